Context: an optimization exercise on an open-source flow, tuned for small area. The choices shown serve that exercise and are no tape-out recipe.
RTL that was checked went through simulation tests only; none was proved equivalent to the original.
The runs stand in the order in which they began. Some may have run side by side, so a run need not build on the results above it, and the first need not be the original design.
Some runs may be left out. An edit can pass the tests and still lose a function that they never use.
The RTL of runs 3 and 4 was laid out without a check of its function.
Power and IR drop assume default switching activity.

--- design/flow/constraint.sdc ---
create_clock -name core_clock -period 12.0 [get_ports {clk}]
set_input_delay 2.4000 -clock core_clock [delete_from_list [all_inputs] [get_ports {clk}]]
set_output_delay 2.4000 -clock core_clock [all_outputs]
set_load 0.01 [all_outputs]
--- design/flow/run.sh ---
#!/bin/bash
# synth_recipe.tcl (not shown) runs the flow's synth.tcl, then flattens the netlist and writes it again
# the make line also repeats each setting of config.mk as NAME=value (left out here)
make -C /OpenROAD-flow-scripts/flow DESIGN_CONFIG=/design/flow/config.mk WORK_HOME=/design/flow/orfs CLKGATE_MAP_FILE= SYNTH_SCRIPT=/design/flow/synth_recipe.tcl finish
--- design/flow/design.v ---
`timescale 1ns / 1ps
package ppcm_pkg;
	localparam int FS_BITS = 12;
	localparam int NUM_KNOBS   = 3;
	localparam int NUM_PRESETS = 32;
	localparam int VAL_W       = 8;
	localparam int STORE_BITS  = NUM_KNOBS * NUM_PRESETS * VAL_W;
	localparam int MAX_DEPTH = 100;
endpackage
`timescale 1ns / 1ps
module ppcm_ram (
	input  logic                       clk,
	input  logic                       we,
	input  logic [ppcm_pkg::VAL_W-1:0] wdata,
	output logic [ppcm_pkg::VAL_W-1:0] head
);
	localparam int W = ppcm_pkg::VAL_W;
	localparam int N = ppcm_pkg::STORE_BITS;
	logic [N-1:0] ring_q;
	always_ff @(posedge clk) begin
		ring_q <= {(we ? wdata : ring_q[W-1:0]), ring_q[N-1:W]};
	end
	assign head = ring_q[W-1:0];
endmodule
`timescale 1ns / 1ps
module ppcm_lvl_div (
	input  logic [8:0] a,
	input  logic [8:0] b,
	input  logic       cin,
	output logic [9:0] sum
);
	assign sum = {1'b0, a} + {1'b0, b} + {9'd0, cin};
endmodule
`timescale 1ns / 1ps
module pot_pickup_cv_mixer (
	input  logic        clk,
	input  logic        arst_n,
	input  logic        in_valid,
	output logic        in_ready,
	input  logic [1:0]  in_kind,
	input  logic [4:0]  in_preset,
	input  logic [1:0]  in_knob,
	input  logic [11:0] in_knob_reading,
	input  logic [11:0] in_cv_reading,
	input  logic [7:0]  in_range_low,
	input  logic [7:0]  in_range_high,
	input  logic [7:0]  in_load_value,
	output logic        out_valid,
	input  logic        out_ready,
	output logic [11:0] out_drive_level,
	output logic [7:0]  out_param_value,
	output logic        out_picked_up,
	input  logic        cfg_we,
	input  logic [1:0]  cfg_index,
	input  logic [6:0]  cfg_data
);
	localparam logic [4:0]
		ST_IDLE   = 5'd0,
		ST_LDC    = 5'd1,    
		ST_MULD   = 5'd2,    
		ST_DIV100 = 5'd3,    
		ST_LVC    = 5'd4,    
		ST_MULC   = 5'd5,    
		ST_FINC   = 5'd6,    
		ST_VVC    = 5'd7,    
		ST_INITH  = 5'd8,    
		ST_DIV200 = 5'd9,    
		ST_LVH    = 5'd10,   
		ST_MULH   = 5'd11,   
		ST_FINH   = 5'd12,   
		ST_VVH    = 5'd13,   
		ST_CLIPD  = 5'd14,   
		ST_LDP    = 5'd15,   
		ST_MULP   = 5'd16,   
		ST_FINP   = 5'd17,   
		ST_VVP    = 5'd18,   
		ST_CLIPV  = 5'd19,   
		ST_HEAD   = 5'd20,   
		ST_CMP    = 5'd21,   
		ST_DIVM   = 5'd22,   
		ST_LVM    = 5'd23,   
		ST_WAIT   = 5'd24;   
	logic [4:0] st_q;
	logic [3:0] cnt_q;
	logic       last;
	logic [1:0] cv_mode_q;
	logic [1:0] cv_target_q;
	logic [6:0] d_q;
	logic [2:0] flags_q;
	logic       out_valid_q;
	logic [4:0] pos_p_q;
	logic [1:0] pos_k_q;
	logic [7:0]  h_q;
	logic [11:0] l_q;
	logic [9:0]  vv_q;
	logic [13:0] lv_q;
	logic        pu_q;
	logic [7:0] head;
	logic       at_entry;
	logic       take, we;
	logic [7:0] wdata;
	logic [8:0] span;
	logic       neg;
	logic [7:0] ms;
	logic       ms_zero;
	logic       cv_sel, mix, mode2, knob3;
	logic       flag_cur, hit, flag_new;
	logic [8:0] add_a, add_b;
	logic       add_ci;
	logic [9:0] add_s;
	logic       corr, qnz;
	logic [7:0] fin8;
	logic [7:0] mul_m, div_d;
	always_comb begin
		span    = {1'b0, in_range_high} - {1'b0, in_range_low};
		neg     = span[8];
		ms      = neg ? 8'(-span) : span[7:0];
		ms_zero = ms == 8'd0;
		knob3   = in_knob == 2'd3;
		cv_sel  = (cv_target_q == in_knob) && (d_q != 7'd0);
		mix     = cv_sel && (cv_mode_q == 2'd1 || cv_mode_q == 2'd2);
		mode2   = cv_mode_q == 2'd2;
		flag_cur = flags_q[in_knob];
		at_entry = (pos_p_q == in_preset) && (pos_k_q == in_knob);
		last    = cnt_q == 4'd11;
	end
	always_comb begin
		mul_m = (st_q == ST_MULD) ? {1'b0, d_q} : ms;
		unique case (st_q)
			ST_DIV100: div_d = 8'd100;
			ST_DIV200: div_d = 8'd200;
			default:   div_d = ms;
		endcase
	end
	always_comb begin
		corr = (l_q[11:8] == 4'hF) && ({1'b0, h_q} + {1'b0, l_q[7:0]} >= 9'd255);
		qnz  = (h_q != 8'd0) || corr;
	end
	always_comb begin
		add_a  = {1'b0, h_q};
		add_b  = 9'd0;
		add_ci = 1'b0;
		unique case (st_q)
			ST_MULD, ST_MULC, ST_MULH, ST_MULP: begin
				add_b = l_q[0] ? {1'b0, mul_m} : 9'd0;
			end
			ST_DIV100, ST_DIV200, ST_DIVM: begin
				add_a  = {h_q, l_q[11]};
				add_b  = ~{1'b0, div_d};
				add_ci = 1'b1;
			end
			ST_FINC, ST_FINH, ST_FINP: begin
				add_b  = {1'b0, in_range_low};
				add_ci = corr;
			end
			ST_INITH: begin
				add_a = 9'h0FF;
				add_b = {2'b00, d_q};
			end
			ST_HEAD: begin
				add_a = {1'b0, head ^ {8{neg}}};
				add_b = {1'b0, in_range_low ^ {8{~neg}}};
			end
			ST_CMP: begin
				add_b  = ~{1'b0, ms};
				add_ci = 1'b1;
			end
			default: ;
		endcase
	end
	ppcm_lvl_div u_add (
		.a   (add_a),
		.b   (add_b),
		.cin (add_ci),
		.sum (add_s)
	);
	always_comb begin
		fin8 = neg ? (qnz ? in_range_low : in_range_high) : add_s[7:0];
	end
	always_comb begin
		hit      = (st_q == ST_HEAD) && (h_q == head);
		flag_new = flag_cur || hit;
	end
	always_comb begin
		take  = 1'b0;
		we    = 1'b0;
		wdata = vv_q[7:0];
		if (st_q == ST_WAIT) begin
			take = knob3 || at_entry;
			we   = !knob3 && at_entry && in_kind == 2'd1;
			wdata = in_load_value;
		end else if (st_q == ST_HEAD && at_entry) begin
			take = cv_sel || flag_new || ms_zero;
			we   = cv_sel || flag_new;
		end
		in_ready = take;
	end
	ppcm_ram u_ram (
		.clk   (clk),
		.we    (we),
		.wdata (wdata),
		.head  (head)
	);
	always_ff @(posedge clk or negedge arst_n) begin
		if (!arst_n) begin
			pos_p_q <= '0;
			pos_k_q <= '0;
		end else begin
			if (pos_k_q == 2'd2) begin
				pos_k_q <= 2'd0;
				pos_p_q <= pos_p_q + 5'd1;
			end else begin
				pos_k_q <= pos_k_q + 2'd1;
			end
		end
	end
	always_ff @(posedge clk or negedge arst_n) begin
		if (!arst_n) begin
			cv_mode_q   <= '0;
			cv_target_q <= '0;
			d_q         <= '0;
		end else if (cfg_we) begin
			unique case (cfg_index)
				2'd0: cv_mode_q   <= cfg_data[1:0];
				2'd1: cv_target_q <= cfg_data[1:0];
				2'd2: d_q         <= (cfg_data > 7'd100) ? 7'd100 : cfg_data;
				default: ;
			endcase
		end
	end
	always_ff @(posedge clk or negedge arst_n) begin
		if (!arst_n) begin
			st_q  <= ST_IDLE;
			cnt_q <= '0;
		end else begin
			cnt_q <= '0;
			unique case (st_q)
				ST_IDLE: if (in_valid && !out_valid_q) begin
					if (in_kind != 2'd0 || knob3) st_q <= ST_WAIT;
					else if (mix)                 st_q <= ST_LDC;
					else                          st_q <= ST_LDP;
				end
				ST_MULD, ST_DIV100, ST_MULC, ST_DIV200, ST_MULH, ST_MULP, ST_DIVM: begin
					cnt_q <= cnt_q + 4'd1;
					if (last) begin
						cnt_q <= '0;
						st_q  <= st_q + 5'd1;
					end
				end
				ST_VVC:   st_q <= mode2 ? ST_INITH : ST_LDP;
				ST_CLIPV: st_q <= ST_HEAD;
				ST_VVP:   st_q <= mix ? ST_CLIPV : ST_HEAD;
				ST_HEAD: if (at_entry) begin
					if (take)            st_q <= ST_IDLE;
					else if (add_s[8])   st_q <= ST_CMP;
					else                 st_q <= ST_WAIT;
				end
				ST_CMP:   st_q <= add_s[9] ? ST_WAIT : ST_DIVM;
				ST_LVM:   st_q <= ST_WAIT;
				ST_WAIT:  if (take) st_q <= ST_IDLE;
				default:  st_q <= st_q + 5'd1;
			endcase
		end
	end
	always_ff @(posedge clk) begin
		unique case (st_q)
			ST_LDC: begin
				h_q <= '0;
				l_q <= in_cv_reading;
			end
			ST_LDP: begin
				h_q <= '0;
				l_q <= in_knob_reading;
			end
			ST_LVC, ST_LVH: h_q <= '0;
			ST_MULD, ST_MULC, ST_MULH, ST_MULP: begin
				h_q <= add_s[8:1];
				l_q <= {add_s[0], l_q[11:1]};
			end
			ST_DIV100, ST_DIV200, ST_DIVM: begin
				h_q <= add_s[9] ? add_s[7:0] : {h_q[6:0], l_q[11]};
				l_q <= {l_q[10:0], add_s[9]};
			end
			ST_FINC, ST_FINH, ST_FINP: h_q <= fin8;
			ST_INITH: begin
				h_q <= add_s[7:0];
				l_q <= {4'hF, ~add_s[7:0]};
			end
			ST_HEAD: if (at_entry) begin
				h_q <= add_s[7:0];
				l_q <= {4'hF, ~add_s[7:0]};
			end
			default: ;
		endcase
	end
	logic signed [9:0] vv_s, vv_hi, vv_lo;
	always_comb begin
		vv_s  = $signed(vv_q);
		vv_hi = $signed({2'b00, in_range_high});
		vv_lo = $signed({2'b00, in_range_low});
	end
	always_ff @(posedge clk) begin
		unique case (st_q)
			ST_VVC: vv_q <= {2'b00, h_q};
			ST_VVH: vv_q <= vv_q - {2'b00, h_q};
			ST_CLIPD: begin
				if (vv_s > vv_hi)       vv_q <= vv_hi;
				else if (vv_s < -vv_hi) vv_q <= -vv_hi;
			end
			ST_VVP: vv_q <= mix ? vv_q + {2'b00, h_q} : {2'b00, h_q};
			ST_CLIPV: begin
				if (vv_s < vv_lo)       vv_q <= vv_lo;
				else if (vv_s > vv_hi)  vv_q <= vv_hi;
			end
			ST_HEAD: if (at_entry && !take) vv_q <= {2'b00, head};
			default: ;
		endcase
		if (take) begin
			if (knob3)                   vv_q <= '0;
			else if (st_q == ST_WAIT)    vv_q <= (in_kind == 2'd1) ? {2'b00, in_load_value}
			                                                       : {2'b00, head};
			else if (!we)                vv_q <= {2'b00, head};
		end
	end
	always_ff @(posedge clk) begin
		unique case (st_q)
			ST_LVC: lv_q <= {2'b00, in_knob_reading} + {2'b00, l_q};
			ST_LVH: lv_q <= lv_q - {2'b00, l_q};
			ST_LVM: lv_q <= {2'b00, l_q};
			ST_CMP: lv_q <= add_s[9] ? 14'h0FFF : lv_q;
			ST_HEAD: if (at_entry) begin
				if (!mix && (cv_sel || flag_new)) lv_q <= {2'b00, in_knob_reading};
				else if (!mix)                    lv_q <= '0;
			end
			ST_WAIT: if (in_kind != 2'd0 || knob3) lv_q <= '0;
			default: ;
		endcase
	end
	always_ff @(posedge clk or negedge arst_n) begin
		if (!arst_n) begin
			flags_q <= '0;
		end else if (take) begin
			if (in_kind == 2'd2)
				flags_q <= '0;
			else if (in_kind == 2'd0 && !knob3 && hit)
				flags_q[in_knob] <= 1'b1;
		end
	end
	always_ff @(posedge clk) begin
		if (take) begin
			if (knob3 || in_kind == 2'd2) pu_q <= 1'b0;
			else if (in_kind == 2'd0)     pu_q <= flag_new;
			else                          pu_q <= flag_cur;
		end
	end
	always_ff @(posedge clk or negedge arst_n) begin
		if (!arst_n) begin
			out_valid_q <= 1'b0;
		end else if (take) begin
			out_valid_q <= 1'b1;
		end else if (out_ready) begin
			out_valid_q <= 1'b0;
		end
	end
	assign out_valid       = out_valid_q;
	assign out_param_value = vv_q[7:0];
	assign out_picked_up   = pu_q;
	assign out_drive_level = lv_q[13] ? 12'd0 : (lv_q[12] ? 12'hFFF : lv_q[11:0]);
endmodule
--- design/flow/config.mk ---
export PLATFORM = sky130hd
export DESIGN_NAME = pot_pickup_cv_mixer
export DESIGN_NICKNAME = pot_pickup_cv_mixer
export VERILOG_FILES = /design/flow/design.v
export SDC_FILE = /design/flow/constraint.sdc
export NUM_CORES = 4
export LEC_CHECK = 0
export CAP_MARGIN = 20
export CORE_MARGIN = 2
export CORE_UTILIZATION = 40
export SLEW_MARGIN = 20
==> results.yml, run 1 <==
setup_path:
  critPathArrivalTime_ns: 7.57
  crit_fanout: 17
  path_class: "in -> out"
  critPathSlowestCell: "a31oi_4"
  crit_required_ns: 9.60
  rrSetupSlack_ns: 5.35
  worstPathCellList: "clkdlybuf4s50_1 -> inv_1 -> ha_1 -> inv_1 -> fa_1 -> a211oi_2 -> o21ai_2 -> a31oi_4 -> nand2_2 -> a211o_1 -> a2111oi_2 -> nand2_1 -> a32o_2 -> inv_2 -> clkdlybuf4s50_1"
  reg2reg_depth: 19
  endpoint_kind: "output port"
  cpPeakStageDelay_ns: 0.69
  start_kind: "primary input"
layout:
  drive_above_1_share_pct: 9.19
  nNetsFinal: 2355
  diodes: 0
  area_delta_synth_final_pct: 17.6
  utilization_pct: 47.6
routing:
  drt-total-wl_um: 58200
  dr.first_iter.drc_count: 1413
  drc_errors: 0
  vias: 16000
  wire_per_inst_um: 18.9
  firstDrtPassIters: 5
  drt-vias-per-instance: 5.17
  ant_nets: 0
floorplan:
  ios: 94
  core-area_um2: 63200
  die_h_um: 257
  rows: 92
  die_w_um: 257
  start_util_pct: 40.5
  dieArea_um2: 66000
place:
  dp_hpwl_um: 40400
  pre_cts_ws_ns: 2.12
  place.gp.congestion: 0.991
  placement.io_buffers: 93
sta:
  worst_pin_slew_ns: 1.00
  rsz0062_at_grt: "false"
  relSlewSlack_pct: 32.7
  fin_crit_sh_pct: 83.1
  final.min_clock_period_ns: 9.97
  maxSlewViolCount: 0
  tns_ns: 0
  setup_ws_ns: 2.03
  fin_worst_skew_ns: 0.0308
  finalHoldViolCount: 0
  finalSetupViolCount: 0
  max_freq_mhz: 100
pwr:
  power_frac_clock_pct: 29.7
  switching_power_uw: 2930
  p_leak_uw: 0.0121
  combPwrFrac_pct: 31.8
  irDropWorstVdd_v: 0.000140
  fin_total_pwr_uw: 8470
  intPower_uw: 5540
  power_frac_seq_pct: 38.5
  swShare_pct: 34.6
  p_per_area_nw_per_um2: 281
clocking:
  postCtsSetupBuffers: 0
  cts_root_buf: "clkbuf_16"
  holdBufCountCts: 0
  clk_latency_ns: 0.61
  cts.path.max_buffers: 3
  cts-buffers-inserted: 77
  clkSlewWorstSetupHoldPaths_ns: 0.06
  htreeDepth: 3
  cts_resized: 0
  clock_sinks: 844
  cts_tree: "done"
global_routing:
  antenna_found_initial: 0
  grt_max_degree: 32
  grt.overflow.total: 0
  grt_pass1_wl_um: 90600
  grt_pass1_vias: 15700
  track_usage_pct: 17.5
worst_hold_path:
  min_path_type: "reg -> reg"
  hold_depth: 0
outcome:
  status: "no timing/DRC/antenna violations"
synth:
  yosys_warnings: 2
  async_flop_share_pct: 3.67
  synth_edf_count: 35
  postSynthCellCount: 2048
  synth.avg_cell_area_um2: 12.5
  synth_fp_nets: 2225
  syn_area_um2: 25600
  ys_types: 107
  synth_seq_cells: 844
  yosysSeqAreaShare_pct: 68.0
  synth_ff_type: "dfxtp_1"
job:
  drv_cap: 0
registers in the layout, summed over array words and instances (netlist names):
signal        cells
pos_k_q           2
vv_q             10
lv_q             14
u_ram.ring_q    768
flags_q           3
pu_q              1
cv_mode_q         2
d_q               7
pos_p_q           5
cv_target_q       2
out_valid_q       1
cnt_q             4
l_q              12
h_q               8
st_q              5
synth_stat cells (9+ instances only):
master,count,area [um2]
a221oi_1,25,219
a211oi_1,14,105
a222oi_1,10,100
nor3_1,22,110
inv_1,76,285
nor2b_1,15,93.8
nand2_1,102,383
buf_4,9,67.6
xor2_1,27,236
o211ai_1,22,165
o21ai_0,87,435
a31oi_1,14,87.6
mux2i_1,36,360
xnor2_1,45,394
nand3_1,23,115
edfxtp_1,35,1050
o221ai_1,16,140
dfrtp_1,31,776
o22ai_1,11,68.8
and3_1,10,62.6
nand4_1,14,87.6
clkbuf_1,40,150
nor2_1,125,469
ha_1,98,1230
dfxtp_1,778,15600
nand2b_1,13,81.3
a21oi_1,106,531
or3_1,9,56.3
o21a_1,17,128
a21o_1,15,113
mux2_2,11,124
layout by cell type (no fill, tap or decap), types with 11 or more instances in the layout:
cell type        Yosys  final
clkbuf_8             3     13
a31oi_1             14     14
o21ai_0             87     87
nor2_1             125    124
nor3_1              22     22
dfxtp_1            778    778
mux2_2              11     11
o21a_1              17     17
edfxtp_1            35     35
clkinv_2             0     16
a221oi_1            25     25
o211ai_1            22     22
dfrtp_1             31     31
o22ai_1             11     11
nand2_1            102    102
xnor2_1             45     45
a21o_1              15     15
a211oi_1            14     14
nand2b_1            13     13
clkbuf_16            0     80
buf_4                9     21
xor2_1              27     27
a21oi_1            106    106
nand3_1             23     23
ha_1                98     98
nor2b_1             15     15
o221ai_1            16     16
clkdlybuf4s50_1      0     93
inv_1               76     76
mux2i_1             36     36
nand4_1             14     14
final timing paths:
check | from | to
hold / removal | u_ram.ring_q[755]$_DFF_P_ | u_ram.ring_q[747]$_DFF_P_
min in group asynchronous | arst_n | flags_q[2]$_DFFE_PN0P_
setup / recovery | in_range_high[0] | in_ready
setup reg to reg | st_q[4]$_DFFE_PN0P_ | lv_q[0]$_DFFE_PP_
max in group asynchronous | arst_n | st_q[3]$_DFFE_PN0P_
hold reg to reg | u_ram.ring_q[755]$_DFF_P_ | u_ram.ring_q[747]$_DFF_P_
critical path: cells and delay by family:
kind | cells | cell delay, ns
AO/OA/AOI/OAI | 6 | 2.39
adder cells (fa/ha/maj) | 2 | 0.62
AND/OR/NAND/NOR | 2 | 0.35
buffers and inverters | 5 | 1.78
through the flow:
stage / area [um2] / std cells / hold slack (ns)
after floorplan: 25600 / 2048 / 0.310
after global placement: 27400 / 2945 / 0.310
after detailed placement: 27400 / 2945 / 0.312
after CTS: 30100 / 3088 / 0.323
after global routing: 30100 / 3088 / 0.323
final: 30100 / 3088 / 0.319
power groups by stage:
stage | sequential, uW | combinational, uW | clock (uW)
3_3_place_gp | 3310 | 2580 | 0
3_5_place_dp | 3310 | 2610 | 0
5_1_grt | 3270 | 2910 | 2700
2_1_floorplan | 3170 | 1880 | 0
4_1_cts | 3250 | 2630 | 2580
6_report | 3260 | 2690 | 2510
area by class of cell:
class	instances	area, um2
Clock buffer	102	2210
Clock inverter	41	467
Fill cell	5562	33100
Inverter	78	293
Multi-Input combinational cell	1063	7560
Sequential cell	844	17400
Tap cell	846	1060
Timing Repair Buffer	114	1090
metal layers:
metal  vias up  share of wire [%]  GRT usage [%]
met5         -                  0              0
met4         0                2.3           5.14
met3       104                7.6           3.70
met2       626                 41           25.1
met1      7740                 49           26.5
li1       7482                  -              -
logic make-up after synthesis:
kind of cell	synth area share (%)
flip-flops	68.0
AO/OA/AOI/OAI	12.3
AND/OR/NAND/NOR	7.37
buffers and inverters	2.46
adder cells (fa/ha/maj)	5.42
XOR/XNOR	2.53
multiplexers	1.89
==> run 2, diff against run 1 <==
==> design/flow/design.v (replaced) <==
`timescale 1ns / 1ps
package ppcm_pkg;
	localparam int FS_BITS = 12;
	localparam int NUM_KNOBS   = 3;
	localparam int NUM_PRESETS = 32;
	localparam int VAL_W       = 8;
	localparam int STORE_BITS  = NUM_KNOBS * NUM_PRESETS * VAL_W;
	localparam int MAX_DEPTH = 100;
endpackage
`timescale 1ns / 1ps
module ppcm_ram (
	input  logic                       clk,
	input  logic                       we,
	input  logic [ppcm_pkg::VAL_W-1:0] wdata,
	output logic [ppcm_pkg::VAL_W-1:0] head
);
	localparam int W = ppcm_pkg::VAL_W;
	localparam int N = ppcm_pkg::STORE_BITS;
	logic [N-1:0] ring_q;
	always_ff @(posedge clk) begin
		ring_q <= {(we ? wdata : ring_q[W-1:0]), ring_q[N-1:W]};
	end
	assign head = ring_q[W-1:0];
endmodule
`timescale 1ns / 1ps
module ppcm_lvl_div (
	input  logic [9:0] a,
	input  logic [9:0] b,
	input  logic       cin,
	output logic [9:0] sum
);
	assign sum = a + b + {9'd0, cin};
endmodule
`timescale 1ns / 1ps
module pot_pickup_cv_mixer (
	input  logic        clk,
	input  logic        arst_n,
	input  logic        in_valid,
	output logic        in_ready,
	input  logic [1:0]  in_kind,
	input  logic [4:0]  in_preset,
	input  logic [1:0]  in_knob,
	input  logic [11:0] in_knob_reading,
	input  logic [11:0] in_cv_reading,
	input  logic [7:0]  in_range_low,
	input  logic [7:0]  in_range_high,
	input  logic [7:0]  in_load_value,
	output logic        out_valid,
	input  logic        out_ready,
	output logic [11:0] out_drive_level,
	output logic [7:0]  out_param_value,
	output logic        out_picked_up,
	input  logic        cfg_we,
	input  logic [1:0]  cfg_index,
	input  logic [6:0]  cfg_data
);
	localparam logic [4:0]
		ST_IDLE   = 5'd0,
		ST_LDC    = 5'd1,    
		ST_MULD   = 5'd2,    
		ST_DIV100 = 5'd3,    
		ST_ZH1    = 5'd4,    
		ST_MULC   = 5'd5,    
		ST_CORC   = 5'd6,    
		ST_FINC   = 5'd7,    
		ST_VVC    = 5'd8,    
		ST_INITH  = 5'd9,    
		ST_DIV200 = 5'd10,   
		ST_ZH2    = 5'd11,   
		ST_MULH   = 5'd12,   
		ST_CORH   = 5'd13,
		ST_FINH   = 5'd14,   
		ST_VVH    = 5'd15,   
		ST_CD1    = 5'd16,   
		ST_CD2    = 5'd17,
		ST_CD3    = 5'd18,
		ST_LDP    = 5'd19,   
		ST_MULP   = 5'd20,   
		ST_CORP   = 5'd21,
		ST_FINP   = 5'd22,   
		ST_VVP    = 5'd23,   
		ST_CL1    = 5'd24,   
		ST_CL2    = 5'd25,
		ST_CL3    = 5'd26,
		ST_HEAD   = 5'd27,   
		ST_CMP    = 5'd28,   
		ST_DIVM   = 5'd29,   
		ST_CPY    = 5'd30,   
		ST_WAIT   = 5'd31;   
	logic [4:0] st_q;
	logic [3:0] cnt_q;
	logic       last;
	logic [1:0] cv_mode_q;
	logic [1:0] cv_target_q;
	logic [6:0] d_q;
	logic [2:0] flags_q;
	logic       out_valid_q;
	logic [4:0] pos_p_q;
	logic [1:0] pos_k_q;
	logic [7:0]  h_q;
	logic [11:0] l_q;
	logic [9:0]  vv_q;
	logic [11:0] lv_q;
	logic [1:0]  lx_q;    
	logic        lc_q;    
	logic        f_q, g_q;
	logic        pu_q;
	logic [7:0] head;
	logic       at_entry;
	logic       take, we;
	logic [8:0] span;
	logic       neg;
	logic [7:0] dx;
	logic       ms_zero;
	logic       cv_sel, mix, mode2, knob3;
	logic       flag_cur, hit, flag_new;
	logic [9:0] add_a, add_b;
	logic       add_ci;
	logic [9:0] add_s;
	logic       corr, qnz, qb;
	logic is_mul, is_div;
	always_comb begin
		span    = {1'b0, in_range_high} - {1'b0, in_range_low};
		neg     = span[8];
		dx      = span[7:0] ^ {8{neg}};    
		ms_zero = span[7:0] == 8'd0;
		knob3   = in_knob == 2'd3;
		cv_sel  = (cv_target_q == in_knob) && (d_q != 7'd0);
		mix     = cv_sel && (cv_mode_q == 2'd1 || cv_mode_q == 2'd2);
		mode2   = cv_mode_q == 2'd2;
		flag_cur = flags_q[in_knob];
		at_entry = (pos_p_q == in_preset) && (pos_k_q == in_knob);
		last    = cnt_q == 4'd11;
		is_mul  = st_q == ST_MULD || st_q == ST_MULC || st_q == ST_MULH || st_q == ST_MULP;
		is_div  = st_q == ST_DIV100 || st_q == ST_DIV200 || st_q == ST_DIVM;
		corr    = f_q && (l_q[11:8] == 4'hF);
		qnz     = (h_q != 8'd0) || corr;
	end
	always_comb begin
		add_a  = {2'b00, h_q};
		add_b  = 10'd0;
		add_ci = 1'b0;
		unique case (st_q)
			ST_MULD: add_b = l_q[0] ? {3'b000, d_q} : 10'd0;
			ST_MULC, ST_MULH, ST_MULP: begin
				add_b  = l_q[0] ? {2'b00, dx} : 10'd0;
				add_ci = l_q[0] && neg;
			end
			ST_DIV100: begin
				add_a  = {1'b0, h_q, l_q[11]};
				add_b  = ~10'd100;
				add_ci = 1'b1;
			end
			ST_DIV200: begin
				add_a  = {1'b0, h_q, l_q[11]};
				add_b  = ~10'd200;
				add_ci = 1'b1;
			end
			ST_DIVM: begin
				add_a  = {1'b0, h_q, l_q[11]};
				add_b  = ~{2'b00, dx};
				add_ci = !neg;
			end
			ST_CMP: begin
				add_b  = ~{2'b00, dx};
				add_ci = !neg;
			end
			ST_CORC, ST_CORH, ST_CORP: begin
				add_b  = {2'b00, l_q[7:0]};
				add_ci = 1'b1;
			end
			ST_FINC, ST_FINH, ST_FINP: begin
				add_a  = neg ? 10'd0 : {2'b00, h_q};
				add_b  = {2'b00, (neg && !qnz) ? in_range_high : in_range_low};
				add_ci = !neg && corr;
			end
			ST_INITH: begin
				add_a = 10'h0FF;
				add_b = {3'b000, d_q};
			end
			ST_HEAD: begin
				add_a = {2'b00, head ^ {8{neg}}};
				add_b = {2'b00, in_range_low ^ {8{~neg}}};
			end
			ST_VVC: begin
				add_a = 10'd0;
				add_b = {2'b00, h_q};
			end
			ST_VVH: begin
				add_a  = vv_q;
				add_b  = ~{2'b00, h_q};
				add_ci = 1'b1;
			end
			ST_VVP: begin
				add_a  = mix ? vv_q : 10'd0;
				add_b  = {2'b00, h_q};
			end
			ST_CD1: begin
				add_a = vv_q;
				add_b = {2'b00, in_range_high};
			end
			ST_CL1: begin
				add_a  = vv_q;
				add_b  = ~{2'b00, in_range_low};
				add_ci = 1'b1;
			end
			ST_CD2, ST_CL2: begin
				add_a = vv_q;
				add_b = ~{2'b00, in_range_high};
			end
			ST_CD3: begin
				add_a  = 10'd0;
				add_b  = f_q ? ~{2'b00, in_range_high} : {2'b00, in_range_high};
				add_ci = f_q;
			end
			ST_CL3: begin
				add_a = 10'd0;
				add_b = {2'b00, f_q ? in_range_low : in_range_high};
			end
			ST_IDLE, ST_ZH1, ST_ZH2, ST_LDC, ST_LDP: add_a = 10'd0;
			default: ;
		endcase
	end
	ppcm_lvl_div u_add (
		.a   (add_a),
		.b   (add_b),
		.cin (add_ci),
		.sum (add_s)
	);
	assign qb = !add_s[9];
	always_comb begin
		hit      = (st_q == ST_HEAD) && (h_q == head);
		flag_new = flag_cur || hit;
	end
	always_comb begin
		take = 1'b0;
		we   = 1'b0;
		if (st_q == ST_WAIT) begin
			take = knob3 || at_entry;
			we   = !knob3 && at_entry && in_kind == 2'd1;
		end else if (st_q == ST_HEAD && at_entry) begin
			take = cv_sel || flag_new || ms_zero;
			we   = cv_sel || flag_new;
		end
		in_ready = take;
	end
	ppcm_ram u_ram (
		.clk   (clk),
		.we    (we),
		.wdata (vv_q[7:0]),
		.head  (head)
	);
	always_ff @(posedge clk or negedge arst_n) begin
		if (!arst_n) begin
			pos_p_q <= '0;
			pos_k_q <= '0;
		end else begin
			if (pos_k_q == 2'd2) begin
				pos_k_q <= 2'd0;
				pos_p_q <= pos_p_q + 5'd1;
			end else begin
				pos_k_q <= pos_k_q + 2'd1;
			end
		end
	end
	always_ff @(posedge clk or negedge arst_n) begin
		if (!arst_n) begin
			cv_mode_q   <= '0;
			cv_target_q <= '0;
			d_q         <= '0;
		end else if (cfg_we) begin
			unique case (cfg_index)
				2'd0: cv_mode_q   <= cfg_data[1:0];
				2'd1: cv_target_q <= cfg_data[1:0];
				2'd2: d_q         <= (cfg_data > 7'd100) ? 7'd100 : cfg_data;
				default: ;
			endcase
		end
	end
	always_ff @(posedge clk or negedge arst_n) begin
		if (!arst_n) begin
			st_q <= ST_IDLE;
		end else begin
			unique case (st_q)
				ST_IDLE: if (in_valid && !out_valid_q) begin
					if (in_kind != 2'd0 || knob3) st_q <= ST_WAIT;
					else if (mix)                 st_q <= ST_LDC;
					else                          st_q <= ST_LDP;
				end
				ST_MULD, ST_DIV100, ST_MULC, ST_DIV200, ST_MULH, ST_MULP, ST_DIVM:
					if (last) st_q <= st_q + 5'd1;
				ST_VVC:  st_q <= mode2 ? ST_INITH : ST_LDP;
				ST_VVP:  st_q <= mix ? ST_CL1 : ST_HEAD;
				ST_HEAD: if (at_entry) begin
					if (take)          st_q <= ST_IDLE;
					else if (add_s[8]) st_q <= ST_CMP;
					else               st_q <= ST_WAIT;
				end
				ST_CMP:  st_q <= qb ? ST_WAIT : ST_DIVM;
				ST_CPY:  if (last) st_q <= ST_WAIT;
				ST_WAIT: if (take) st_q <= ST_IDLE;
				default: st_q <= st_q + 5'd1;
			endcase
		end
	end
	always_ff @(posedge clk) begin
		if ((is_mul || is_div || st_q == ST_CPY) && !last) cnt_q <= cnt_q + 4'd1;
		else cnt_q <= '0;
	end
	always_ff @(posedge clk) begin
		unique case (st_q)
			ST_LDC: begin
				h_q <= add_s[7:0];
				l_q <= in_cv_reading;
			end
			ST_LDP: begin
				h_q <= add_s[7:0];
				l_q <= in_knob_reading;
			end
			ST_ZH1, ST_ZH2, ST_FINC, ST_FINH, ST_FINP: h_q <= add_s[7:0];
			ST_MULD, ST_MULC, ST_MULH, ST_MULP: begin
				h_q <= add_s[8:1];
				l_q <= {add_s[0], l_q[11:1]};
			end
			ST_DIV100, ST_DIV200, ST_DIVM: begin
				h_q <= qb ? add_s[7:0] : {h_q[6:0], l_q[11]};
				l_q <= {l_q[10:0], qb};
			end
			ST_INITH: begin
				h_q <= add_s[7:0];
				l_q <= {4'hF, ~add_s[7:0]};
			end
			ST_HEAD: if (at_entry) begin
				h_q <= add_s[7:0];
				l_q <= {4'hF, ~add_s[7:0]};
			end
			ST_CPY: l_q <= {l_q[0], l_q[11:1]};
			default: ;
		endcase
	end
	always_ff @(posedge clk) begin
		unique case (st_q)
			ST_CORC, ST_CORH, ST_CORP: f_q <= add_s[8];
			ST_CD1, ST_CL1: f_q <= add_s[9];
			default: ;
		endcase
		g_q <= !f_q && !add_s[9];
	end
	always_ff @(posedge clk) begin
		unique case (st_q)
			ST_IDLE: if (in_valid && !out_valid_q) vv_q <= knob3 ? add_s : {2'b00, in_load_value};
			ST_VVC, ST_VVH, ST_VVP: vv_q <= add_s;
			ST_CD3, ST_CL3: if (f_q || g_q) vv_q <= add_s;
			default: ;
		endcase
		if ((take || (st_q == ST_HEAD && at_entry)) && !we && !knob3) vv_q <= {2'b00, head};
	end
	logic lv_en, lv_copy, lv_sub, fa_a, fa_b, fa_c, fa_s, fa_co;
	always_comb begin
		lv_en   = st_q == ST_MULC || st_q == ST_MULH || st_q == ST_MULP || st_q == ST_CPY;
		lv_copy = st_q == ST_MULC || st_q == ST_CPY || (st_q == ST_MULP && !mix);
		lv_sub  = st_q == ST_MULH;
		fa_a    = lv_q[0] && !lv_copy;
		fa_b    = l_q[0] ^ lv_sub;
		fa_c    = (cnt_q == 4'd0) ? lv_sub : lc_q;
		{fa_co, fa_s} = {1'b0, fa_a} + {1'b0, fa_b} + {1'b0, fa_c};
	end
	always_ff @(posedge clk) begin
		if (lv_en) begin
			lv_q <= {fa_s, lv_q[11:1]};
			lc_q <= fa_co;
			if (last) lx_q <= (lv_copy ? 2'b00 : lx_q) + {lv_sub, lv_sub} + {1'b0, fa_co};
		end
		unique case (st_q)
			ST_IDLE: if (in_valid && !out_valid_q) lx_q <= 2'b10;
			ST_HEAD: if (at_entry && !mix && !flag_new && !cv_sel) lx_q <= 2'b10;
			ST_CMP:  if (qb) lx_q <= 2'b01;
			default: ;
		endcase
	end
	always_ff @(posedge clk or negedge arst_n) begin
		if (!arst_n) begin
			flags_q <= '0;
		end else if (take) begin
			if (in_kind == 2'd2)
				flags_q <= '0;
			else if (hit)
				flags_q[in_knob] <= 1'b1;
		end
	end
	always_ff @(posedge clk) begin
		if (take) pu_q <= (knob3 || in_kind == 2'd2) ? 1'b0 : flag_new;
	end
	always_ff @(posedge clk or negedge arst_n) begin
		if (!arst_n) begin
			out_valid_q <= 1'b0;
		end else if (take) begin
			out_valid_q <= 1'b1;
		end else if (out_ready) begin
			out_valid_q <= 1'b0;
		end
	end
	assign out_valid       = out_valid_q;
	assign out_param_value = vv_q[7:0];
	assign out_picked_up   = pu_q;
	assign out_drive_level = lx_q[1] ? 12'd0 : (lx_q[0] ? 12'hFFF : lv_q);
endmodule
==> run 2 against run 1 <==
  * Largest power group unchanged
  * Still clean
  * Register-to-register slack better by 0.61 ns
  * Hold slack worse by 0.0045 ns
  * Largest cell class unchanged
  * Synthesized area down 13%
==> results.yml, run 2 <==
outcome:
  status: "no timing/DRC/antenna violations"
synth:
  yosys_warnings: 2
  synth_fp_nets: 1661
  postSynthCellCount: 1559
  synth_ff_type: "dfxtp_1"
  synth_top_area_share_pct: 69.8
  yosysSeqAreaShare_pct: 78.6
  synth_top_cell_by_area: "dfxtp_1"
  synth_common_cells: "dfxtp_1 (777), nor2_1 (95), nand2_1 (54)"
  synth_edf_count: 43
  ys_types: 75
  async_flop_share_pct: 3.19
  syn_area_um2: 22300
  synth_area_leaders: "dfxtp_1 (70%), edfxtp_1 (5.8%), dfrtp_1 (3.0%)"
  synth_seq_cells: 847
  synth.avg_cell_area_um2: 14.3
  synth.most_common_cell: "dfxtp_1"
setup_path:
  cpPeakStageDelay_ns: 0.68
  path_class: "in -> out"
  worstPathCellList: "clkdlybuf4s50_1 -> xnor2_1 -> nand4_1 -> nor4_4 -> nand2_1 -> or4_4 -> o41ai_4 -> buf_4 -> clkdlybuf4s50_1"
  critPathSlowestCell: "clkdlybuf4s50_1"
  crit_fanout: 14
  cpLargestDelayFamily: "buffers and inverters"
  crit_required_ns: 9.60
  critPathArrivalTime_ns: 5.74
  critPathMostFrequentCell: "clkdlybuf4s50_1"
  endpoint_kind: "output port"
  crit_buf_inv: 3
  start_kind: "primary input"
layout:
  largest_reg_flops: 768
  nNetsFinal: 1792
  top_register: "u_ram.ring_q"
  utilization_pct: 48.5
  diodes: 0
  fin_area_um2: 26700
  drive_above_1_share_pct: 10.4
  area_delta_synth_final_pct: 20.0
  fillers: 4745
  reg.largest.list: "u_ram.ring_q (768), l_q (12), lv_q (12)"
  mostFrequentLayoutCell: "dfxtp_1"
  final_cell_mix: "dfxtp_1 (777), nor2_1 (93), clkdlybuf4s50_1 (93)"
clocking:
  cts_root_buf: "clkbuf_16"
  cts_resized: 0
  clkSlewWorstSetupHoldPaths_ns: 0.07
  clk_latency_ns: 0.61
  htreeDepth: 3
  holdBufCountCts: 0
  clock_sinks: 847
  cts.path.max_buffers: 3
  cts-buffers-inserted: 78
  cts_tree: "done"
  postCtsSetupBuffers: 0
floorplan:
  die_w_um: 240
  rows: 86
  core-area_um2: 55100
  die_h_um: 240
  ios: 94
  dieArea_um2: 57600
  start_util_pct: 40.4
pwr:
  p_per_area_nw_per_um2: 298
  fin_total_pwr_uw: 7960
  p_leak_uw: 0.0106
  irDropWorstVdd_v: 0.000235
global_routing:
  grt_pass1_wl_um: 68900
  antenna_found_initial: 0
  grt.overflow.total: 0
  grt_max_degree: 28
  track_usage_pct: 15.7
  grt_pass1_vias: 11700
sta:
  fin_crit_sh_pct: 67.8
  fin_worst_skew_ns: 0.0180
  maxSlewViolCount: 0
  max_freq_mhz: 123
  worst_pin_slew_ns: 1.15
  relSlewSlack_pct: 22.8
  tns_ns: 0
  finalSetupViolCount: 0
  rsz0062_at_grt: "false"
  final.min_clock_period_ns: 8.14
  finalHoldViolCount: 0
routing:
  vias: 11600
  dr.first_iter.drc_count: 875
  firstDrtPassIters: 6
  drt-vias-per-instance: 4.64
  wire_per_inst_um: 17.7
  ant_nets: 0
  drc_errors: 0
  drt-total-wl_um: 44300
place:
  placed_cell_area_um2: 24000
  dp_hpwl_um: 29300
  placement.io_buffers: 93
  place.gp.congestion: 0.899
job:
  drv_cap: 0
worst_hold_path:
  min_path_type: "reg -> reg"
run 2: cell types whose count changed in the layout (fill, tap and decap cells not counted), moves of 10 or more:
cell and delta:
o21ai_0 -45, xor2_1 -15, o211ai_1 -10, nand2_1 -48, a221o_1 +15, nor2_1 -31, a221oi_1 -13, a21oi_1 -59
ha_1 -72, inv_1 -48
run 2: area by class of cell:
class	instances	area, um2	share of cell area [%]
Clock inverter	45	571	2.13
Sequential cell	847	17500	65.5
Clock buffer	100	2180	8.15
Timing Repair Buffer	106	1030	3.85
Multi-Input combinational cell	628	4400	16.4
Tap cell	748	936	3.50
Inverter	29	109	0.407
run 2: stage by stage:
step	cells	hold WS (ns)	setup WS, ns
after floorplan	1559	0.310	4.98
after global placement	2358	0.310	3.73
after detailed placement	2358	0.312	3.66
after CTS	2503	0.309	3.86
after global routing	2503	0.316	3.66
final	2503	0.315	3.86
run 2: where the power goes:
part	leakage [uW]	internal [uW]	total, uW	switching (uW)
Sequential	0.00699	3050	3200	142
Combinational	0.00225	812	2240	1430
Clock	0.00134	1480	2520	1040
Total	0.0106	5350	7960	2610
run 2: path summary, 6_finish.rpt:
kind / startpoint / endpoint / slack, ns / cells after the start
setup reg to reg: st_q[0]$_DFFE_PN0P_ / h_q[1]$_DFFE_PP_ / 5.96 / 17
setup / recovery: in_knob[0] / in_ready / 3.86 / 9
hold / removal: u_ram.ring_q[85]$_DFF_P_ / u_ram.ring_q[77]$_DFF_P_ / 0.31 / 0
max in group asynchronous: arst_n / cv_mode_q[0]$_DFFE_PN0P_ / 9.53 / 2
hold reg to reg: u_ram.ring_q[85]$_DFF_P_ / u_ram.ring_q[77]$_DFF_P_ / 0.31 / 0
min in group asynchronous: arst_n / out_valid_q$_DFFE_PN0P_ / 2.18 / 2
run 2: kinds of logic (layout without fill, tap and decap cells):
family	Yosys count	count (layout)	share of synthesized area [%]
AO/OA/AOI/OAI	232	232	7.41
XOR/XNOR	62	62	2.50
adder cells (fa/ha/maj)	31	31	1.91
buffers and inverters	84	280	1.68
flip-flops	847	847	78.6
multiplexers	48	48	2.24
AND/OR/NAND/NOR	255	255	5.62
run 2: layer usage:
| metal | GRT usage [%] | routed length (um) |
|---|---|---|
| met1 | 23.1 | 22000 |
| met2 | 22.8 | 19000 |
| met3 | 3.30 | 2450 |
| met4 | 5.82 | 901 |
| met5 | 0 | 0 |
==> run 3, diff against run 2 <==
==> design/flow/design.v (replaced) <==
`timescale 1ns / 1ps
package ppcm_pkg;
	localparam int FS_BITS = 12;
	localparam int NUM_KNOBS   = 3;
	localparam int NUM_PRESETS = 32;
	localparam int VAL_W       = 8;
	localparam int STORE_BITS  = NUM_KNOBS * NUM_PRESETS * VAL_W;
	localparam int MAX_DEPTH = 100;
endpackage
`timescale 1ns / 1ps
module ppcm_ram (
	input  logic                       clk,
	input  logic                       we,
	input  logic [ppcm_pkg::VAL_W-1:0] wdata,
	output logic [ppcm_pkg::VAL_W-1:0] head
);
	localparam int W = ppcm_pkg::VAL_W;
	localparam int N = ppcm_pkg::STORE_BITS;
	logic [N-1:0] ring_q;
	always_ff @(posedge clk) begin
		ring_q <= {(we ? wdata : ring_q[W-1:0]), ring_q[N-1:W]};
	end
	assign head = ring_q[W-1:0];
endmodule
`timescale 1ns / 1ps
module ppcm_lvl_div #(
	parameter int W = 10
) (
	input  logic [W-1:0] a,
	input  logic [W-1:0] b,
	input  logic         cin,
	output logic [W-1:0] sum,
	output logic         cout
);
	logic [W:0] c;
	always_comb begin
		c[0] = cin;
		for (int i = 0; i < W; i++) begin
			sum[i]   = a[i] ^ b[i] ^ c[i];
			c[i + 1] = (a[i] & b[i]) | (c[i] & (a[i] ^ b[i]));
		end
		cout = c[W];
	end
endmodule
`timescale 1ns / 1ps
module pot_pickup_cv_mixer (
	input  logic        clk,
	input  logic        arst_n,
	input  logic        in_valid,
	output logic        in_ready,
	input  logic [1:0]  in_kind,
	input  logic [4:0]  in_preset,
	input  logic [1:0]  in_knob,
	input  logic [11:0] in_knob_reading,
	input  logic [11:0] in_cv_reading,
	input  logic [7:0]  in_range_low,
	input  logic [7:0]  in_range_high,
	input  logic [7:0]  in_load_value,
	output logic        out_valid,
	input  logic        out_ready,
	output logic [11:0] out_drive_level,
	output logic [7:0]  out_param_value,
	output logic        out_picked_up,
	input  logic        cfg_we,
	input  logic [1:0]  cfg_index,
	input  logic [6:0]  cfg_data
);
	localparam logic [4:0]
		ST_IDLE   = 5'd0,
		ST_LDC    = 5'd1,    
		ST_MULD   = 5'd2,    
		ST_DIV100 = 5'd3,    
		ST_ZH1    = 5'd4,    
		ST_MULC   = 5'd5,    
		ST_CORC   = 5'd6,    
		ST_ACCC   = 5'd7,    
		ST_INITH  = 5'd8,    
		ST_DIV200 = 5'd9,    
		ST_ZH2    = 5'd10,   
		ST_MULH   = 5'd11,   
		ST_CORH   = 5'd12,
		ST_ACCH   = 5'd13,   
		ST_CD1    = 5'd14,   
		ST_CD2    = 5'd15,
		ST_CD3    = 5'd16,
		ST_LDP    = 5'd17,   
		ST_MULP   = 5'd18,   
		ST_CORP   = 5'd19,
		ST_ACCP   = 5'd20,   
		ST_FINP   = 5'd21,   
		ST_ADDLO  = 5'd22,   
		ST_FV1    = 5'd23,   
		ST_FV2    = 5'd24,   
		ST_HEAD   = 5'd25,   
		ST_CMP    = 5'd26,   
		ST_DIVM   = 5'd27,   
		ST_CPY    = 5'd28,   
		ST_WAIT   = 5'd29;   
	logic [4:0] st_q;
	logic [3:0] cnt_q;
	logic       last;
	logic [1:0] cv_mode_q;
	logic [1:0] cv_target_q;
	logic [6:0] d_q;
	logic [2:0] flags_q;
	logic       out_valid_q;
	logic [4:0] pos_p_q;
	logic [1:0] pos_k_q;
	logic [7:0]  h_q;
	logic [11:0] l_q;
	logic [9:0]  w_q;
	logic [11:0] lv_q;
	logic [1:0]  lx_q;    
	logic        lc_q;    
	logic        f_q, g_q;
	logic        pu_q;
	logic [7:0] head;
	logic       at_entry, start;
	logic       take, we;
	logic [7:0] span_lo;
	logic       span_c;
	logic [9:0] span;     
	logic       neg;
	logic       ms_zero;
	logic       cv_sel, mix, mode2, knob3;
	logic       flag_cur, hit, flag_new;
	logic [9:0] add_a, add_src, add_b;
	logic       add_inv, add_ci;
	logic [9:0] add_s;
	logic       add_co;
	logic       corr, qnz, qb, valid;
	logic is_mul, is_div, is_cor, is_acc, acc_sub;
	ppcm_lvl_div #(.W(8)) u_span (
		.a    (in_range_high),
		.b    (~in_range_low),
		.cin  (1'b1),
		.sum  (span_lo),
		.cout (span_c)
	);
	always_comb begin
		neg     = !span_c;
		span    = {neg, neg, span_lo};
		ms_zero = span_lo == 8'd0;
		knob3   = in_knob == 2'd3;
		cv_sel  = (cv_target_q == in_knob) && (d_q != 7'd0);
		mix     = cv_sel && (cv_mode_q == 2'd1 || cv_mode_q == 2'd2);
		mode2   = cv_mode_q == 2'd2;
		flag_cur = flags_q[in_knob];
		at_entry = (pos_p_q == in_preset) && (pos_k_q == in_knob);
		start   = in_valid && !out_valid_q;
		last    = cnt_q == 4'd11;
		is_mul  = st_q == ST_MULD || st_q == ST_MULC || st_q == ST_MULH || st_q == ST_MULP;
		is_div  = st_q == ST_DIV100 || st_q == ST_DIV200 || st_q == ST_DIVM;
		is_cor  = st_q == ST_CORC || st_q == ST_CORH || st_q == ST_CORP;
		is_acc  = st_q == ST_ACCC || st_q == ST_ACCH || st_q == ST_ACCP;
		acc_sub = st_q == ST_ACCH;
		corr    = f_q && (l_q[11:8] == 4'hF);
		qnz     = (h_q != 8'd0) || corr;
	end
	always_comb begin
		add_a   = {2'b00, h_q};
		add_src = 10'd0;
		add_inv = 1'b0;
		add_ci  = 1'b0;
		unique case (st_q)
			ST_MULD: add_src = l_q[0] ? {3'b000, d_q} : 10'd0;
			ST_MULC, ST_MULH, ST_MULP: begin
				add_src = l_q[0] ? span : 10'd0;
				add_inv = l_q[0] && neg;
				add_ci  = l_q[0] && neg;
			end
			ST_DIV100, ST_DIV200, ST_DIVM: begin
				add_a   = {1'b0, h_q, l_q[11]};
				add_src = (st_q == ST_DIV100) ? 10'd100 : ((st_q == ST_DIV200) ? 10'd200 : span);
				add_inv = (st_q == ST_DIVM) ? !neg : 1'b1;
				add_ci  = (st_q == ST_DIVM) ? !neg : 1'b1;
			end
			ST_CMP: begin
				add_src = span;
				add_inv = !neg;
				add_ci  = !neg;
			end
			ST_CORC, ST_CORH, ST_CORP: begin
				add_src = {2'b00, l_q[7:0]};
				add_ci  = 1'b1;
			end
			ST_ACCC, ST_ACCH, ST_ACCP: begin
				add_a   = (st_q == ST_ACCC || (st_q == ST_ACCP && !mix)) ? 10'd0 : w_q;
				add_src = neg ? (qnz ? 10'd0 : span) : {2'b00, h_q};
				add_inv = acc_sub;
				add_ci  = neg ? acc_sub : (corr ^ acc_sub);
			end
			ST_FINP: begin
				add_a   = neg ? 10'd0 : {2'b00, h_q};
				add_src = {2'b00, (neg && !qnz) ? in_range_high : in_range_low};
				add_ci  = !neg && corr;
			end
			ST_INITH: begin
				add_a   = 10'h0FF;
				add_src = {3'b000, d_q};
			end
			ST_HEAD: begin
				add_a   = {2'b00, head ^ {8{neg}}};
				add_src = {2'b00, in_range_low};
				add_inv = !neg;
			end
			ST_CD1: begin
				add_a   = w_q;
				add_src = {2'b00, in_range_high};
			end
			ST_CD2: begin
				add_a   = w_q;
				add_src = {2'b00, in_range_high};
				add_inv = 1'b1;
			end
			ST_CD3: begin
				add_a   = 10'd0;
				add_src = {2'b00, in_range_high};
				add_inv = f_q;
				add_ci  = f_q;
			end
			ST_ADDLO: begin
				add_a   = w_q;
				add_src = {2'b00, in_range_low};
			end
			ST_FV1: begin
				add_a   = w_q;
				add_src = span;
				add_inv = 1'b1;
			end
			ST_FV2: begin
				if (!mix) begin
					add_a   = 10'd0;
					add_src = {2'b00, h_q};
				end else begin
					add_a   = (w_q[9] || g_q) ? 10'd0 : w_q;
					add_src = {2'b00, (g_q && !w_q[9]) ? in_range_high : in_range_low};
				end
			end
			ST_IDLE: begin
				add_a   = 10'd0;
				add_src = knob3 ? 10'd0 : {2'b00, in_load_value};
			end
			ST_ZH1, ST_ZH2, ST_LDC, ST_LDP: add_a = 10'd0;
			default: ;
		endcase
		add_b = add_src ^ {10{add_inv}};
	end
	ppcm_lvl_div #(.W(10)) u_add (
		.a    (add_a),
		.b    (add_b),
		.cin  (add_ci),
		.sum  (add_s),
		.cout (add_co)
	);
	assign qb    = !add_s[9];
	assign valid = add_s[8] ^ !neg;
	always_comb begin
		hit      = (st_q == ST_HEAD) && (h_q == head);
		flag_new = flag_cur || hit;
	end
	always_comb begin
		take = 1'b0;
		we   = 1'b0;
		if (st_q == ST_WAIT) begin
			take = knob3 || at_entry;
			we   = !knob3 && at_entry && in_kind == 2'd1;
		end else if (st_q == ST_HEAD && at_entry) begin
			take = cv_sel || flag_new || ms_zero;
			we   = cv_sel || flag_new;
		end
		in_ready = take;
	end
	ppcm_ram u_ram (
		.clk   (clk),
		.we    (we),
		.wdata (w_q[7:0]),
		.head  (head)
	);
	always_ff @(posedge clk or negedge arst_n) begin
		if (!arst_n) begin
			pos_p_q <= '0;
			pos_k_q <= '0;
		end else begin
			if (pos_k_q == 2'd2) begin
				pos_k_q <= 2'd0;
				pos_p_q <= pos_p_q + 5'd1;
			end else begin
				pos_k_q <= pos_k_q + 2'd1;
			end
		end
	end
	always_ff @(posedge clk or negedge arst_n) begin
		if (!arst_n) begin
			cv_mode_q   <= '0;
			cv_target_q <= '0;
			d_q         <= '0;
		end else if (cfg_we) begin
			unique case (cfg_index)
				2'd0: cv_mode_q   <= cfg_data[1:0];
				2'd1: cv_target_q <= cfg_data[1:0];
				2'd2: d_q         <= (cfg_data > 7'd100) ? 7'd100 : cfg_data;
				default: ;
			endcase
		end
	end
	always_ff @(posedge clk or negedge arst_n) begin
		if (!arst_n) begin
			st_q <= ST_IDLE;
		end else begin
			unique case (st_q)
				ST_IDLE: if (start) begin
					if (in_kind != 2'd0 || knob3) st_q <= ST_WAIT;
					else if (mix)                 st_q <= ST_LDC;
					else                          st_q <= ST_LDP;
				end
				ST_MULD, ST_DIV100, ST_MULC, ST_DIV200, ST_MULH, ST_MULP, ST_DIVM:
					if (last) st_q <= st_q + 5'd1;
				ST_ACCC: st_q <= mode2 ? ST_INITH : ST_LDP;
				ST_FINP: st_q <= !mix ? ST_FV2 : (mode2 ? ST_FV1 : ST_ADDLO);
				ST_HEAD: if (at_entry) begin
					if (take)       st_q <= ST_IDLE;
					else if (valid) st_q <= ST_CMP;
					else            st_q <= ST_WAIT;
				end
				ST_CMP:  st_q <= qb ? ST_WAIT : ST_DIVM;
				ST_CPY:  if (last) st_q <= ST_WAIT;
				ST_WAIT: if (take) st_q <= ST_IDLE;
				default: st_q <= st_q + 5'd1;
			endcase
		end
	end
	always_ff @(posedge clk) begin
		if ((is_mul || is_div || st_q == ST_CPY) && !last) cnt_q <= cnt_q + 4'd1;
		else cnt_q <= '0;
	end
	always_ff @(posedge clk) begin
		unique case (st_q)
			ST_LDC: begin
				h_q <= add_s[7:0];
				l_q <= in_cv_reading;
			end
			ST_LDP: begin
				h_q <= add_s[7:0];
				l_q <= in_knob_reading;
			end
			ST_ZH1, ST_ZH2, ST_FINP: h_q <= add_s[7:0];
			ST_MULD, ST_MULC, ST_MULH, ST_MULP: begin
				h_q <= add_s[8:1];
				l_q <= {add_s[0], l_q[11:1]};
			end
			ST_DIV100, ST_DIV200, ST_DIVM: begin
				h_q <= qb ? add_s[7:0] : {h_q[6:0], l_q[11]};
				l_q <= {l_q[10:0], qb};
			end
			ST_INITH: begin
				h_q <= add_s[7:0];
				l_q <= {4'hF, ~add_s[7:0]};
			end
			ST_HEAD: if (at_entry) begin
				h_q <= add_s[7:0];
				l_q <= {4'hF, ~add_s[7:0]};
			end
			ST_CPY: l_q <= {l_q[0], l_q[11:1]};
			default: ;
		endcase
	end
	always_ff @(posedge clk) begin
		if (is_cor) f_q <= add_s[8];
		if (st_q == ST_CD1) f_q <= add_s[9];
		g_q <= !add_s[9] && !(st_q == ST_CD2 && f_q);
	end
	always_ff @(posedge clk) begin
		unique case (st_q)
			ST_IDLE: if (start) w_q <= add_s;
			ST_ACCC, ST_ACCH, ST_ACCP, ST_ADDLO, ST_FV2: w_q <= add_s;
			ST_CD3: if (f_q || g_q) w_q <= add_s;
			default: ;
		endcase
		if ((take || (st_q == ST_HEAD && at_entry)) && !we && !knob3) w_q <= {2'b00, head};
	end
	logic lv_en, lv_copy, lv_sub, fa_a, fa_b, fa_c, fa_s, fa_co;
	always_comb begin
		lv_en   = st_q == ST_MULC || st_q == ST_MULH || st_q == ST_MULP || st_q == ST_CPY;
		lv_copy = st_q == ST_MULC || st_q == ST_CPY || (st_q == ST_MULP && !mix);
		lv_sub  = st_q == ST_MULH;
		fa_a    = lv_q[0] && !lv_copy;
		fa_b    = l_q[0] ^ lv_sub;
		fa_c    = (cnt_q == 4'd0) ? lv_sub : lc_q;
		fa_s    = fa_a ^ fa_b ^ fa_c;
		fa_co   = (fa_a & fa_b) | (fa_c & (fa_a ^ fa_b));
	end
	always_ff @(posedge clk) begin
		if (lv_en) begin
			lv_q <= {fa_s, lv_q[11:1]};
			lc_q <= fa_co;
			if (last) lx_q <= (lv_copy ? 2'b00 : lx_q) + {lv_sub, lv_sub} + {1'b0, fa_co};
		end
		unique case (st_q)
			ST_IDLE: if (start) lx_q <= 2'b10;
			ST_HEAD: if (at_entry && !flag_new && !cv_sel) lx_q <= 2'b10;
			ST_CMP:  if (qb) lx_q <= 2'b01;
			default: ;
		endcase
	end
	always_ff @(posedge clk or negedge arst_n) begin
		if (!arst_n) begin
			flags_q <= '0;
		end else if (take) begin
			if (in_kind == 2'd2)
				flags_q <= '0;
			else if (hit)
				flags_q[in_knob] <= 1'b1;
		end
	end
	always_ff @(posedge clk) begin
		if (take) pu_q <= (knob3 || in_kind == 2'd2) ? 1'b0 : flag_new;
	end
	always_ff @(posedge clk or negedge arst_n) begin
		if (!arst_n) begin
			out_valid_q <= 1'b0;
		end else if (take) begin
			out_valid_q <= 1'b1;
		end else if (out_ready) begin
			out_valid_q <= 1'b0;
		end
	end
	assign out_valid       = out_valid_q;
	assign out_param_value = w_q[7:0];
	assign out_picked_up   = pu_q;
	assign out_drive_level = lx_q[1] ? 12'd0 : (lx_q[0] ? 12'hFFF : lv_q);
endmodule
==> design/flow/flow/run.sh (new file) <==
#!/bin/bash
# Standard layout with smaller clock-tree and port buffers.
set -euo pipefail
export CTS_ARGS="-sink_clustering_enable -repair_clock_nets -dont_use_dummy_load -sink_clustering_size 16 -sink_clustering_max_diameter 50 -buf_list sky130_fd_sc_hd__clkbuf_8"
export BUFFER_PORTS_ARGS="-buffer_cell sky130_fd_sc_hd__buf_1"
bash standard.sh > standard_make.log 2>&1
==> design/flow/standard.sh (new file) <==
#!/bin/bash
# synth_recipe.tcl (not shown) runs the flow's synth.tcl, then flattens the netlist and writes it again
# the make line also repeats each setting of config.mk as NAME=value (left out here)
make -C /OpenROAD-flow-scripts/flow DESIGN_CONFIG=/design/flow/config.mk WORK_HOME=/design/flow/orfs CLKGATE_MAP_FILE= SYNTH_SCRIPT=/design/flow/synth_recipe.tcl "${@:-finish}"
--- a/design/flow/config.mk
+++ b/design/flow/config.mk
@@ -7,5 +7,5 @@
 export LEC_CHECK = 0
 export CAP_MARGIN = 20
 export CORE_MARGIN = 2
-export CORE_UTILIZATION = 40
+export CORE_UTILIZATION = 70
 export SLEW_MARGIN = 20
removed: design/flow/run.sh
==> run 3 against run 2 <==
  * Routed wire length is 11% higher
  * Highest routed layer unchanged
  * Clock skew is 0.080 ns higher
  * Cell count is 17% lower
  * Utilization is 28 points higher
  * Sequential share of layout area is 7.4 points higher
  * Hold slack worse by 0.037 ns
==> results.yml, run 3 <==
clocking:
  clock_sinks: 847
  cts_root_buf: "clkbuf_8"
  clk_latency_ns: 0.62
  cts_tree: "done"
  holdBufCountCts: 0
  cts.path.max_buffers: 3
  cts-buffers-inserted: 67
  clkSlewWorstSetupHoldPaths_ns: 0.10
  postCtsSetupBuffers: 0
  htreeDepth: 3
  cts_resized: 0
routing:
  firstDrtPassIters: 7
  drt-vias-per-instance: 5.80
  ant_nets: 0
  drt-total-wl_um: 49000
  wire_per_inst_um: 23.5
  vias: 12100
  drc_errors: 0
  dr.first_iter.drc_count: 1392
floorplan:
  dieArea_um2: 33400
  rows: 65
  core-area_um2: 31500
  ios: 94
  die_h_um: 183
  start_util_pct: 71.0
  die_w_um: 183
pwr:
  intPower_uw: 4770
  p_per_area_nw_per_um2: 313
  switching_power_uw: 2740
  p_leak_uw: 0.00947
  irDropWorstVdd_v: 0.000289
  combPwrFrac_pct: 38.9
  swShare_pct: 36.5
  fin_total_pwr_uw: 7510
  power_frac_seq_pct: 43.7
  power_frac_clock_pct: 17.5
layout:
  mostFrequentLayoutCell: "dfxtp_1"
  drive_above_1_share_pct: 7.53
  fin_area_um2: 24000
  nNetsFinal: 1788
  final_cells: 2089
  top_register: "u_ram.ring_q"
  final_cell_mix: "dfxtp_1 (777), buf_1 (93), nor2_1 (75)"
  area_delta_synth_final_pct: 7.48
  diodes: 0
  reg.largest.list: "u_ram.ring_q (768), l_q (12), lv_q (12)"
  largest_reg_flops: 768
  fillers: 1730
global_routing:
  grt_pass1_wl_um: 75500
  track_usage_pct: 30.5
  grt.overflow.total: 0
  grt_max_degree: 44
  grt_pass1_vias: 12600
  antenna_found_initial: 1
synth:
  synth_common_cells: "dfxtp_1 (777), nor2_1 (75), nand2_1 (74)"
  synth_top_cell_by_area: "dfxtp_1"
  synth_ff_type: "dfxtp_1"
  ys_types: 79
  yosysSeqAreaShare_pct: 78.4
  synth.avg_cell_area_um2: 14.3
  async_flop_share_pct: 3.19
  synth_fp_nets: 1667
  synth_seq_cells: 847
  synth_area_leaders: "dfxtp_1 (70%), edfxtp_1 (5.8%), dfrtp_1 (3.0%)"
  synth_edf_count: 43
  syn_area_um2: 22300
  synth_top_area_share_pct: 69.6
  postSynthCellCount: 1568
  synth.most_common_cell: "dfxtp_1"
  yosys_warnings: 4
setup_path:
  crit_fanout: 15
  critPathMostFrequentCell: "fa_1"
  critPathArrivalTime_ns: 11.49
  cpPeakStageDelay_ns: 0.90
  endpoint_kind: "flip-flop"
  path_class: "in -> reg"
  start_kind: "primary input"
  crit_required_ns: 12.28
  critPathSlowestCell: "xnor2_2"
place:
  placed_cell_area_um2: 23100
  placement.io_buffers: 93
  place.gp.congestion: 0.924
  placed_cells: 2021
  dp_hpwl_um: 32500
outcome:
  status: "no timing/DRC/antenna violations"
worst_hold_path:
  min_path_type: "reg -> reg"
sta:
  fin_crit_sh_pct: 93.4
  fin_worst_skew_ns: 0.0984
  relSlewSlack_pct: 22.7
  tns_ns: 0
  final.min_clock_period_ns: 11.20
  rsz0062_at_grt: "false"
  maxSlewViolCount: 0
  finalHoldViolCount: 0
  hold_ws_ns: 0.278
  max_freq_mhz: 89.3
  finalSetupViolCount: 0
  worst_pin_slew_ns: 1.15
job:
  drv_cap: 0
-- run 3: final timing paths --
check	slack [ns]	cells past startpoint	endpoint	start
min	0.28	0	u_ram.ring_q[12]$_DFF_P_	u_ram.ring_q[20]$_DFF_P_
max reg2reg	3.98	23	h_q[4]$_DFFE_PP_	st_q[1]$_DFFE_PN0P_
max in group asynchronous	9.83	2	out_valid_q$_DFFE_PN0P_	arst_n
min in group asynchronous	1.81	2	d_q[2]$_DFFE_PN0P_	arst_n
max	0.80	32	h_q[4]$_DFFE_PP_	in_range_low[0]
min reg2reg	0.28	0	u_ram.ring_q[12]$_DFF_P_	u_ram.ring_q[20]$_DFF_P_
-- run 3: logic make-up (layout without fill, tap and decap cells) --
logic type	count (synthesis)	after routing	synth area share [%]
adders and majority gates	28	28	2.17
buffers and inverters	100	219	1.93
DFF	847	847	78.4
xor gates and xnor gates	38	38	1.61
muxes	47	47	2.23
and+or+nand+nor	257	257	5.70
AOI/OAI and AO/OA	251	251	7.95
-- run 3: cell type report --
cell class,count,area [um2],area share (%)
inverters,39,146,0.610
repair buffers,113,499,2.08
clock buffers,67,922,3.84
multi-input cells,621,4420,18.4
flip-flops and latches,847,17500,73.0
well taps,402,503,2.09
-- run 3: per-layer routing --
layer	GRT usage, %	share of wire [%]
met1	39.4	40
met2	50.9	49
met3	6.27	7.9
met4	11.7	3.5
met5	0	0
-- run 3: power groups by stage --
stage	clock (uW)	combinational (uW)	sequential (uW)
5_1_grt	1430	3130	3290
2_1_floorplan	0	2120	3240
3_3_place_gp	0	2660	3330
4_1_cts	1340	2830	3270
3_5_place_dp	0	2790	3330
6_report	1310	2920	3280
-- run 3: metrics by stage --
stage               setup WS (ns)  utilization, %
finish                      0.796            76.3
global route                0.433            76.3
CTS                         0.926            76.3
detailed placement          0.334            73.3
global placement            0.554            73.3
floorplan                    1.15               -
-- run 3: critical path, delay by kind of cell --
kind	cells	cell delay, ns
adders and majority gates	17	5.95
xor gates and xnor gates	3	1.24
and+or+nand+nor	3	0.67
buffers and inverters	6	0.61
muxes	2	0.47
AOI/OAI and AO/OA	1	0.12
==> run 4, diff against run 3 <==
==> design/flow/flow/run.sh (replaced) <==
#!/bin/bash
# Standard layout with smaller clock-tree and port buffers.
set -euo pipefail
export CTS_ARGS="-sink_clustering_enable -repair_clock_nets -dont_use_dummy_load -sink_clustering_size 10 -sink_clustering_max_diameter 40 -buf_list sky130_fd_sc_hd__clkbuf_4"
export BUFFER_PORTS_ARGS="-buffer_cell sky130_fd_sc_hd__buf_1"
bash standard.sh > standard_make.log 2>&1
==> run 4 against run 3 <==
  * Final area down 0.72%
  * Combinational power about the same
  * Sequential share of layout area up 0.53 points
  * Clock power down 11%
  * Non-clock buffer count unchanged
  * Clock skew up 0.011 ns
  * Sequential power about the same
  * Hold slack better by 0.011 ns
  * Global-route usage down 1.5 points
  * Routed wire length down 4.7%
  * Critical path type unchanged
  * Largest power group unchanged
==> results.yml, run 4 <==
floorplan:
  ios: 94
  start_util_pct: 71.0
  die_h_um: 183
  core-area_um2: 31500
  rows: 65
  die_w_um: 183
  dieArea_um2: 33400
place:
  pre_cts_ws_ns: 0.334
  placed_cell_area_um2: 23100
  place.gp.congestion: 0.924
  placement.io_buffers: 93
  dp_hpwl_um: 32500
synth:
  async_flop_share_pct: 3.19
  syn_area_um2: 22300
  yosysSeqAreaShare_pct: 78.4
  synth_top_area_share_pct: 69.6
  synth.avg_cell_area_um2: 14.3
  synth_top_cell_by_area: "dfxtp_1"
  synth_common_cells: "dfxtp_1 (777), nor2_1 (75), nand2_1 (74)"
  synth_area_leaders: "dfxtp_1 (70%), edfxtp_1 (5.8%), dfrtp_1 (3.0%)"
  synth_fp_nets: 1667
  synth_ff_type: "dfxtp_1"
  yosys_warnings: 4
  postSynthCellCount: 1568
  ys_types: 79
  synth_seq_cells: 847
  synth_edf_count: 43
  synth.most_common_cell: "dfxtp_1"
sta:
  setup_ws_ns: 1.00
  worst_pin_slew_ns: 1.15
  maxSlewViolCount: 0
  rsz0062_at_grt: "false"
  fin_crit_sh_pct: 91.7
  final.min_clock_period_ns: 11.00
  relSlewSlack_pct: 23.2
  hold_ws_ns: 0.289
  max_freq_mhz: 90.9
  finalSetupViolCount: 0
  tns_ns: 0
  finalHoldViolCount: 0
  fin_worst_skew_ns: 0.110
clocking:
  clk_latency_ns: 0.81
  cts_tree: "done"
  cts_root_buf: "clkbuf_4"
  cts-buffers-inserted: 99
  postCtsSetupBuffers: 0
  clkSlewWorstSetupHoldPaths_ns: 0.10
  htreeDepth: 3
  cts.path.max_buffers: 3
  holdBufCountCts: 0
  cts_resized: 0
  clock_sinks: 847
setup_path:
  endpoint_kind: "flip-flop"
  crit_required_ns: 12.46
  cpPeakStageDelay_ns: 0.90
  path_class: "in -> reg"
  crit_fanout: 15
  rrSetupSlack_ns: 3.95
  critPathMostFrequentCell: "fa_1"
  start_kind: "primary input"
  critPathArrivalTime_ns: 11.46
  reg2reg_depth: 23
  critPathSlowestCell: "xnor2_2"
  r2r_end: "h_q[4]$_DFFE_PP_"
  timing.rr.start: "st_q[0]$_DFFE_PN0P_"
global_routing:
  track_usage_pct: 29.0
  antenna_found_initial: 2
  grt_max_degree: 44
  grt_pass1_vias: 12600
  grt_pass1_wl_um: 72300
  grt.overflow.total: 0
outcome:
  status: "no timing/DRC/antenna violations"
routing:
  firstDrtPassIters: 12
  drt-vias-per-instance: 5.72
  wire_per_inst_um: 22.0
  drc_errors: 0
  drt-total-wl_um: 46800
  vias: 12200
  dr.first_iter.drc_count: 1181
  ant_nets: 0
layout:
  final_cell_mix: "dfxtp_1 (777), clkbuf_4 (100), buf_1 (93)"
  largest_reg_flops: 768
  reg.largest.list: "u_ram.ring_q (768), l_q (12), lv_q (12)"
  top_register: "u_ram.ring_q"
  fin_area_um2: 23800
  nNetsFinal: 1820
  area_delta_synth_final_pct: 6.70
  drive_above_1_share_pct: 9.25
  mostFrequentLayoutCell: "dfxtp_1"
worst_hold_path:
  min_from: "u_ram.ring_q[24]$_DFF_P_"
  hold_depth: 0
  min_path_type: "reg -> reg"
  worst_hold_path.endpoint: "u_ram.ring_q[16]$_DFF_P_"
pwr:
  p_leak_uw: 0.00945
  p_per_area_nw_per_um2: 308
  irDropWorstVdd_v: 0.000291
job:
  drv_cap: 0
==> run 4: how the worst max path moves through the flow <==
stage               slack, ns                  end  depth (start not counted)        startpoint
global route             0.72     h_q[6]$_DFFE_PP_                         32   in_range_low[0]
global placement         0.55     h_q[7]$_DFFE_PP_                         32   in_range_low[0]
CTS                      1.20     l_q[0]$_DFFE_PP_                         32   in_range_low[0]
floorplan                1.15  st_q[0]$_DFFE_PN0P_                         33  in_range_high[0]
detailed placement       0.33     h_q[4]$_DFFE_PP_                         32   in_range_low[0]
finish                   1.00     h_q[4]$_DFFE_PP_                         32   in_range_low[0]
==> run 4: cells by family (layout without fill, tap and decap cells) <==
kind of cell / Yosys count / in the layout / share of synthesized area (%)
adders and majority gates: 28 / 28 / 2.17
DFF: 847 / 847 / 78.4
other: 0 / 2 / 0
and+or+nand+nor: 257 / 257 / 5.70
xor gates and xnor gates: 38 / 38 / 1.61
muxes: 47 / 47 / 2.23
buffers and inverters: 100 / 251 / 1.93
AOI/OAI and AO/OA: 251 / 251 / 7.95
==> run 4: layout make-up <==
type,count,area (um2)
Antenna cell,2,5.00
Clock buffer,99,743
Fill cell,1826,7630
Inverter,39,146
Multi-Input combinational cell,621,4420
Sequential cell,847,17500
Tap cell,402,503
Timing Repair Buffer,113,499
==> run 4: worst max-delay path: cells and delay by family <==
kind / cells / cell delay, ns
and+or+nand+nor: 3 / 0.65
xor gates and xnor gates: 3 / 1.22
adders and majority gates: 17 / 5.96
buffers and inverters: 6 / 0.62
muxes: 2 / 0.46
AOI/OAI and AO/OA: 1 / 0.13
==> run 4: power by group <==
group | switching, uW | total, uW | internal, uW | leakage [uW]
combinational | 1760 | 2900 | 1140 | 0.00199
clock | 783 | 1160 | 379 | 0.000455
sequential | 152 | 3280 | 3130 | 0.00700
total | 2700 | 7340 | 4640 | 0.00945
==> run 4: metal layers <==
layer | vias up | part of all wire [%] | track usage, %
li1 | 5625 | - | -
met1 | 5821 | 41 | 38.3
met2 | 588 | 47 | 47.1
met3 | 117 | 8.0 | 6.86
met4 | 0 | 3.2 | 11.0
met5 | - | 0 | 0
==> run 4: per-stage QoR <==
stage                     power [uW]  std cells  util, %
after floorplan                 5360       1568        -
after global placement          5990       2021     73.3
after detailed placement        6120       2021     73.3
after CTS                       7270       2120     75.7
after global routing            7700       2123     75.8
final                           7340       2123     75.8
==> run 5, diff against run 4 <==
--- a/design/flow/design.v
+++ b/design/flow/design.v
@@ -304,6 +304,36 @@
 			endcase
 		end
 	end
+	logic [4:0] st_nx;
+	always_comb begin
+		st_nx = ST_IDLE;
+		unique case (st_q)
+			ST_LDC: st_nx = ST_MULD;
+			ST_MULD: st_nx = ST_DIV100;
+			ST_DIV100: st_nx = ST_ZH1;
+			ST_ZH1: st_nx = ST_MULC;
+			ST_MULC: st_nx = ST_CORC;
+			ST_CORC: st_nx = ST_ACCC;
+			ST_INITH: st_nx = ST_DIV200;
+			ST_DIV200: st_nx = ST_ZH2;
+			ST_ZH2: st_nx = ST_MULH;
+			ST_MULH: st_nx = ST_CORH;
+			ST_CORH: st_nx = ST_ACCH;
+			ST_ACCH: st_nx = ST_CD1;
+			ST_CD1: st_nx = ST_CD2;
+			ST_CD2: st_nx = ST_CD3;
+			ST_CD3: st_nx = ST_LDP;
+			ST_LDP: st_nx = ST_MULP;
+			ST_MULP: st_nx = ST_CORP;
+			ST_CORP: st_nx = ST_ACCP;
+			ST_ACCP: st_nx = ST_FINP;
+			ST_ADDLO: st_nx = ST_FV1;
+			ST_FV1: st_nx = ST_FV2;
+			ST_FV2: st_nx = ST_HEAD;
+			ST_DIVM: st_nx = ST_CPY;
+			default: ;
+		endcase
+	end
 	always_ff @(posedge clk or negedge arst_n) begin
 		if (!arst_n) begin
 			st_q <= ST_IDLE;
@@ -315,7 +345,7 @@
 					else                          st_q <= ST_LDP;
 				end
 				ST_MULD, ST_DIV100, ST_MULC, ST_DIV200, ST_MULH, ST_MULP, ST_DIVM:
-					if (last) st_q <= st_q + 5'd1;
+					if (last) st_q <= st_nx;
 				ST_ACCC: st_q <= mode2 ? ST_INITH : ST_LDP;
 				ST_FINP: st_q <= !mix ? ST_FV2 : (mode2 ? ST_FV1 : ST_ADDLO);
 				ST_HEAD: if (at_entry) begin
@@ -326,7 +356,7 @@
 				ST_CMP:  st_q <= qb ? ST_WAIT : ST_DIVM;
 				ST_CPY:  if (last) st_q <= ST_WAIT;
 				ST_WAIT: if (take) st_q <= ST_IDLE;
-				default: st_q <= st_q + 5'd1;
+				default: st_q <= st_nx;
 			endcase
 		end
 	end
==> design/flow/flow/run.sh (replaced) <==
#!/bin/bash
# Standard layout with smaller clock-tree and port buffers.
set -euo pipefail
export CTS_ARGS="-sink_clustering_enable -repair_clock_nets -dont_use_dummy_load -sink_clustering_size 16 -sink_clustering_max_diameter 50 -buf_list sky130_fd_sc_hd__clkbuf_8"
export BUFFER_PORTS_ARGS="-buffer_cell sky130_fd_sc_hd__buf_1"
bash standard.sh > standard_make.log 2>&1
==> run 5 against run 4 <==
  * Synthesized cell count decreased by 1.4%
  * Worst setup slack got worse by 0.56 ns
  * Synthesized area down 0.84%
  * Highest routed layer unchanged
  * Clock power is 7% higher
==> results.yml, run 5 <==
clocking:
  holdBufCountCts: 0
  postCtsSetupBuffers: 0
  cts_resized: 0
  cts_root_buf: "clkbuf_8"
  cts_tree: "done"
  cts.path.max_buffers: 3
  clk_latency_ns: 0.64
  cts-buffers-inserted: 61
  clkSlewWorstSetupHoldPaths_ns: 0.09
  clock_sinks: 847
  htreeDepth: 2
place:
  place.gp.congestion: 0.965
  dp_hpwl_um: 33700
  placed_cells: 2020
  pre_cts_ws_ns: -0.122
  placement.io_buffers: 93
synth:
  async_flop_share_pct: 3.19
  synth_top_area_share_pct: 70.2
  synth_ff_type: "dfxtp_1"
  synth_top_cell_by_area: "dfxtp_1"
  yosys_warnings: 4
  synth_area_leaders: "dfxtp_1 (70%), edfxtp_1 (5.8%), dfrtp_1 (3.0%)"
  synth_fp_nets: 1644
  ys_types: 74
  yosysSeqAreaShare_pct: 79.1
  synth.avg_cell_area_um2: 14.3
  syn_area_um2: 22200
  synth_common_cells: "dfxtp_1 (777), nor2_1 (82), nand2_1 (62)"
  synth.most_common_cell: "dfxtp_1"
  postSynthCellCount: 1546
  synth_edf_count: 43
  synth_seq_cells: 847
sta:
  fin_worst_skew_ns: 0.0596
  setup_ws_ns: 0.437
  worst_pin_slew_ns: 1.12
  fin_crit_sh_pct: 96.4
  tns_ns: 0
  relSlewSlack_pct: 24.7
  max_freq_mhz: 86.5
  finalHoldViolCount: 0
  rsz0062_at_grt: "false"
  final.min_clock_period_ns: 11.56
  finalSetupViolCount: 0
  maxSlewViolCount: 0
layout:
  regArea_um2: 17500
  multiInputGateArea_um2: 4280
  mostFrequentLayoutCell: "dfxtp_1"
  final_cells: 2082
  nNetsFinal: 1779
  top_register: "u_ram.ring_q"
  drive_above_1_share_pct: 8.46
  reg.largest.list: "u_ram.ring_q (768), l_q (12), lv_q (12)"
  largest_reg_flops: 768
  final_cell_mix: "dfxtp_1 (777), buf_1 (93), nor2_1 (82)"
  area_delta_synth_final_pct: 7.83
  fillers: 1742
routing:
  drt-total-wl_um: 49800
  wire_per_inst_um: 23.9
  vias: 12100
  ant_nets: 0
  firstDrtPassIters: 7
  dr.first_iter.drc_count: 1502
  drc_errors: 0
  drt-vias-per-instance: 5.82
setup_path:
  start_kind: "primary input"
  endpoint_kind: "flip-flop"
  critPathMostFrequentCell: "fa_1"
  setup.worst_path.start: "in_range_high[0]"
  crit_required_ns: 12.32
  critPathArrivalTime_ns: 11.89
  cpPeakStageDelay_ns: 0.49
  crit_fanout: 5
  timing.rr.start: "st_q[0]$_DFFE_PN0P_"
  path_class: "in -> reg"
  critPathSlowestCell: "or4b_1"
global_routing:
  grt_use_met3_pct: 5.72
  gr-max-usage-layer: "met2"
  grt_pass1_wl_um: 75500
  antenna_found_initial: 1
  grt_max_degree: 47
  met2_usage_pct: 51.4
  track_usage_pct: 30.7
  grt_util_met1_pct: 38.9
  grt_pass1_vias: 12600
  grt.overflow.total: 0
pwr:
  switching_power_uw: 2570
  p_leak_uw: 0.00936
  intPower_uw: 4560
  power_frac_seq_pct: 45.6
  combPwrFrac_pct: 37.1
  swShare_pct: 36.0
  irDropWorstVdd_v: 0.000285
  power_frac_clock_pct: 17.3
  p_per_area_nw_per_um2: 299
worst_hold_path:
  min_from: "u_ram.ring_q[646]$_DFF_P_"
  min_path_type: "reg -> reg"
floorplan:
  ios: 94
  start_util_pct: 70.6
  die_h_um: 182
  die_w_um: 182
  dieArea_um2: 33100
  rows: 65
  core-area_um2: 31400
job:
  drv_cap: 0
outcome:
  status: "no timing/DRC/antenna violations"
-- run 5: metrics by stage --
stage / instance area [um2] / hold WS, ns / util [%] / total power [uW]
2_1_floorplan: 22200 / 0.310 / - / 4940
3_3_place_gp: 23000 / 0.311 / 73.4 / 5660
3_5_place_dp: 23000 / 0.312 / 73.4 / 5820
4_1_cts: 23900 / 0.301 / 76.1 / 7030
5_1_grt: 23900 / 0.312 / 76.1 / 7360
6_report: 23900 / 0.313 / 76.1 / 7140
-- run 5: cell families (layout without fill, tap and decap cells) --
group | Yosys count | in the layout | synth area share, %
flip-flops | 847 | 847 | 79.1
buffers and inverters | 91 | 224 | 1.81
multiplexers | 47 | 47 | 2.26
other | 0 | 1 | 0
XOR/XNOR | 37 | 37 | 1.53
AND/OR/NAND/NOR | 252 | 252 | 5.61
AO/OA/AOI/OAI | 245 | 245 | 7.57
adder cells (fa/ha/maj) | 27 | 27 | 2.13
-- run 5: metal layers --
| layer | vias to the layer above | part of all wire (%) | wire, um |
|---|---|---|---|
| li1 | 5481 | - | - |
| met4 | 0 | 4.9 | 2460 |
| met1 | 5839 | 39 | 19500 |
| met3 | 178 | 7.2 | 3590 |
| met5 | - | 0 | 0 |
| met2 | 629 | 49 | 24300 |
-- run 5: cell type report --
type | count | area share (%)
well taps | 402 | 2.11
multi-input cells | 608 | 17.9
repair buffers | 130 | 2.62
inverters | 33 | 0.518
diodes | 1 | 0.0105
flip-flops and latches | 847 | 73.3
clock buffers | 61 | 3.51
-- run 5: worst paths after layout --
kind                                             endpoint  slack (ns)  depth (start not counted)
worst max-delay path                     h_q[6]$_DFFE_PP_        0.44                         34
worst max register to register           h_q[6]$_DFFE_PP_        3.19                         25
worst min-delay path            u_ram.ring_q[638]$_DFF_P_        0.31                          0
min in group asynchronous              d_q[3]$_DFFE_PN0P_        1.77                          2
max in group asynchronous             st_q[3]$_DFFE_PN0P_        9.88                          2
worst min register to register  u_ram.ring_q[638]$_DFF_P_        0.31                          0
-- run 5: power groups by stage --
stage	clock (uW)	sequential, uW	combinational, uW
4_1_cts	1250	3240	2540
5_1_grt	1340	3260	2760
3_5_place_dp	0	3310	2510
2_1_floorplan	0	3220	1720
6_report	1240	3250	2650
3_3_place_gp	0	3310	2350
-- run 5: worst max-delay path, delay by kind of cell --
family	cells	cell delay (ns)
xor gates and xnor gates	3	0.63
AOI/OAI and AO/OA	3	0.47
adders and majority gates	17	6.60
muxes	2	0.37
buffers and inverters	6	0.57
and+or+nand+nor	3	0.82
==> run 6, diff against run 5 <==
==> design/flow/flow/run.sh (replaced) <==
#!/bin/bash
# Standard layout with smaller clock-tree and port buffers.
set -euo pipefail
export CTS_ARGS="-sink_clustering_enable -repair_clock_nets -dont_use_dummy_load -sink_clustering_size 20 -sink_clustering_max_diameter 60 -buf_list sky130_fd_sc_hd__clkbuf_8 -root_buf sky130_fd_sc_hd__clkbuf_16 -sink_clustering_buffer sky130_fd_sc_hd__clkbuf_8"
export BUFFER_PORTS_ARGS="-buffer_cell sky130_fd_sc_hd__buf_1"
bash standard.sh > standard_make.log 2>&1
==> run 6 against run 5 <==
  * Clock power shrank 4%
  * Sequential share of layout area up 0.20 points
  * First-iteration DRC count fell by 5.8%
  * Critical path depth stayed put
  * Highest routed layer unchanged
==> results.yml, run 6 <==
outcome:
  status: "no timing/DRC/antenna violations"
floorplan:
  die_w_um: 182
  dieArea_um2: 33100
  ios: 94
  start_util_pct: 70.6
  rows: 65
  core-area_um2: 31400
  die_h_um: 182
synth:
  synth_top_cell_by_area: "dfxtp_1"
  ys_types: 74
  synth_comb_area_leader: "compound AO/OA/AOI/OAI gates"
  yosysSeqAreaShare_pct: 79.1
  synth_common_cells: "dfxtp_1 (777), nor2_1 (82), nand2_1 (62)"
  syn_area_um2: 22200
  synth_xor_area_share_pct: 1.53
  synth.most_common_cell: "dfxtp_1"
  synth_ff_type: "dfxtp_1"
  synth-compound-area-share_pct: 7.57
  synth-simple-area-share_pct: 5.61
  synth_edf_count: 43
  yosys-mux-area-fraction_pct: 2.26
  synthAdderAreaFrac_pct: 2.13
  synth_fp_nets: 1644
  synth_top_area_share_pct: 70.2
  postSynthCellCount: 1546
  async_flop_share_pct: 3.19
  yosys_warnings: 4
  synth_area_leaders: "dfxtp_1 (70%), edfxtp_1 (5.8%), dfrtp_1 (3.0%)"
  synth.avg_cell_area_um2: 14.3
  synth_seq_cells: 847
setup_path:
  cpPeakStageDelay_ns: 0.49
  crit_buf_inv: 6
  crit_required_ns: 12.26
  crit_fanout: 5
  critPathArrivalTime_ns: 11.90
  critPathSlowestCell: "or4b_1"
  endpoint_kind: "flip-flop"
  cpLargestDelayFamily: "adder cells"
  start_kind: "primary input"
  path_class: "in -> reg"
  critPathMostFrequentCell: "fa_1"
clocking:
  clk_latency_ns: 0.57
  cts_root_buf: "clkbuf_16"
  holdBufCountCts: 0
  clock_sinks: 847
  cts.path.max_buffers: 3
  clkSlewWorstSetupHoldPaths_ns: 0.11
  htreeDepth: 2
  cts-buffers-inserted: 51
  cts_tree: "done"
sta:
  relSlewSlack_pct: 22.6
  hold_ws_ns: 0.307
  fin_crit_sh_pct: 97.0
  finalHoldViolCount: 0
  setup_ws_ns: 0.356
  maxSlewViolCount: 0
  final.min_clock_period_ns: 11.64
  finalSetupViolCount: 0
  rsz0062_at_grt: "false"
  worst_pin_slew_ns: 1.15
  max_freq_mhz: 85.9
  fin_worst_skew_ns: 0.0866
routing:
  vias: 12100
  wire_per_inst_um: 23.8
  wl_met1_um: 19300
  firstDrtPassIters: 7
  ant_nets: 0
  drc_errors: 0
  wl_met3_um: 3600
  dr.first_iter.drc_count: 1415
  drt-total-wl_um: 49300
  top_layer_used: "met4"
  dr_wl_met2_um: 24000
  drt-vias-per-instance: 5.84
layout:
  nNetsFinal: 1770
  area_delta_synth_final_pct: 7.54
  final_cells: 2072
  fillers: 1774
  drive_above_1_share_pct: 8.14
  multiInputGateArea_um2: 4290
  final_cell_mix: "dfxtp_1 (777), buf_1 (93), nor2_1 (82)"
  top_register: "u_ram.ring_q"
  fin_area_um2: 23800
  reg.largest.list: "u_ram.ring_q (768), l_q (12), lv_q (12)"
  regArea_um2: 17500
  diodes: 0
  mostFrequentLayoutCell: "dfxtp_1"
  largest_reg_flops: 768
place:
  dp_hpwl_um: 33700
  placement.io_buffers: 93
  placed_cells: 2020
  pre_cts_ws_ns: -0.122
  place.gp.congestion: 0.965
  placed_cell_area_um2: 23000
job:
  drv_cap: 0
global_routing:
  grt_max_degree: 47
  track_usage_pct: 30.7
  antenna_found_initial: 0
  grt_pass1_wl_um: 75500
  grt.overflow.total: 0
  grt_pass1_vias: 12500
pwr:
  p_leak_uw: 0.00933
  p_per_area_nw_per_um2: 299
  fin_total_pwr_uw: 7120
  irDropWorstVdd_v: 0.000306
worst_hold_path:
  min_path_type: "reg -> reg"
-- run 6: kinds of logic after synthesis --
group,Yosys count
adder cells (fa/ha/maj),27
buffers and inverters,91
AND/OR/NAND/NOR,252
XOR/XNOR,37
flip-flops,847
multiplexers,47
AO/OA/AOI/OAI,245
-- run 6: layout make-up --
cell class                      count  share of cell area, %
Tap cell                          402                   2.11
Clock buffer                       51                   3.18
Sequential cell                   847                   73.5
Multi-Input combinational cell    608                   18.0
Inverter                           33                  0.520
Timing Repair Buffer              131                   2.66
-- run 6: power breakdown --
part           internal (uW)  leakage, uW  total (uW)  switching (uW)
logic                   1030      0.00193        2680            1650
clock network            424     0.000392        1190             769
registers               3110      0.00700        3250             143
total                   4570      0.00933        7120            2560
-- run 6: what timing repair did --
action / in CTS / in global routing
setup endpoints to repair: 0 / 4
gates resized for setup: 0 / 3
setup buffers: 0 / 1
-- run 6: through the flow --
step	setup TNS [ns]	util, %
final	0	75.9
after global routing	0	75.9
after CTS	0	75.8
after detailed placement	-0.647	73.4
after global placement	0	73.4
after floorplan	0	-
-- run 6: path summary, 6_finish.rpt --
path / depth (start not counted) / end / slack, ns / start
hold reg to reg: 0 / u_ram.ring_q[710]$_DFF_P_ / 0.31 / u_ram.ring_q[718]$_DFF_P_
max in group asynchronous: 2 / st_q[3]$_DFFE_PN0P_ / 9.78 / arst_n
setup reg to reg: 25 / h_q[6]$_DFFE_PP_ / 3.30 / st_q[0]$_DFFE_PN0P_
setup / recovery: 34 / h_q[6]$_DFFE_PP_ / 0.36 / in_range_high[0]
hold / removal: 0 / u_ram.ring_q[710]$_DFF_P_ / 0.31 / u_ram.ring_q[718]$_DFF_P_
min in group asynchronous: 2 / d_q[3]$_DFFE_PN0P_ / 1.84 / arst_n
-- run 6: worst register-to-register path, stage by stage, from the launching register on --
cell	delay [ns]
dfrtp_1	0.45
inv_1	0.17
ha_1	0.54
inv_1	0.15
a21oi_1	0.22
o32ai_1	0.10
a21oi_1	0.77
nor4_1	0.13
buf_4	0.22
a31oi_1	0.61
a21oi_1	0.20
fa_1	0.44
fa_1	0.46
fa_1	0.47
fa_1	0.48
fa_1	0.46
fa_1	0.47
fa_2	0.44
fa_1	0.42
inv_1	0.08
fa_1	0.22
xor2_2	0.17
xnor3_2	0.31
buf_4	0.19
mux2i_1	0.18
o21ai_1	0.11
-- run 6: layer usage --
metal | up-vias | global-route usage [%]
met5 | - | 0
met1 | 5801 | 39.0
met2 | 646 | 51.9
met3 | 184 | 5.42
met4 | 0 | 13.6
li1 | 5462 | -

==> afterwards: timing with drivers on the ports <==
How much do the figures lean on ideal ports? The routed layouts below were timed once more, with nothing changed but the port constraints.
Step 1: set_driving_cell puts a clkbuf_16 on clk and a buf_2 on each other input, an assumption about the parent block.
Step 2 also shifts input and output timing later by t, the mid clock arrival at the registers, as if the neighbouring blocks saw the same clock.
Slacks: no drivers / after step 1 / after step 2; pairs: no drivers / after step 1.
| run | t, ns | slack for setup (ns) | hold WS [ns] | worst setup path after step 2 | cell pins on the clock port's net |
|---|---|---|---|---|---|
| run 1 | 0.650 | 2.026 / 2.004 / 2.004 | 0.319 / 0.319 / 0.319 | input to output | 1 |
| run 2 | 0.657 | 3.861 / 3.837 / 3.589 | 0.315 / 0.315 / 0.315 | input to register | 1 |
| run 3 | 0.617 | 0.796 / 0.817 / 0.199 | 0.278 / 0.278 / 0.278 | input to register | 1 |
| run 4 | 0.805 | 1.000 / 1.020 / 0.215 | 0.289 / 0.289 / 0.289 | input to register | 1 |
| run 5 | 0.670 | 0.437 / 0.469 / -0.201 | 0.313 / 0.313 / 0.313 | input to register | 1 |
| run 6 | 0.582 | 0.356 / 0.394 / -0.188 | 0.307 / 0.307 / 0.307 | input to register | 1 |
Met with ideal ports but missed after step 2: setup timing in run 5 and run 6. For run 4, which loses most, drivers alone change the setup slack by +0.020 ns; drivers and shift together by -0.785 ns.
